This design comes from an exercise in tuning for small area on the open sky130 flow, not from production work. RTL that was checked went through simulation tests only; none was proved equivalent to the original. Order is by start time. A run may have started before the one above it ended, and the first run may already hold edits. The series may have gaps, and a smaller design here may also do less where the tests do not look. No functional check of the RTL was part of run 1.

$ cat flow/design.v
module sha_spi_host #(
  parameter int unsigned CLK_DIV        = 2,
  parameter int unsigned TIMEOUT_CYCLES = 65535
) (
  input  logic         clk,
  input  logic         reset_n,
  input  logic         start,
  input  logic [511:0] message,
  output logic         busy,
  output logic [255:0] hash,
  output logic         hash_valid,
  output logic         timeout,
  output logic         sck,
  output logic         sdi,
  input  logic         sdo,
  output logic         block_load,
  output logic         message_load,
  input  logic         done,
  output logic [2:0]   fsm_state
);
  localparam logic [1:0] M_IDLE = 2'd0, M_TX = 2'd1, M_WAIT = 2'd2, M_RX = 2'd3;
  localparam logic [15:0] TX_BASE = 16'hF800;
  localparam logic [15:0] RX_BASE = 16'hFC00;
  localparam logic [15:0] TO_LAST = 16'(TIMEOUT_CYCLES - 1);
  logic [1:0]   mode;
  logic [15:0]  cnt;
  logic [511:0] tx_sr;
  logic [255:0] rx_sr;
  logic         done_s1, done_s2;
  logic is_idle, is_tx, is_wait, is_rx;
  logic accept, tx_shift, rx_shift, cnt_end, go_rx, expire;
  assign is_idle = (mode == M_IDLE);
  assign is_tx   = (mode == M_TX);
  assign is_wait = (mode == M_WAIT);
  assign is_rx   = (mode == M_RX);
  assign cnt_end  = &cnt;
  assign accept   = is_idle & start;
  assign tx_shift = is_tx & cnt[1] & cnt[0];
  assign rx_shift = is_rx & ~cnt[1] & cnt[0];
  assign go_rx    = is_wait & done_s2;
  assign expire   = is_wait & ~done_s2 & (cnt == TO_LAST);
  assign busy         = ~is_idle;
  assign block_load   = is_tx;
  assign message_load = is_tx;
  assign sck          = (is_tx & cnt[1]) | (is_rx & ~cnt[1]);
  assign sdi          = is_tx & tx_sr[511];
  assign hash         = rx_sr;
  assign fsm_state    = is_tx   ? {1'b0, cnt[1], ~cnt[1]} :
                        is_wait ? 3'd3 :
                        is_rx   ? {1'b1, 1'b0, cnt[1]} : 3'd0;
  always_ff @(posedge clk or negedge reset_n) begin
    if (!reset_n) begin
      mode       <= M_IDLE;
      hash_valid <= 1'b0;
      timeout    <= 1'b0;
    end else begin
      timeout <= expire;
      if (accept) hash_valid <= 1'b0;
      else if (is_rx & cnt_end) hash_valid <= 1'b1;
      case (mode)
        M_IDLE: if (start) mode <= M_TX;
        M_TX:   if (cnt_end) mode <= M_WAIT;
        M_WAIT: if (done_s2) mode <= M_RX;
                else if (cnt == TO_LAST) mode <= M_IDLE;
        M_RX:   if (cnt_end) mode <= M_IDLE;
      endcase
    end
  end
  always_ff @(posedge clk) begin
    done_s1 <= done;
    done_s2 <= done_s1;
    if (accept)     cnt <= TX_BASE;
    else if (go_rx) cnt <= RX_BASE;
    else            cnt <= cnt + 16'd1;
    tx_sr <= ({512{accept}} & message) |
             ({512{tx_shift}} & {tx_sr[510:0], 1'b0}) |
             ({512{~accept & ~tx_shift}} & tx_sr);
    if (rx_shift) rx_sr <= {rx_sr[254:0], sdo};
  end
endmodule
$ cat flow/config.mk
export PLATFORM = sky130hd
export DESIGN_NAME = sha_spi_host
export DESIGN_NICKNAME = sha_spi_host
export VERILOG_FILES = /design/flow/design.v
export SDC_FILE = /design/flow/constraint.sdc
export NUM_CORES = 4
export LEC_CHECK = 0
export ABC_AREA = 1
export CAP_MARGIN = 20
export CORE_MARGIN = 2
export CORE_UTILIZATION = 40
export SLEW_MARGIN = 20
$ cat flow/constraint.sdc
create_clock -name core_clock -period 5.0 [get_ports {clk}]
set_input_delay 1.0000 -clock core_clock [delete_from_list [all_inputs] [get_ports {clk}]]
set_output_delay 1.0000 -clock core_clock [all_outputs]
set_load 0.01 [all_outputs]
$ cat flow/run.sh
#!/bin/bash
# synth_recipe.tcl (not shown) runs the flow's synth.tcl, then flattens the netlist and writes it again
# the make line also repeats each setting of config.mk as NAME=value (left out here)
make -C /OpenROAD-flow-scripts/flow DESIGN_CONFIG=/design/flow/config.mk WORK_HOME=/design/flow/orfs CLKGATE_MAP_FILE= SYNTH_SCRIPT=/design/flow/synth_recipe.tcl finish
==> impl_metrics.toml, run 1 <==
[synth]
synthCells = 2617
yosys_warnings = 1
async_flop_share_pct = 0.506
synth_seq_cells = 790
synth_area_sq_um = 28200
synth_cell_types = 30
avgSynthCellArea_sq_um = 10.8
synth_ff_type = "dfxtp_1"
synth_edf_count = 256
ys_seq_area_share_pct = 65.3

[cts]
h-tree-depth = 3
root_buffer = "clkbuf_16"
cts_hold_buf = 0
clkTransAtPathRegs_ns = 0.06
cts_tree = "built"
clkSinkCount = 790
cts_setup_buffers = 0
clock_latency_ns = 0.62
cts_resized = 0
cts-buffers-inserted = 83
clockBufferDepth = 3

[floorplanning]
core_sq_um = 69900
rows = 97
die_x_um = 269
start_util_pct = 40.3
die_y_um = 269
die_area_sq_um = 72600
ios = 783

[worst_setup_path]
rr_worst_depth = 6
slowest_delay_ns = 0.63
critPathCaptureType = "output port"
worst_r2r_endpoint = "tx_sr[226]$_DFF_P_"
slowest_stage = "clkdlybuf4s50_1"
critPathMaxFanout = 5
r2r_start = "mode[0]$_DFFE_PN0P_"
crit_chain = "inv_2 -> nor2_4 -> inv_1 -> o21ai_0 -> clkdlybuf4s50_1"
start_kind = "flip-flop"
ff2ff_setup_slack_ns = 2.22
crit_start = "mode[0]$_DFFE_PN0P_"
cp.arrival_ns = 2.26
path_class = "reg -> out"
crit_required_ns = 4.00

[worst_hold_path]
whs_endpoint = "done_s2$_DFF_P_"
worstHoldStart = "done_s1$_DFF_P_"
hold_depth = 0
min_path_type = "reg -> reg"

[grt]
grt_use_met2_pct = 40.4
grt_max_degree = 248
antenna_found_initial = 28
grt_usage_pct = 23.0
top_usage_layer = "met2"
grt_pass1_vias = 22000
grtUsageMet3_pct = 5.51
grtUsageMet1_pct = 27.3
globalRoute.totalOverflow = 0
grt_pass1_wl_mm = 130

[finish]
fin_nets = 3859
layout-drive-gt1-share_pct = 5.19
layout_common_cells = "clkdlybuf4s50_1 (782), nand2_1 (544), inv_1 (531)"
fin_area_sq_um = 39600
areaGrowthSynthToFinish_pct = 40.5
layout_commonest_cell = "clkdlybuf4s50_1"

[timing]
hold_violations = 0
final.period_utilization_pct = 65.3
fin_tns_setup_ns = 0
slew_headroom_pct = 20.3
fin_crit_ns = 3.26
finClkSkew_ns = 0.0229
rsz0062_at_grt = "no"
setup_viol_count_final = 0
fmax_ghz = 0.306
worstMarginPinSlew_ns = 1.20
drv_slew = 0
fin_hold_ws_ns = 0.325

[place]
routabilityCongestion = 0.886
hpwl_mm = 63.7
io_buffers = 782
dpl_cell_area_sq_um = 36700

[routing]
drtIter0Drc = 1618
ant_nets = 0
wire_per_inst_um = 19.7
dr.pass1.iters = 6
routed_wl_mm = 86.2
drc = 0
vias_per_cell = 5.09
vias = 22221

[run]
drv_cap = 0

[status]
status = "timing/DRC/antenna clean"
-- through the flow --
stage	cells	setup slack [ns]	util (%)
2_1_floorplan	2617	-2.04	-
6_report	4369	1.74	56.6
5_1_grt	4367	1.61	56.6
3_3_place_gp	4195	1.77	52.5
4_1_cts	4349	1.69	56.5
3_5_place_dp	4195	1.73	52.5
-- worst max path at each step --
stage	depth (start not counted)	slack [ns]	end
2_1_floorplan	2	-2.04	rx_sr[0]$_DFFE_PP_
3_3_place_gp	5	1.77	tx_sr[359]$_DFF_P_
3_5_place_dp	5	1.73	tx_sr[359]$_DFF_P_
4_1_cts	5	1.69	fsm_state[0]
5_1_grt	5	1.61	fsm_state[0]
6_report	5	1.74	fsm_state[0]
-- layer usage --
layer	share of wire, %	up-vias	routed length [um]
met1	39	10684	33800
met2	51	809	44000
met5	0.081	-	70
li1	-	10590	-
met4	2.7	10	2310
met3	7.1	128	6090
-- area by class of cell --
cell class,instances,area [sq um]
clock buffers,119,2520
inverters,533,2010
clock inverters,35,338
flip-flops and latches,790,18400
well taps,940,1180
repair buffers,808,8150
fillers,6023,30300
multi-input cells,1124,6940
diodes,20,50.0
-- synthesized netlist by cell type, drive strengths merged, types with 2 or more instances --
cell type / number / share of area [%]
dfrtp: 4 / 0.36
inv: 533 / 7.1
clkbuf: 40 / 0.53
nand4: 4 / 0.089
buf: 130 / 2.6
edfxtp: 256 / 27
nor2: 15 / 0.24
ha: 2 / 0.089
dfxtp: 530 / 38
o21ai: 12 / 0.21
or2: 2 / 0.044
nand3: 12 / 0.26
nor3: 6 / 0.11
nand2: 548 / 7.3
xnor2: 2 / 0.062
a21oi: 6 / 0.11
o221ai: 511 / 16
-- cells by family after synthesis --
logic type / share of synthesized area [%]
compound gates: 16.3
xor+xnor: 0.0622
fa+ha+maj: 0.0888
buf+inv: 10.2
flops: 65.3
simple gates: 8.11
-- flip-flops by register name, summed over array words and instances (netlist names) --
signal      cells
hash_valid      1
tx_sr         512
done_s2         1
timeout         1
done_s1         1
mode            2
cnt            16
rx_sr         256
-- worst max-delay path: cells and delay by family (launching register included) --
family	cells	cell delay [ns]
buf+inv	3	0.86
flops	1	0.44
simple gates	1	0.20
compound gates	1	0.16
Power of run 1 is not shown: the default activity estimate is doubtful for this run.
==> inputs of run 2 (changes only) <==
--- a/flow/design.v
+++ b/flow/design.v
@@ -25,10 +25,10 @@
   logic [1:0]   mode;
   logic [15:0]  cnt;
   logic [511:0] tx_sr;
-  logic [255:0] rx_sr;
   logic         done_s1, done_s2;
   logic is_idle, is_tx, is_wait, is_rx;
-  logic accept, tx_shift, rx_shift, cnt_end, go_rx, expire;
+  logic accept, tx_shift, rx_shift, shift, hold, cnt_end, go_rx, expire;
+  logic [511:0] shift_in;
   assign is_idle = (mode == M_IDLE);
   assign is_tx   = (mode == M_TX);
   assign is_wait = (mode == M_WAIT);
@@ -37,6 +37,9 @@
   assign accept   = is_idle & start;
   assign tx_shift = is_tx & cnt[1] & cnt[0];
   assign rx_shift = is_rx & ~cnt[1] & cnt[0];
+  assign shift    = tx_shift | rx_shift;
+  assign hold     = ~accept & ~shift;
+  assign shift_in = {tx_sr[510:0], sdo};
   assign go_rx    = is_wait & done_s2;
   assign expire   = is_wait & ~done_s2 & (cnt == TO_LAST);
   assign busy         = ~is_idle;
@@ -44,7 +47,7 @@
   assign message_load = is_tx;
   assign sck          = (is_tx & cnt[1]) | (is_rx & ~cnt[1]);
   assign sdi          = is_tx & tx_sr[511];
-  assign hash         = rx_sr;
+  assign hash         = tx_sr[255:0];
   assign fsm_state    = is_tx   ? {1'b0, cnt[1], ~cnt[1]} :
                         is_wait ? 3'd3 :
                         is_rx   ? {1'b1, 1'b0, cnt[1]} : 3'd0;
@@ -72,9 +75,7 @@
     if (accept)     cnt <= TX_BASE;
     else if (go_rx) cnt <= RX_BASE;
     else            cnt <= cnt + 16'd1;
-    tx_sr <= ({512{accept}} & message) |
-             ({512{tx_shift}} & {tx_sr[510:0], 1'b0}) |
-             ({512{~accept & ~tx_shift}} & tx_sr);
-    if (rx_shift) rx_sr <= {rx_sr[254:0], sdo};
+    for (int i = 0; i < 512; i++)
+      tx_sr[i] <= (accept & message[i]) | (shift & shift_in[i]) | (hold & tx_sr[i]);
   end
 endmodule
==> flow/flow/run.sh (new file) <==
#!/bin/bash
# Standard ORFS layout, except that the port buffers are the smallest buffer (buf_1)
# instead of the cell buffer_ports picks by default.
set -euo pipefail
export BUFFER_PORTS_ARGS="-buffer_cell sky130_fd_sc_hd__buf_1"
bash standard.sh > flow_make.log 2>&1
==> flow/standard.sh (new file) <==
#!/bin/bash
# synth_recipe.tcl (not shown) runs the flow's synth.tcl, then flattens the netlist and writes it again
# the make line also repeats each setting of config.mk as NAME=value (left out here)
make -C /OpenROAD-flow-scripts/flow DESIGN_CONFIG=/design/flow/config.mk WORK_HOME=/design/flow/orfs CLKGATE_MAP_FILE= SYNTH_SCRIPT=/design/flow/synth_recipe.tcl "${@:-finish}"
--- a/flow/config.mk
+++ b/flow/config.mk
@@ -9,4 +9,5 @@
 export CAP_MARGIN = 20
 export CORE_MARGIN = 2
 export CORE_UTILIZATION = 40
+export CTS_BUF_LIST = sky130_fd_sc_hd__clkbuf_4
 export SLEW_MARGIN = 20
removed: flow/run.sh
==> run 2 against run 1 <==
Effect of this change:
- final area down 35%
- register-to-register slack better by 0.08 ns
- worst setup slack worse by 0.11 ns
- clock skew up 0.022 ns
- non-clock buffer count is 3 lower
- wire length shrank 16%
- global-route usage is 0.70 points higher
- first-iteration DRC count is 12% lower
- via count decreased by 11%
- sequential share of layout area decreased by 4.8 points
- synthesized cell count up 0.19%
- highest routed layer unchanged
==> impl_metrics.toml, run 2 <==
[floorplanning]
start_util_pct = 40.3
ios = 783
die_y_um = 242
die_x_um = 242
rows = 87
core_sq_um = 56300
die_area_sq_um = 58700

[worst_hold_path]
worstHoldStart = "done"
min_path_type = "in -> reg"

[synth]
synthCells = 2622
synth_cell_types = 29
ys_top_cells_by_area = "dfxtp_1 (47%), o221ai_1 (20%), nand2_1 (9.2%)"
synth_area_sq_um = 22700
synth_seq_cells = 534
synth_common_cells = "nand2_1 (554), inv_1 (532), dfxtp_1 (530)"
synth_edf_count = 0
synth_ff_type = "dfxtp_1"
yosys.area.top_type = "dfxtp_1"
yosysMostFrequentCell = "nand2_1"
synth_top_area_share_pct = 46.7
yosys_warnings = 1
avgSynthCellArea_sq_um = 8.66
ys_seq_area_share_pct = 47.2
async_flop_share_pct = 0.749

[worst_setup_path]
rr_worst_depth = 6
cp.arrival_ns = 2.37
slowest_delay_ns = 0.44
critPathCaptureType = "output port"
slowest_stage = "buf_1"
crit_required_ns = 4.00
critPathMaxFanout = 6
path_class = "reg -> out"
crit_start = "mode[1]$_DFFE_PN0P_"
cp_common_cell = "nand2_1"
crit_path_end = "fsm_state[1]"
crit_chain = "inv_1 -> nand2_1 -> inv_1 -> nand2_1 -> nand2_1 -> buf_1"
start_kind = "flip-flop"
worst_r2r_endpoint = "tx_sr[443]$_DFF_P_"
ff2ff_setup_slack_ns = 2.30
r2r_start = "mode[1]$_DFFE_PN0P_"

[finish]
fin_nets = 3670
fin_area_sq_um = 25700
fillerInstances = 5841
top_regs = "tx_sr (512), cnt (16), mode (2)"
areaGrowthSynthToFinish_pct = 13.0
layout-drive-gt1-share_pct = 8.02
top_register = "tx_sr"
layout_commonest_cell = "buf_1"
layout_common_cells = "buf_1 (782), nand2_1 (554), inv_1 (532)"
largest_reg_flops = 512

[cts]
cts_resized = 0
cts_tree = "built"
h-tree-depth = 4
clock_latency_ns = 0.95
clkSinkCount = 534
root_buffer = "clkbuf_4"
clockBufferDepth = 3
clkTransAtPathRegs_ns = 0.06
cts-buffers-inserted = 147

[routing]
routed_wl_mm = 72.8
vias = 19847
wire_per_inst_um = 18.1
drtIter0Drc = 1429
ant_nets = 0
drc = 0
dr.pass1.iters = 7
vias_per_cell = 4.95

[grt]
grt_pass1_vias = 19068
grt_pass1_wl_mm = 108
grt_usage_pct = 23.7
grt_max_degree = 195
antenna_found_initial = 20
globalRoute.totalOverflow = 0

[timing]
finClkSkew_ns = 0.0451
fin_crit_ns = 3.37
fin_tns_setup_ns = 0
fmax_ghz = 0.297
slew_headroom_pct = 36.5
worstMarginPinSlew_ns = 0.953
final.period_utilization_pct = 67.4
drv_slew = 0
hold_violations = 0
rsz0062_at_grt = "no"
setup_viol_count_final = 0

[status]
status = "timing/DRC/antenna clean"

[place]
dpl_cell_area_sq_um = 23800
io_buffers = 782
routabilityCongestion = 0.950
hpwl_mm = 54.0

[run]
drv_cap = 0
## run 2: changes by cell type after synthesis, sizes merged, moves of 2 or more
cell,previous run,this run
nand3,12,15
buf,130,422
nand2,548,555
clkbuf,40,3
edfxtp,256,0
o21a,0,2
o21ai,12,7
nand4,4,2
## run 2: repair_timing
item,4_1_cts,5_1_grt
hold buffers,1,0
hold endpoints to repair,4,0
setup buffers,0,0
## run 2: through the flow
step / setup slack [ns] / hold slack, ns / util [%] / instances
after detailed placement: 2.05 / 0.312 / 42.3 / 3757
final: 1.63 / 0.174 / 45.6 / 4013
after floorplan: 3.08 / 0.310 / - / 2622
after global placement: 2.07 / 0.311 / 42.3 / 3757
after global routing: 1.40 / 0.0932 / 45.6 / 4004
after CTS: 1.44 / 0.0326 / 45.5 / 3999
## run 2: critical path: cells and delay by family (launching register included)
kind                   cells  cell delay (ns)
flip-flops                 1             0.43
buffers and inverters      3             0.69
AND/OR/NAND/NOR            3             0.31
## run 2: worst min path at each step
stage,end,depth (start not counted)
final,done_s1$_DFF_P_,1
after global routing,done_s1$_DFF_P_,1
after CTS,done_s1$_DFF_P_,1
after detailed placement,done_s2$_DFF_P_,0
after global placement,done_s2$_DFF_P_,0
after floorplan,done_s2$_DFF_P_,0
## run 2: routing by layer
layer / vias to the layer above / wire length (um) / GRT usage [%]
li1: 9745 / - / -
met1: 9137 / 29500 / 27.9
met2: 798 / 33200 / 36.8
met3: 147 / 7350 / 10.3
met4: 20 / 2570 / 12.2
met5: - / 154 / 0
## run 2: final cells by class
| cell class | count | area (sq um) | area share, % |
|---|---|---|---|
| Sequential cell | 534 | 10700 | 41.7 |
| Multi-Input combinational cell | 1129 | 6930 | 27.0 |
| Timing Repair Buffer | 805 | 3200 | 12.5 |
| Inverter | 534 | 2010 | 7.84 |
| Clock buffer | 220 | 1650 | 6.43 |
| Tap cell | 756 | 946 | 3.69 |
| Clock inverter | 21 | 188 | 0.731 |
| Antenna cell | 14 | 35.0 | 0.136 |
## run 2: kinds of logic after synthesis
| group | Yosys count | synth area share [%] |
|---|---|---|
| buf+inv | 959 | 22.4 |
| simple gates | 598 | 10.1 |
| flops | 534 | 47.2 |
| compound gates | 528 | 20.1 |
| fa+ha+maj | 2 | 0.110 |
| xor+xnor | 1 | 0.0386 |
Power of run 2 is not shown: the default activity estimate is doubtful for this run.
==> inputs of run 3 (changes only) <==
--- a/flow/config.mk
+++ b/flow/config.mk
@@ -9,5 +9,4 @@
 export CAP_MARGIN = 20
 export CORE_MARGIN = 2
 export CORE_UTILIZATION = 40
-export CTS_BUF_LIST = sky130_fd_sc_hd__clkbuf_4
 export SLEW_MARGIN = 20
==> run 3 against run 2 <==
Effect of this change:
- synthesized cell count is the same
- core utilization grew 0.080 points
- via count shrank 2.2%
- global-route usage shrank 0.52 points
- critical endpoint unchanged
- highest routed layer unchanged
==> impl_metrics.toml, run 3 <==
[routing]
drc = 0
vias_per_cell = 5.02
drt-met1-wl_mm = 29.0
ant_nets = 0
drtIter0Drc = 1534
wire_per_inst_um = 18.6
top_layer_used = "met5"
dr.pass1.iters = 5
routed_wl_mm = 72.0
vias = 19417
wl_met3_mm = 7.19
wl_met2_mm = 32.6

[timing]
fmax_ghz = 0.326
slew_headroom_pct = 32.3
fin_tns_setup_ns = 0
fin_crit_ns = 3.07
drv_slew = 0
rsz0062_at_grt = "no"
final.period_utilization_pct = 61.3
hold_violations = 0
finClkSkew_ns = 0.0292
worstMarginPinSlew_ns = 1.02
setup_viol_count_final = 0

[floorplanning]
die_area_sq_um = 58700
ios = 783
start_util_pct = 40.3
die_y_um = 242
core_sq_um = 56300
die_x_um = 242
rows = 87

[place]
routabilityCongestion = 0.950
io_buffers = 782
hpwl_mm = 54.0

[finish]
top_regs = "tx_sr (512), cnt (16), mode (2)"
multi_input_area_sq_um = 6930
largest_reg_flops = 512
fillerInstances = 5737
layout_common_cells = "buf_1 (782), nand2_1 (554), inv_1 (532)"
seq_area_sq_um = 10700
top_register = "tx_sr"
areaGrowthSynthToFinish_pct = 13.2
fin_nets = 3578
layout-drive-gt1-share_pct = 3.81
layout_commonest_cell = "buf_1"

[status]
status = "timing/DRC/antenna clean"

[worst_setup_path]
start_kind = "flip-flop"
cp_common_cell = "nand2_1"
critPathMaxFanout = 6
cp.arrival_ns = 2.07
crit_family = "buffers and inverters"
slowest_stage = "buf_1"
ff2ff_setup_slack_ns = 2.33
rr_worst_depth = 6
slowest_delay_ns = 0.46
crit_required_ns = 4.00
critPathCaptureType = "output port"
crit_chain = "inv_1 -> nand2_1 -> inv_1 -> nand2_1 -> nand2_1 -> buf_1"
worst_r2r_endpoint = "tx_sr[421]$_DFF_P_"
path_class = "reg -> out"
r2r_start = "mode[1]$_DFFE_PN0P_"
critPathBufInv = 3

[worst_hold_path]
min_path_type = "in -> async"

[cts]
clkTransAtPathRegs_ns = 0.06
cts_resized = 0
cts-buffers-inserted = 56
clock_latency_ns = 0.61
cts_hold_buf = 0
root_buffer = "clkbuf_16"
clkSinkCount = 534
h-tree-depth = 2
clockBufferDepth = 3
cts_setup_buffers = 0
cts_tree = "built"

[synth]
avgSynthCellArea_sq_um = 8.66
yosysMostFrequentCell = "nand2_1"
synth_seq_cells = 534
synth_common_cells = "nand2_1 (554), inv_1 (532), dfxtp_1 (530)"
synth_ff_type = "dfxtp_1"
synth_edf_count = 0
ys_top_cells_by_area = "dfxtp_1 (47%), o221ai_1 (20%), nand2_1 (9.2%)"
yosys_warnings = 1
synth_cell_types = 29
ys_seq_area_share_pct = 47.2
synthCells = 2622
async_flop_share_pct = 0.749
yosys.area.top_type = "dfxtp_1"
synth_top_area_share_pct = 46.7
synth_area_sq_um = 22700

[grt]
grt_usage_pct = 23.2
grt_pass1_wl_mm = 107
globalRoute.totalOverflow = 0
grt_pass1_vias = 18499
antenna_found_initial = 22
grt_max_degree = 195

[run]
drv_cap = 0
run 3: changes by cell type in the layout (fill, tap and decap cells not counted), sizes merged:
cell | previous run | this run
diode | 14 | 10
bufinv | 3 | 4
inv | 537 | 536
clkbuf | 220 | 84
clkinv | 13 | 8
dlygate4sd3 | 1 | 0
run 3: layout make-up:
type	instances	area share (%)
flip-flops and latches	534	41.7
repair buffers	804	12.4
clock inverters	16	0.808
multi-input cells	1129	26.9
clock buffers	84	6.60
well taps	756	3.68
diodes	10	0.0973
inverters	534	7.83
run 3: worst reg2reg max path, delay by kind of cell (launching register included):
kind	cells	cell delay [ns]
buffers and inverters	2	1.34
AND/OR/NAND/NOR	3	0.53
flip-flops	1	0.43
AO/OA/AOI/OAI	1	0.23
run 3: per-stage QoR:
step / worst slack (ns) / instance area [sq um] / hold slack (ns) / cells / util, %
6_report: 1.93 / 25700 / 0.220 / 3867 / 45.7
5_1_grt: 1.79 / 25700 / 0.207 / 3862 / 45.7
4_1_cts: 1.87 / 25700 / 0.183 / 3857 / 45.6
3_5_place_dp: 2.05 / 23800 / 0.312 / 3757 / 42.3
3_3_place_gp: 2.07 / 23800 / 0.311 / 3757 / 42.3
2_1_floorplan: 3.08 / 22700 / 0.310 / 2622 / -
run 3: worst max-delay path by stage:
stage | startpoint | endpoint | slack, ns | depth (start not counted)
2_1_floorplan | mode[1]$_DFFE_PN0P_ | sck | 3.08 | 5
3_3_place_gp | start | tx_sr[428]$_DFF_P_ | 2.07 | 6
3_5_place_dp | start | tx_sr[430]$_DFF_P_ | 2.05 | 6
4_1_cts | mode[1]$_DFFE_PN0P_ | fsm_state[1] | 1.87 | 6
5_1_grt | mode[1]$_DFFE_PN0P_ | fsm_state[1] | 1.79 | 6
6_report | mode[1]$_DFFE_PN0P_ | fsm_state[1] | 1.93 | 6
run 3: kinds of logic after synthesis:
| kind of cell | synth area share (%) |
|---|---|
| buffers and inverters | 22.4 |
| and+or+nand+nor | 10.1 |
| DFF | 47.2 |
| AOI/OAI and AO/OA | 20.1 |
| adders and majority gates | 0.110 |
| xor gates and xnor gates | 0.0386 |
run 3: metal layers:
metal | up-vias | track usage [%]
li1 | 9485 | -
met5 | - | 0
met1 | 8976 | 28.2
met3 | 168 | 8.60
met4 | 30 | 10.8
met2 | 758 | 36.5
Power of run 3 is not shown: the default activity estimate is doubtful for this run.
==> inputs of run 4 (changes only) <==
==> flow/flow/run.sh (replaced) <==
#!/bin/bash
# Standard ORFS layout with four changes that only affect how the layout is built:
#  - the port buffers are the smallest buffer (buf_1) instead of buffer_ports' default cell;
#  - before floorplanning, the combinational logic is remapped for area (flow/restructure.tcl);
#  - the floorplan step removes buffers instead of resizing (REMOVE_ABC_BUFFERS);
#  - clock tree synthesis uses larger sink clusters and no dummy loads.
set -euo pipefail
HERE=$(cd "$(dirname "$0")" && pwd)
export BUFFER_PORTS_ARGS="-buffer_cell sky130_fd_sc_hd__buf_1"
export REMOVE_ABC_BUFFERS=1
export PRE_FLOORPLAN_TCL="$HERE/restructure.tcl"
export CTS_ARGS="-sink_clustering_enable -repair_clock_nets -dont_use_dummy_load -sink_clustering_size 12 -sink_clustering_max_diameter 60 -buf_list sky130_fd_sc_hd__clkbuf_8"
bash standard.sh > flow_make.log 2>&1
==> flow/flow/restructure.tcl (new file) <==
# Pre-floorplan hook: remap the synthesized combinational logic for area with OpenROAD's
# restructure (ABC). Registers are untouched.
set_dont_use $::env(DONT_USE_CELLS)
file mkdir $::env(OBJECTS_DIR)/rmp
restructure -target area -liberty_file [lindex $::env(LIB_FILES) 0] \
  -tielo_port sky130_fd_sc_hd__conb_1/LO -tiehi_port sky130_fd_sc_hd__conb_1/HI \
  -work_dir $::env(OBJECTS_DIR)/rmp -abc_logfile $::env(OBJECTS_DIR)/rmp/abc.log
report_design_area
--- a/flow/config.mk
+++ b/flow/config.mk
@@ -8,5 +8,5 @@
 export ABC_AREA = 1
 export CAP_MARGIN = 20
 export CORE_MARGIN = 2
-export CORE_UTILIZATION = 40
+export CORE_UTILIZATION = 30
 export SLEW_MARGIN = 20
==> run 4 against run 3 <==
Effect of this change:
- wire length decreased by 9.4%
- sequential share of layout area grew 4.6 points
- core utilization is 9.0 points lower
- final cell count decreased by 13%
- count of clock-buffer cells in the layout is 32 lower
- maximum frequency is 1.5% lower
- via count decreased by 6.8%
- critical path type unchanged
- worst hold slack worse by 0.047 ns
==> impl_metrics.toml, run 4 <==
[status]
status = "timing/DRC/antenna clean"

[cts]
cts_tree = "built"
cts_hold_buf = 0
clkSinkCount = 534
clockBufferDepth = 3
cts-buffers-inserted = 52
cts_setup_buffers = 0
h-tree-depth = 2
clock_latency_ns = 0.63
clkTransAtPathRegs_ns = 0.09
cts_resized = 0
root_buffer = "clkbuf_8"

[floorplanning]
die_area_sq_um = 65800
die_x_um = 257
ios = 783
core_sq_um = 63100
rows = 92
die_y_um = 257
start_util_pct = 30.3

[finish]
fillerInstances = 6536
final_util_pct = 36.7
layout_common_cells = "buf_1 (782), dfxtp_1 (530), clkinv_1 (526)"
areaGrowthSynthToFinish_pct = 21.0
top_regs = "tx_sr (512), cnt (16), mode (2)"
top_register = "tx_sr"
fin_nets = 3011
layout_commonest_cell = "buf_1"
largest_reg_flops = 512
layout-drive-gt1-share_pct = 2.89

[worst_setup_path]
slowest_delay_ns = 0.39
slowest_stage = "dfrtp_1"
crit_chain = "clkinv_1 -> nor2_1 -> clkinv_1 -> o22ai_1 -> buf_1"
critPathMaxFanout = 7
critPathBufInv = 3
cp.arrival_ns = 2.11
crit_required_ns = 4.00
critPathCaptureType = "output port"
rr_worst_depth = 14
worst_r2r_endpoint = "mode[1]$_DFFE_PN0P_"
r2r_start = "cnt[1]$_SDFF_PP0_"
cp_common_cell = "clkinv_1"
crit_family = "buffers and inverters"
start_kind = "flip-flop"
path_class = "reg -> out"
ff2ff_setup_slack_ns = 1.92

[synth]
avgSynthCellArea_sq_um = 10.1
yosys_warnings = 1
synth_area_sq_um = 19100
synthCells = 1898

[grt]
grt_pass1_vias = 16897
antenna_found_initial = 14
grt_max_degree = 207
globalRoute.totalOverflow = 0
grt_pass1_wl_mm = 96.6
grt_usage_pct = 18.2

[timing]
finClkSkew_ns = 0.0441
fmax_ghz = 0.321
setup_slack_ns = 1.89
rsz0062_at_grt = "no"
hold_violations = 0
worstMarginPinSlew_ns = 1.12
setup_viol_count_final = 0
final.period_utilization_pct = 62.2
fin_tns_setup_ns = 0
fin_crit_ns = 3.11
slew_headroom_pct = 25.6
drv_slew = 0

[place]
io_buffers = 782
dp_slack_ns = 1.73
routabilityCongestion = 0.937
hpwl_mm = 46.4

[routing]
wire_per_inst_um = 19.4
vias_per_cell = 5.39
drc = 0
ant_nets = 0
routed_wl_mm = 65.2
dr.pass1.iters = 10
drtIter0Drc = 3712
vias = 18088

[worst_hold_path]
min_path_type = "in -> async"

[run]
drv_cap = 0
run 4: cell count changes in the layout (fill, tap and decap cells not counted), moves of 9 or more:
cell       before  now
clkbuf_16      56    0
o221ai_1      511    1
clkbuf_8       19   52
clkbuf_1        9    0
inv_1         532    0
a222oi_1        0  512
diode_2        10   20
clkinv_1        1  526
nand2_1       554    6
nand3_1        14    3
run 4: worst max-delay path by stage:
stage	endpoint	cells past startpoint	startpoint
2_1_floorplan	tx_sr[0]$_DFF_P_	8	mode[0]$_DFFE_PN0P_
3_3_place_gp	tx_sr[154]$_DFF_P_	7	start
3_5_place_dp	tx_sr[154]$_DFF_P_	7	start
4_1_cts	sck	5	mode[0]$_DFFE_PN0P_
5_1_grt	hash_valid$_DFFE_PN0P_	13	cnt[1]$_SDFF_PP0_
6_report	sck	5	mode[0]$_DFFE_PN0P_
run 4: area by class of cell:
| type | count | area, sq um | share of cell area (%) |
|---|---|---|---|
| Antenna cell | 20 | 50.0 | 0.216 |
| Clock buffer | 52 | 716 | 3.09 |
| Inverter | 527 | 1990 | 8.58 |
| Multi-Input combinational cell | 580 | 5490 | 23.7 |
| Sequential cell | 534 | 10700 | 46.3 |
| Tap cell | 846 | 1060 | 4.57 |
| Timing Repair Buffer | 799 | 3140 | 13.6 |
run 4: routing by layer:
metal  track usage, %  part of all wire (%)  vias up
met3             5.71                    10      137
met1             21.1                    38     8685
met2             30.5                    49      982
li1                 -                     -     8280
met5                0                 0.046        -
met4             8.62                   3.6        4
run 4: metrics by stage:
step / std cells / hold slack (ns) / cell area (sq um)
2_1_floorplan: 1641 / 0.310 / 18200
3_3_place_gp: 3286 / 0.324 / 22400
3_5_place_dp: 3286 / 0.317 / 22400
4_1_cts: 3338 / 0.0967 / 23100
5_1_grt: 3348 / 0.127 / 23100
6_report: 3358 / 0.173 / 23100
run 4: worst reg2reg max path: cells and delay by family (launching register included):
| family | cells | cell delay (ns) |
|---|---|---|
| buf+inv | 2 | 0.35 |
| flops | 1 | 0.38 |
| compound gates | 2 | 0.19 |
| simple gates | 10 | 2.03 |
Power of run 4 is not shown: the default activity estimate is doubtful for this run.
==> inputs of run 5 (changes only) <==
--- a/flow/flow/run.sh
+++ b/flow/flow/run.sh
@@ -9,5 +9,5 @@
 export BUFFER_PORTS_ARGS="-buffer_cell sky130_fd_sc_hd__buf_1"
 export REMOVE_ABC_BUFFERS=1
 export PRE_FLOORPLAN_TCL="$HERE/restructure.tcl"
-export CTS_ARGS="-sink_clustering_enable -repair_clock_nets -dont_use_dummy_load -sink_clustering_size 12 -sink_clustering_max_diameter 60 -buf_list sky130_fd_sc_hd__clkbuf_8"
+export CTS_ARGS="-sink_clustering_enable -repair_clock_nets -dont_use_dummy_load -sink_clustering_size 16 -sink_clustering_max_diameter 60 -buf_list sky130_fd_sc_hd__clkbuf_8"
 bash standard.sh > flow_make.log 2>&1
==> run 5 against run 4 <==
Effect of this change:
- flip-flop and latch count stayed put
- non-clock buffer count stayed put
- die area stayed put
- synthesized area stayed put
- core utilization is 0.18 points lower
- critical endpoint unchanged
==> impl_metrics.toml, run 5 <==
[finish]
multi_input_area_sq_um = 5490
layout_commonest_cell = "buf_1"
top_register = "tx_sr"
largest_reg_flops = 512
final_util_pct = 36.5
fin_nets = 3003
seq_area_sq_um = 10700
top_regs = "tx_sr (512), cnt (16), mode (2)"
fillerInstances = 6544
areaGrowthSynthToFinish_pct = 20.4
layout-drive-gt1-share_pct = 2.58
fin_area_sq_um = 23000
layout_common_cells = "buf_1 (782), dfxtp_1 (530), clkinv_1 (526)"

[grt]
top_usage_layer = "met2"
globalRoute.totalOverflow = 0
grtUsageMet3_pct = 5.36
grtUsageMet1_pct = 21.4
grt_pass1_vias = 16734
grt_pass1_wl_mm = 96.5
grt_use_met2_pct = 30.9
grt_max_degree = 207
antenna_found_initial = 13
grt_usage_pct = 18.1

[routing]
vias_per_cell = 5.42
dr.pass1.iters = 12
drtIter0Drc = 3483
drc = 0
vias = 18134
routed_wl_mm = 65.0
wire_per_inst_um = 19.4
ant_nets = 0

[place]
dpl_cell_area_sq_um = 22400
hpwl_mm = 46.4
io_buffers = 782
routabilityCongestion = 0.937

[timing]
drv_slew = 0
fin_hold_ws_ns = 0.178
finClkSkew_ns = 0.0743
fin_crit_ns = 3.11
setup_viol_count_final = 0
hold_violations = 0
rsz0062_at_grt = "no"
final.period_utilization_pct = 62.3
fmax_ghz = 0.321
fin_tns_setup_ns = 0
worstMarginPinSlew_ns = 1.13
slew_headroom_pct = 24.6

[synth]
avgSynthCellArea_sq_um = 10.1
yosys_warnings = 1
synthCells = 1898
synth_area_sq_um = 19100

[cts]
root_buffer = "clkbuf_8"
cts_hold_buf = 0
clock_latency_ns = 0.62
clkSinkCount = 534
cts_resized = 0
h-tree-depth = 2
cts_tree = "built"
cts-buffers-inserted = 44
clockBufferDepth = 3
clkTransAtPathRegs_ns = 0.10
cts_setup_buffers = 0

[worst_setup_path]
crit_chain = "clkinv_1 -> nor2_1 -> clkinv_1 -> o22ai_1 -> buf_1"
rr_worst_depth = 9
critPathMaxFanout = 7
cp_common_cell = "clkinv_1"
slowest_stage = "dfrtp_1"
path_class = "reg -> out"
slowest_delay_ns = 0.40
start_kind = "flip-flop"
crit_required_ns = 4.00
critPathCaptureType = "output port"
cp.arrival_ns = 2.11

[floorplanning]
rows = 92
core_sq_um = 63100
ios = 783
die_y_um = 257
die_area_sq_um = 65800
start_util_pct = 30.3
die_x_um = 257

[run]
drv_cap = 0

[status]
status = "timing/DRC/antenna clean"

[worst_hold_path]
min_path_type = "in -> async"
==> run 5: path summary, 6_finish.rpt <==
kind | startpoint | end | slack, ns
worst max register to register | mode[0]$_DFFE_PN0P_ | tx_sr[284]$_DFF_P_ | 1.92
worst max-delay path | mode[0]$_DFFE_PN0P_ | sck | 1.89
min in group core_clock | done_s1$_DFF_P_ | done_s2$_DFF_P_ | 0.34
worst min-delay path | reset_n | mode[0]$_DFFE_PN0P_ | 0.18
max in group asynchronous | reset_n | mode[1]$_DFFE_PN0P_ | 4.65
worst min register to register | done_s1$_DFF_P_ | done_s2$_DFF_P_ | 0.34
==> run 5: per-stage QoR <==
step | instances | setup WS, ns
CTS | 3330 | 1.79
floorplan | 1641 | -85.92
global placement | 3286 | 1.83
finish | 3348 | 1.89
detailed placement | 3286 | 1.73
global route | 3339 | 1.61
==> run 5: critical path, delay by kind of cell, from the launching register on <==
kind                   cells  cell delay [ns]
buffers and inverters      3             0.54
flip-flops                 1             0.40
AO/OA/AOI/OAI              1             0.25
AND/OR/NAND/NOR            1             0.31
==> run 5: layout make-up <==
cell class                 count  area share [%]
antenna                       18           0.196
clock buffer                  44            2.63
sequential                   534            46.5
timing repair buffer         799            13.6
inverter                     527            8.62
multi-input combinational    580            23.8
tap                          846            4.60
==> run 5: layer usage <==
| metal | vias to the layer above | routed length (um) |
|---|---|---|
| li1 | 8272 | - |
| met1 | 8718 | 24800 |
| met2 | 1015 | 32100 |
| met3 | 123 | 6270 |
| met4 | 6 | 1840 |
| met5 | - | 44 |
Power of run 5 is not shown: the default activity estimate is doubtful for this run.
==> inputs of run 6 (changes only) <==
--- a/flow/flow/run.sh
+++ b/flow/flow/run.sh
@@ -9,5 +9,5 @@
 export BUFFER_PORTS_ARGS="-buffer_cell sky130_fd_sc_hd__buf_1"
 export REMOVE_ABC_BUFFERS=1
 export PRE_FLOORPLAN_TCL="$HERE/restructure.tcl"
-export CTS_ARGS="-sink_clustering_enable -repair_clock_nets -dont_use_dummy_load -sink_clustering_size 16 -sink_clustering_max_diameter 60 -buf_list sky130_fd_sc_hd__clkbuf_8"
+export CTS_ARGS="-sink_clustering_enable -repair_clock_nets -dont_use_dummy_load -sink_clustering_size 32 -sink_clustering_max_diameter 80 -buf_list sky130_fd_sc_hd__clkbuf_16"
 bash standard.sh > flow_make.log 2>&1
==> run 6 against run 5 <==
Effect of this change:
- worst setup slack better by 0.0025 ns
- core utilization rose by 0.17 points
- flip-flop and latch count unchanged
- clock skew fell by 0.0048 ns
- register-to-register slack worse by 0.02 ns
- maximum frequency hardly changed
- critical path depth unchanged
- via count is 1.3% lower
- synthesized cell count did not move
- still clean
- highest routed layer unchanged
==> impl_metrics.toml, run 6 <==
[status]
status = "timing/DRC/antenna clean"

[worst_setup_path]
start_kind = "flip-flop"
crit_family = "buffers and inverters"
crit_path_end = "sck"
ff2ff_setup_slack_ns = 1.90
path_class = "reg -> out"
slowest_delay_ns = 0.40
critPathCaptureType = "output port"
cp.arrival_ns = 2.11
crit_chain = "clkinv_1 -> nor2_1 -> clkinv_1 -> o22ai_1 -> buf_1"
critPathMaxFanout = 7
crit_start = "mode[0]$_DFFE_PN0P_"
cp_common_cell = "clkinv_1"
rr_worst_depth = 14
path_depth = 5
critPathBufInv = 3
slowest_stage = "dfrtp_1"
crit_required_ns = 4.00
worst_r2r_endpoint = "mode[1]$_DFFE_PN0P_"
r2r_start = "cnt[1]$_SDFF_PP0_"

[timing]
fin_tns_setup_ns = 0
worstMarginPinSlew_ns = 1.11
fin_crit_ns = 3.11
setup_viol_count_final = 0
rsz0062_at_grt = "no"
fin_hold_ws_ns = 0.193
slew_headroom_pct = 25.9
hold_violations = 0
finClkSkew_ns = 0.0695
drv_slew = 0
fmax_ghz = 0.321
final.period_utilization_pct = 62.2

[routing]
vias = 17902
vias_per_cell = 5.38
routed_wl_mm = 64.4
dr.pass1.iters = 14
wire_per_inst_um = 19.3
ant_nets = 0
drtIter0Drc = 3624
drc = 0

[cts]
root_buffer = "clkbuf_16"
cts_hold_buf = 0
h-tree-depth = 1
cts_setup_buffers = 0
cts_tree = "built"
clock_latency_ns = 0.61
clockBufferDepth = 3
clkSinkCount = 534
cts-buffers-inserted = 29
clkTransAtPathRegs_ns = 0.11
cts_resized = 0

[worst_hold_path]
min_path_type = "in -> async"

[grt]
grt_max_degree = 207
grtUsageMet1_pct = 21.3
grt_use_met2_pct = 30.9
grtUsageMet3_pct = 4.56
top_usage_layer = "met2"
grt_pass1_vias = 16636
antenna_found_initial = 10
grt_usage_pct = 17.9
grt_pass1_wl_mm = 95.8
globalRoute.totalOverflow = 0

[finish]
layout-drive-gt1-share_pct = 1.98
fin_area_sq_um = 23100
areaGrowthSynthToFinish_pct = 21.0
largest_reg_flops = 512
layout_common_cells = "buf_1 (782), dfxtp_1 (530), clkinv_1 (526)"
top_register = "tx_sr"
top_regs = "tx_sr (512), cnt (16), mode (2)"
fin_nets = 2988
layout_commonest_cell = "buf_1"

[floorplanning]
start_util_pct = 30.3
die_y_um = 257
core_sq_um = 63100
die_area_sq_um = 65800
rows = 92
ios = 783
die_x_um = 257

[place]
io_buffers = 782
hpwl_mm = 46.4
routabilityCongestion = 0.937
dpl_cell_area_sq_um = 22400

[synth]
yosys_warnings = 1
synth_area_sq_um = 19100
avgSynthCellArea_sq_um = 10.1
synthCells = 1898

[run]
drv_cap = 0
[run 6: routing by layer]
layer	share of wire, %	wire length, um
met1	38	24500
met5	0.068	44
met4	3.1	1980
met2	49	31800
met3	9.4	6070
[run 6: worst reg2reg max path, delay by kind of cell, from the launching register on]
| family | cells | cell delay, ns |
|---|---|---|
| compound gates | 2 | 0.18 |
| buf+inv | 2 | 0.35 |
| flops | 1 | 0.39 |
| simple gates | 10 | 2.03 |
[run 6: layout make-up]
type	count	area [sq um]
sequential	534	10700
fill	6501	39900
tap	846	1060
inverter	527	1990
antenna	14	35.0
clock buffer	29	726
multi-input combinational	580	5490
timing repair buffer	799	3140
[run 6: worst min path at each step]
stage | start | endpoint | slack (ns) | cells past startpoint
6_report | reset_n | mode[0]$_DFFE_PN0P_ | 0.19 | 1
5_1_grt | reset_n | mode[0]$_DFFE_PN0P_ | 0.17 | 1
4_1_cts | reset_n | mode[0]$_DFFE_PN0P_ | 0.15 | 1
3_5_place_dp | done_s1$_DFF_P_ | done_s2$_DFF_P_ | 0.32 | 0
3_3_place_gp | done_s1$_DFF_P_ | done_s2$_DFF_P_ | 0.32 | 0
2_1_floorplan | done_s1$_DFF_P_ | done_s2$_DFF_P_ | 0.31 | 0
[run 6: metrics by stage]
step | cells | setup WS [ns] | util (%)
after floorplan | 1641 | -85.92 | -
after global placement | 3286 | 1.83 | 35.5
after detailed placement | 3286 | 1.73 | 35.5
after CTS | 3315 | 1.81 | 36.6
after global routing | 3321 | 1.57 | 36.7
final | 3329 | 1.89 | 36.7
Power of run 6 is not shown: the default activity estimate is doubtful for this run.
==> inputs of run 7 (changes only) <==
--- a/flow/flow/run.sh
+++ b/flow/flow/run.sh
@@ -9,5 +9,5 @@
 export BUFFER_PORTS_ARGS="-buffer_cell sky130_fd_sc_hd__buf_1"
 export REMOVE_ABC_BUFFERS=1
 export PRE_FLOORPLAN_TCL="$HERE/restructure.tcl"
-export CTS_ARGS="-sink_clustering_enable -repair_clock_nets -dont_use_dummy_load -sink_clustering_size 32 -sink_clustering_max_diameter 80 -buf_list sky130_fd_sc_hd__clkbuf_16"
+export CTS_ARGS="-sink_clustering_enable -repair_clock_nets -dont_use_dummy_load -sink_clustering_size 8 -sink_clustering_max_diameter 40 -buf_list sky130_fd_sc_hd__clkbuf_4"
 bash standard.sh > flow_make.log 2>&1
==> run 7 against run 6 <==
Effect of this change:
- still clean on timing, DRC and antenna
- critical path depth is the same
- clock skew grew 0.088 ns
- core utilization is essentially flat
- sequential share of layout area is essentially flat
==> impl_metrics.toml, run 7 <==
[routing]
drc = 0
routed_wl_mm = 65.6
vias_per_cell = 5.41
vias = 18389
dr.pass1.iters = 11
ant_nets = 0
drtIter0Drc = 3647
wire_per_inst_um = 19.3

[worst_setup_path]
path_depth = 5
start_kind = "flip-flop"
crit_family = "buffers and inverters"
slowest_stage = "dfrtp_1"
crit_required_ns = 4.00
cp.arrival_ns = 2.34
worst_r2r_endpoint = "tx_sr[169]$_DFF_P_"
cp_common_cell = "clkinv_1"
rr_worst_depth = 9
r2r_start = "mode[0]$_DFFE_PN0P_"
critPathMaxFanout = 7
crit_start = "mode[0]$_DFFE_PN0P_"
critPathBufInv = 3
critPathCaptureType = "output port"
ff2ff_setup_slack_ns = 1.82
crit_chain = "clkinv_1 -> nor2_1 -> clkinv_1 -> o22ai_1 -> buf_1"
slowest_delay_ns = 0.39
path_class = "reg -> out"

[floorplanning]
core_sq_um = 63100
die_area_sq_um = 65800
die_x_um = 257
ios = 783
start_util_pct = 30.3
rows = 92
die_y_um = 257

[finish]
layout_common_cells = "buf_1 (782), dfxtp_1 (530), clkinv_1 (526)"
multi_input_area_sq_um = 5490
layout_commonest_cell = "buf_1"
fillerInstances = 6539
layout-drive-gt1-share_pct = 4.38
areaGrowthSynthToFinish_pct = 20.9
fin_nets = 3051
top_regs = "tx_sr (512), cnt (16), mode (2)"
final_cell_count_no_fill = 3397
top_register = "tx_sr"
seq_area_sq_um = 10700
largest_reg_flops = 512

[cts]
clockBufferDepth = 3
cts_resized = 0
clock_latency_ns = 0.84
clkTransAtPathRegs_ns = 0.09
h-tree-depth = 3
cts-buffers-inserted = 91
cts_tree = "built"
root_buffer = "clkbuf_4"
clkSinkCount = 534

[run]
drv_cap = 0

[worst_hold_path]
min_path_type = "in -> reg"
whs_endpoint = "done_s1$_DFF_P_"
worstHoldStart = "done"
hold_depth = 1

[synth]
synthCells = 1898
synth_area_sq_um = 19100
avgSynthCellArea_sq_um = 10.1
yosys_warnings = 1

[place]
dp_slack_ns = 1.73
hpwl_mm = 46.4
routabilityCongestion = 0.937
io_buffers = 782
dp.cells = 3286

[timing]
setup_viol_count_final = 0
slew_headroom_pct = 21.0
setup_slack_ns = 1.66
rsz0062_at_grt = "no"
fin_crit_ns = 3.34
finClkSkew_ns = 0.157
drv_slew = 0
worstMarginPinSlew_ns = 1.19
fmax_ghz = 0.300
hold_violations = 0
final.period_utilization_pct = 66.7
fin_tns_setup_ns = 0

[grt]
globalRoute.totalOverflow = 0
grt_usage_pct = 18.4
grt_max_degree = 207
grt_pass1_wl_mm = 97.5
antenna_found_initial = 12
grt_pass1_vias = 17185

[status]
status = "timing/DRC/antenna clean"
==> run 7: how the worst max path moves through the flow <==
stage                              end  slack [ns]
global placement    tx_sr[154]$_DFF_P_        1.83
global route                       sck        1.40
floorplan             tx_sr[0]$_DFF_P_      -85.92
finish                             sck        1.66
detailed placement  tx_sr[154]$_DFF_P_        1.73
CTS                                sck        1.51
==> run 7: metrics by stage <==
| stage | instance area (sq um) | util (%) | hold slack (ns) |
|---|---|---|---|
| finish | 23100 | 36.7 | 0.250 |
| global route | 23100 | 36.6 | 0.120 |
| CTS | 23100 | 36.6 | 0.0955 |
| detailed placement | 22400 | 35.5 | 0.317 |
| global placement | 22400 | 35.5 | 0.324 |
| floorplan | 18200 | - | 0.310 |
==> run 7: area by class of cell <==
| type | count | area share, % |
|---|---|---|
| sequential | 534 | 46.3 |
| multi-input combinational | 580 | 23.7 |
| timing repair buffer | 800 | 13.6 |
| inverter | 527 | 8.59 |
| tap | 846 | 4.58 |
| clock buffer | 91 | 2.95 |
| antenna | 19 | 0.206 |
==> run 7: repair_timing <==
action	in CTS	in global routing
endpoints found under the hold margin	4	0
setup buffers	0	0
hold buffers	1	0
endpoints found under the setup margin	0	0
==> run 7: routing by layer <==
| layer | share of wire, % | GRT usage [%] | vias to the layer above |
|---|---|---|---|
| met5 | 0.067 | 0 | - |
| met4 | 3.0 | 7.59 | 6 |
| met3 | 10 | 6.41 | 144 |
| met2 | 49 | 31.1 | 1084 |
| met1 | 38 | 21.2 | 8757 |
| li1 | - | - | 8398 |
==> run 7: worst reg2reg max path, delay by kind of cell, from the launching register on <==
kind	cells	cell delay, ns
DFF	1	0.39
AOI/OAI and AO/OA	2	0.73
buffers and inverters	4	0.89
and+or+nand+nor	3	0.88
Power of run 7 is not shown: the default activity estimate is doubtful for this run.
==> inputs of run 8 (changes only) <==
--- a/flow/design.v
+++ b/flow/design.v
@@ -19,15 +19,15 @@
   output logic [2:0]   fsm_state
 );
   localparam logic [1:0] M_IDLE = 2'd0, M_TX = 2'd1, M_WAIT = 2'd2, M_RX = 2'd3;
-  localparam logic [15:0] TX_BASE = 16'hF800;
-  localparam logic [15:0] RX_BASE = 16'hFC00;
-  localparam logic [15:0] TO_LAST = 16'(TIMEOUT_CYCLES - 1);
+  localparam logic [10:0] TX_BASE = 11'h000;
+  localparam logic [10:0] RX_BASE = 11'h400;
+  localparam logic [16:0] TO_STATE = 17'b11111111110000000;
   logic [1:0]   mode;
-  logic [15:0]  cnt;
+  logic [10:0]  cnt;
   logic [511:0] tx_sr;
   logic         done_s1, done_s2;
   logic is_idle, is_tx, is_wait, is_rx;
-  logic accept, tx_shift, rx_shift, shift, hold, cnt_end, go_rx, expire;
+  logic accept, tx_shift, rx_shift, shift, hold, cnt_end, go_rx, to_last, expire, ser_in;
   logic [511:0] shift_in;
   assign is_idle = (mode == M_IDLE);
   assign is_tx   = (mode == M_TX);
@@ -37,11 +37,13 @@
   assign accept   = is_idle & start;
   assign tx_shift = is_tx & cnt[1] & cnt[0];
   assign rx_shift = is_rx & ~cnt[1] & cnt[0];
-  assign shift    = tx_shift | rx_shift;
+  assign shift    = tx_shift | rx_shift | is_wait;
   assign hold     = ~accept & ~shift;
-  assign shift_in = {tx_sr[510:0], sdo};
+  assign ser_in   = is_rx ? sdo : (is_wait & ~(tx_sr[16] ^ tx_sr[13]));
+  assign shift_in = {tx_sr[510:0], ser_in};
+  assign to_last  = (tx_sr[16:0] == TO_STATE);
   assign go_rx    = is_wait & done_s2;
-  assign expire   = is_wait & ~done_s2 & (cnt == TO_LAST);
+  assign expire   = is_wait & ~done_s2 & to_last;
   assign busy         = ~is_idle;
   assign block_load   = is_tx;
   assign message_load = is_tx;
@@ -64,7 +66,7 @@
         M_IDLE: if (start) mode <= M_TX;
         M_TX:   if (cnt_end) mode <= M_WAIT;
         M_WAIT: if (done_s2) mode <= M_RX;
-                else if (cnt == TO_LAST) mode <= M_IDLE;
+                else if (to_last) mode <= M_IDLE;
         M_RX:   if (cnt_end) mode <= M_IDLE;
       endcase
     end
@@ -74,7 +76,7 @@
     done_s2 <= done_s1;
     if (accept)     cnt <= TX_BASE;
     else if (go_rx) cnt <= RX_BASE;
-    else            cnt <= cnt + 16'd1;
+    else            cnt <= cnt + 11'd1;
     for (int i = 0; i < 512; i++)
       tx_sr[i] <= (accept & message[i]) | (shift & shift_in[i]) | (hold & tx_sr[i]);
   end
--- a/flow/flow/run.sh
+++ b/flow/flow/run.sh
@@ -9,5 +9,5 @@
 export BUFFER_PORTS_ARGS="-buffer_cell sky130_fd_sc_hd__buf_1"
 export REMOVE_ABC_BUFFERS=1
 export PRE_FLOORPLAN_TCL="$HERE/restructure.tcl"
-export CTS_ARGS="-sink_clustering_enable -repair_clock_nets -dont_use_dummy_load -sink_clustering_size 8 -sink_clustering_max_diameter 40 -buf_list sky130_fd_sc_hd__clkbuf_4"
+export CTS_ARGS="-sink_clustering_enable -repair_clock_nets -dont_use_dummy_load -sink_clustering_size 16 -sink_clustering_max_diameter 60 -buf_list sky130_fd_sc_hd__clkbuf_8"
 bash standard.sh > flow_make.log 2>&1
==> flow/flow/restructure.tcl (replaced) <==
# Pre-floorplan hook: remap the synthesized combinational logic for area with OpenROAD's
# restructure (ABC). Registers are untouched. ABC is given a copy of the liberty file
# without the platform's don't-use cells, so it cannot map to them.
set_dont_use $::env(DONT_USE_CELLS)
set rmp_dir $::env(OBJECTS_DIR)/rmp
file mkdir $rmp_dir
set src_lib [lindex $::env(LIB_FILES) 0]
set abc_lib $rmp_dir/abc_cells.lib
set in [open $src_lib r]
set out [open $abc_lib w]
set skipping 0
set dropped 0
while {[gets $in line] >= 0} {
  if {$skipping} {
    if {$line eq "    \}"} { set skipping 0 }
    continue
  }
  if {[regexp {^    cell \(\"?([^\")]+)\"?\)} $line -> cell_name]} {
    foreach pattern $::env(DONT_USE_CELLS) {
      if {[string match $pattern $cell_name]} {
        set skipping 1
        incr dropped
        break
      }
    }
    if {$skipping} { continue }
  }
  puts $out $line
}
close $in
close $out
puts "restructure: dropped $dropped don't-use cells from the ABC liberty"
restructure -target area -liberty_file $abc_lib \
  -tielo_port sky130_fd_sc_hd__conb_1/LO -tiehi_port sky130_fd_sc_hd__conb_1/HI \
  -work_dir $rmp_dir -abc_logfile $rmp_dir/abc.log
report_design_area
==> run 8 against run 7 <==
Effect of this change:
- register-to-register slack lost 0.11 ns
- worst hold slack lost 0.021 ns
- core utilization shrank 0.23 points
- global-route usage grew 0.11 points
- worst setup slack gained 0.051 ns
==> impl_metrics.toml, run 8 <==
[timing]
fin_hold_ws_ns = 0.229
finClkSkew_ns = 0.0519
fin_tns_setup_ns = 0
slew_headroom_pct = 13.2
drv_slew = 0
setup_viol_count_final = 0
fin_crit_ns = 3.29
fmax_ghz = 0.304
rsz0062_at_grt = "no"
hold_violations = 0
final.period_utilization_pct = 65.7
worstMarginPinSlew_ns = 1.30

[worst_setup_path]
cp_common_cell = "clkinv_1"
start_kind = "flip-flop"
cp.arrival_ns = 3.74
crit_required_ns = 5.46
slowest_delay_ns = 0.61
critPathCaptureType = "flip-flop"
crit_family = "compound AO/OA/AOI/OAI gates"
critPathBufInv = 4
crit_chain = "clkinv_1 -> nor2_1 -> clkinv_1 -> o22ai_1 -> a21o_4 -> nor2_4 -> buf_12 -> a222oi_1 -> clkinv_1"
critPathMaxFanout = 135
slowest_stage = "a21o_4"
path_class = "reg -> reg"

[grt]
grt_usage_pct = 18.5
globalRoute.totalOverflow = 0
grt_pass1_vias = 17015
grt_pass1_wl_mm = 98.5
antenna_found_initial = 10
grt_max_degree = 228

[place]
hpwl_mm = 46.7
dpl_cell_area_sq_um = 22300
routabilityCongestion = 0.980
io_buffers = 782

[finish]
seq_area_sq_um = 10600
fillerInstances = 6589
fin_area_sq_um = 22900
multi_input_area_sq_um = 5480
layout-drive-gt1-share_pct = 2.56
layout_commonest_cell = "buf_1"
top_regs = "tx_sr (512), cnt (11), mode (2)"
top_register = "tx_sr"
largest_reg_flops = 512
areaGrowthSynthToFinish_pct = 20.6
fin_nets = 2983
layout_common_cells = "buf_1 (782), dfxtp_1 (525), clkinv_1 (520)"
final_util_pct = 36.4

[synth]
yosys_warnings = 1
synthCells = 1879
synth_area_sq_um = 19000
avgSynthCellArea_sq_um = 10.1

[worst_hold_path]
min_path_type = "in -> async"

[cts]
clkTransAtPathRegs_ns = 0.09
root_buffer = "clkbuf_8"
cts_hold_buf = 0
cts_resized = 0
cts_tree = "built"
clkSinkCount = 529
cts_setup_buffers = 0
cts-buffers-inserted = 44
clock_latency_ns = 0.61
clockBufferDepth = 3
h-tree-depth = 2

[floorplanning]
die_y_um = 256
ios = 783
die_area_sq_um = 65300
core_sq_um = 62900
die_x_um = 256
rows = 92
start_util_pct = 30.2

[run]
drv_cap = 0

[routing]
drtIter0Drc = 3671
routed_wl_mm = 65.4
vias = 17938
wire_per_inst_um = 19.7
drc = 0
ant_nets = 0
vias_per_cell = 5.41
dr.pass1.iters = 10

[status]
status = "timing/DRC/antenna clean"
run 8: changes by cell type in the layout (fill, tap and decap cells not counted), moves of 5 or more:
cell and delta:
diode_2 -13, clkinv_1 -6, o21ai_0 -5, buf_4 -5, clkbuf_4 -91, clkbuf_8 +44
dfxtp_1 -5
run 8: area by class of cell:
cell class | instances | share of cell area, %
Tap cell | 846 | 4.62
Timing Repair Buffer | 798 | 13.9
Inverter | 520 | 8.52
Multi-Input combinational cell | 573 | 23.9
Clock buffer | 44 | 2.64
Sequential cell | 529 | 46.3
Antenna cell | 6 | 0.0656
run 8: metrics by stage:
| stage | setup WS (ns) | cells |
|---|---|---|
| CTS | 1.75 | 3310 |
| global route | 1.47 | 3315 |
| global placement | 1.81 | 3266 |
| finish | 1.71 | 3316 |
| detailed placement | 1.76 | 3266 |
| floorplan | -43.69 | 1622 |
run 8: worst paths after layout:
path	startpoint	end	slack, ns	cells after the start
min reg2reg	done_s1$_DFF_P_	done_s2$_DFF_P_	0.35	0
min in group core_clock	done_s1$_DFF_P_	done_s2$_DFF_P_	0.35	0
max in group asynchronous	reset_n	mode[0]$_DFFE_PN0P_	4.54	1
max reg2reg	mode[0]$_DFFE_PN0P_	tx_sr[187]$_DFF_P_	1.71	9
max	mode[0]$_DFFE_PN0P_	tx_sr[187]$_DFF_P_	1.71	9
min	reset_n	timeout$_DFF_PN0_	0.23	1
run 8: layer usage:
metal	vias up	GRT usage, %	share of wire, %
li1	8190	-	-
met1	8635	22.1	39
met2	977	31.5	48
met3	126	5.03	9.4
met4	10	7.34	3.4
met5	-	0	0.11
Power of run 8 is not shown: the default activity estimate is doubtful for this run.
==> inputs of run 9 (changes only) <==
--- a/flow/flow/run.sh
+++ b/flow/flow/run.sh
@@ -9,5 +9,5 @@
 export BUFFER_PORTS_ARGS="-buffer_cell sky130_fd_sc_hd__buf_1"
 export REMOVE_ABC_BUFFERS=1
 export PRE_FLOORPLAN_TCL="$HERE/restructure.tcl"
-export CTS_ARGS="-sink_clustering_enable -repair_clock_nets -dont_use_dummy_load -sink_clustering_size 16 -sink_clustering_max_diameter 60 -buf_list sky130_fd_sc_hd__clkbuf_8"
+export CTS_ARGS="-sink_clustering_enable -repair_clock_nets -dont_use_dummy_load -sink_clustering_size 20 -sink_clustering_max_diameter 40 -buf_list sky130_fd_sc_hd__clkbuf_8"
 bash standard.sh > flow_make.log 2>&1
==> run 9 against run 8 <==
Effect of this change:
- wire length rose by 0.92%
- critical path depth did not move
- via count rose by 1.4%
- register-to-register slack barely moved
- flip-flop and latch count did not move
- non-clock buffer count did not move
- synthesized cell count did not move
- final area rose by 2.3%
- critical endpoint is now tx_sr[442]$_DFF_P_
- highest routed layer unchanged
==> impl_metrics.toml, run 9 <==
[status]
status = "timing/DRC/antenna clean"

[cts]
cts_tree = "built"
cts_setup_buffers = 0
clkSinkCount = 529
clkTransAtPathRegs_ns = 0.08
cts_hold_buf = 0
cts_resized = 0
root_buffer = "clkbuf_8"
cts-buffers-inserted = 82
clockBufferDepth = 3
clock_latency_ns = 0.68
h-tree-depth = 3

[finish]
seq_area_sq_um = 10600
layout_common_cells = "buf_1 (782), dfxtp_1 (525), clkinv_1 (520)"
fillerInstances = 6548
areaGrowthSynthToFinish_pct = 23.4
layout_commonest_cell = "buf_1"
multi_input_area_sq_um = 5480
fin_nets = 3021
largest_reg_flops = 512
top_register = "tx_sr"
top_regs = "tx_sr (512), cnt (11), mode (2)"
layout-drive-gt1-share_pct = 4.04

[timing]
hold_violations = 0
rsz0062_at_grt = "no"
fin_crit_ns = 3.28
setup_viol_count_final = 0
drv_slew = 0
finClkSkew_ns = 0.102
worstMarginPinSlew_ns = 1.27
slew_headroom_pct = 15.5
fin_tns_setup_ns = 0
final.period_utilization_pct = 65.6
fmax_ghz = 0.305

[routing]
wire_per_inst_um = 19.7
routed_wl_mm = 66.0
vias = 18193
vias_per_cell = 5.43
drtIter0Drc = 3709
ant_nets = 0
drc = 0
dr.pass1.iters = 13

[synth]
avgSynthCellArea_sq_um = 10.1
yosys_warnings = 1
synthCells = 1879
synth_area_sq_um = 19000

[grt]
grt_usage_pct = 18.8
grt_max_degree = 228
globalRoute.totalOverflow = 0
grt_pass1_vias = 17278
antenna_found_initial = 8
grt_pass1_wl_mm = 99.2

[run]
drv_cap = 0

[worst_setup_path]
critPathCaptureType = "flip-flop"
rr_worst_depth = 9
path_class = "reg -> reg"
critPathMaxFanout = 135
r2r_start = "mode[0]$_DFFE_PN0P_"
start_kind = "flip-flop"
crit_chain = "clkinv_1 -> nor2_1 -> clkinv_1 -> o22ai_1 -> a21o_4 -> nor2_4 -> buf_12 -> a222oi_1 -> clkinv_1"
crit_required_ns = 5.45
ff2ff_setup_slack_ns = 1.72
worst_r2r_endpoint = "tx_sr[442]$_DFF_P_"
slowest_stage = "a21o_4"
cp_common_cell = "clkinv_1"
slowest_delay_ns = 0.63
cp.arrival_ns = 3.73

[place]
hpwl_mm = 46.7
io_buffers = 782
routabilityCongestion = 0.980

[floorplanning]
rows = 92
start_util_pct = 30.2
die_y_um = 256
ios = 783
die_area_sq_um = 65300
core_sq_um = 62900
die_x_um = 256

[worst_hold_path]
min_path_type = "in -> async"
[run 9: cell count changes in the layout (fill, tap and decap cells not counted), sizes merged]
cell,delta
clkbuf,+38
diode,-1
[run 9: how the worst max path moves through the flow]
stage / end / cells past startpoint / slack, ns / start
after floorplan: tx_sr[0]$_DFF_P_ / 4 / -43.69 / start
after global placement: tx_sr[245]$_DFF_P_ / 7 / 1.81 / start
after detailed placement: tx_sr[247]$_DFF_P_ / 10 / 1.76 / mode[0]$_DFFE_PN0P_
after CTS: tx_sr[252]$_DFF_P_ / 10 / 1.77 / mode[0]$_DFFE_PN0P_
after global routing: tx_sr[483]$_DFF_P_ / 10 / 1.49 / mode[0]$_DFFE_PN0P_
final: tx_sr[442]$_DFF_P_ / 9 / 1.72 / mode[0]$_DFFE_PN0P_
[run 9: metrics by stage]
step | hold slack, ns | cell area, sq um | util (%) | setup slack (ns) | cells
after floorplan | 0.310 | 18000 | - | -43.69 | 1622
after global placement | 0.337 | 22300 | 35.4 | 1.81 | 3266
after detailed placement | 0.324 | 22300 | 35.4 | 1.76 | 3266
after CTS | 0.126 | 23400 | 37.2 | 1.77 | 3348
after global routing | 0.159 | 23400 | 37.3 | 1.49 | 3351
final | 0.213 | 23400 | 37.3 | 1.72 | 3353
[run 9: cell type report]
type,instances,share of cell area (%)
inverters,520,8.33
clock buffers,82,4.82
diodes,5,0.0534
repair buffers,798,13.6
flip-flops and latches,529,45.3
well taps,846,4.52
multi-input cells,573,23.4
[run 9: critical path, delay by kind of cell (launching register included)]
| kind | cells | cell delay [ns] |
|---|---|---|
| simple gates | 2 | 0.53 |
| compound gates | 3 | 1.29 |
| buf+inv | 4 | 0.69 |
| flops | 1 | 0.37 |
[run 9: routing by layer]
layer	wire, um	vias to the layer above	GRT usage, %	share of wire (%)
li1	-	8268	-	-
met1	25300	8710	22.0	38
met2	31600	1049	31.5	48
met3	6610	156	5.98	10
met4	2370	10	8.02	3.6
met5	71	-	0	0.11
Power of run 9 is not shown: the default activity estimate is doubtful for this run.
==> inputs of run 10 (changes only) <==
--- a/flow/flow/run.sh
+++ b/flow/flow/run.sh
@@ -9,5 +9,5 @@
 export BUFFER_PORTS_ARGS="-buffer_cell sky130_fd_sc_hd__buf_1"
 export REMOVE_ABC_BUFFERS=1
 export PRE_FLOORPLAN_TCL="$HERE/restructure.tcl"
-export CTS_ARGS="-sink_clustering_enable -repair_clock_nets -dont_use_dummy_load -sink_clustering_size 20 -sink_clustering_max_diameter 40 -buf_list sky130_fd_sc_hd__clkbuf_8"
+export CTS_ARGS="-sink_clustering_enable -repair_clock_nets -dont_use_dummy_load -sink_clustering_size 18 -sink_clustering_max_diameter 100 -buf_list sky130_fd_sc_hd__clkbuf_8"
 bash standard.sh > flow_make.log 2>&1
==> run 10 against run 9 <==
Effect of this change:
- count of clock-buffer cells in the layout is 46 lower
- die area unchanged
- flip-flop and latch count unchanged
- still clean
- clock skew down 0.053 ns
- critical endpoint is now tx_sr[187]$_DFF_P_
- non-clock buffer count did not move
- first-iteration DRC count shrank 6.2%
- synthesized area is the same
- worst hold slack improved by 0.050 ns
- via count is 1.3% lower
- maximum frequency decreased by 0.43%
- wire length is 1.2% lower
==> impl_metrics.toml, run 10 <==
[synth]
synthCells = 1879
avgSynthCellArea_sq_um = 10.1
synth_area_sq_um = 19000
yosys_warnings = 1

[grt]
grt_pass1_wl_mm = 98.4
grt_usage_pct = 18.5
globalRoute.totalOverflow = 0
antenna_found_initial = 10
grt_pass1_vias = 16914
grt_max_degree = 228

[floorplanning]
die_area_sq_um = 65300
die_y_um = 256
start_util_pct = 30.2
ios = 783
core_sq_um = 62900
rows = 92
die_x_um = 256

[timing]
drv_slew = 0
fin_tns_setup_ns = 0
setup_viol_count_final = 0
rsz0062_at_grt = "no"
fmax_ghz = 0.303
worstMarginPinSlew_ns = 1.29
hold_violations = 0
fin_crit_ns = 3.30
slew_headroom_pct = 13.9
finClkSkew_ns = 0.0485
final.period_utilization_pct = 65.9

[worst_hold_path]
min_path_type = "in -> async"

[worst_setup_path]
ff2ff_setup_slack_ns = 1.70
r2r_start = "mode[0]$_DFFE_PN0P_"
worst_r2r_endpoint = "tx_sr[187]$_DFF_P_"
cp.arrival_ns = 3.78
crit_start = "mode[0]$_DFFE_PN0P_"
critPathCaptureType = "flip-flop"
start_kind = "flip-flop"
rr_worst_depth = 9
critPathMaxFanout = 135
path_class = "reg -> reg"
crit_required_ns = 5.48

[cts]
cts_setup_buffers = 0
cts_hold_buf = 0
cts-buffers-inserted = 36
clkTransAtPathRegs_ns = 0.11
clockBufferDepth = 3
root_buffer = "clkbuf_8"
cts_tree = "built"
clkSinkCount = 529
cts_resized = 0
h-tree-depth = 2
clock_latency_ns = 0.60

[routing]
vias = 17961
drc = 0
vias_per_cell = 5.43
dr.pass1.iters = 11
ant_nets = 0
wire_per_inst_um = 19.7
drtIter0Drc = 3479
routed_wl_mm = 65.2

[finish]
top_regs = "tx_sr (512), cnt (11), mode (2)"
layout_common_cells = "buf_1 (782), dfxtp_1 (525), clkinv_1 (520)"
top_register = "tx_sr"
fin_nets = 2975
largest_reg_flops = 512
seq_area_sq_um = 10600
fillerInstances = 6606
layout_commonest_cell = "buf_1"
final_cell_count_no_fill = 3308
layout-drive-gt1-share_pct = 2.24
multi_input_area_sq_um = 5480
areaGrowthSynthToFinish_pct = 20.0

[place]
io_buffers = 782
routabilityCongestion = 0.980
hpwl_mm = 46.7
dp.cells = 3266

[run]
drv_cap = 0

[status]
status = "timing/DRC/antenna clean"
## run 10: changes by cell type in the layout (fill, tap and decap cells not counted), sizes merged
cell	delta
clkbuf	-46
diode	+1
## run 10: worst max-delay path by stage
stage / endpoint / slack, ns / depth (start not counted)
2_1_floorplan: tx_sr[0]$_DFF_P_ / -43.69 / 4
3_3_place_gp: tx_sr[245]$_DFF_P_ / 1.81 / 7
3_5_place_dp: tx_sr[247]$_DFF_P_ / 1.76 / 10
4_1_cts: tx_sr[247]$_DFF_P_ / 1.78 / 10
5_1_grt: tx_sr[493]$_DFF_P_ / 1.50 / 10
6_report: tx_sr[187]$_DFF_P_ / 1.70 / 9
## run 10: layout make-up
type,count,share of cell area [%]
tap,846,4.65
inverter,520,8.57
multi-input combinational,573,24.0
antenna,6,0.0659
timing repair buffer,798,14.0
sequential,529,46.6
clock buffer,36,2.17
## run 10: worst max-delay path: stages, from the launching register on
cell      delay (ns)
dfrtp_1         0.39
clkinv_1        0.16
nor2_1          0.30
clkinv_1        0.14
o22ai_1         0.23
a21o_4          0.61
nor2_4          0.24
buf_12          0.25
a222oi_1        0.46
clkinv_1        0.13
## run 10: per-layer routing
metal,share of wire (%),GRT usage [%],vias up
li1,-,-,8167
met1,39,22.2,8671
met2,48,31.5,967
met3,9.4,5.08,144
met4,3.8,7.13,12
met5,0.13,0,-
## run 10: through the flow
step / hold WS, ns / util (%) / cell area [sq um] / setup WS [ns]
after CTS: 0.188 / 36.2 / 22800 / 1.78
after global placement: 0.337 / 35.4 / 22300 / 1.81
final: 0.264 / 36.3 / 22800 / 1.70
after floorplan: 0.310 / - / 18000 / -43.69
after detailed placement: 0.324 / 35.4 / 22300 / 1.76
after global routing: 0.214 / 36.3 / 22800 / 1.50
Power of run 10 is not shown: the default activity estimate is doubtful for this run.
==> inputs of run 11 (changes only) <==
--- a/flow/flow/run.sh
+++ b/flow/flow/run.sh
@@ -9,5 +9,5 @@
 export BUFFER_PORTS_ARGS="-buffer_cell sky130_fd_sc_hd__buf_1"
 export REMOVE_ABC_BUFFERS=1
 export PRE_FLOORPLAN_TCL="$HERE/restructure.tcl"
-export CTS_ARGS="-sink_clustering_enable -repair_clock_nets -dont_use_dummy_load -sink_clustering_size 18 -sink_clustering_max_diameter 100 -buf_list sky130_fd_sc_hd__clkbuf_8"
+export CTS_ARGS="-sink_clustering_enable -repair_clock_nets -dont_use_dummy_load -sink_clustering_size 16 -sink_clustering_max_diameter 100 -buf_list sky130_fd_sc_hd__clkbuf_8"
 bash standard.sh > flow_make.log 2>&1
==> run 11 against run 10 <==
Effect of this change:
- sequential share of layout area is 0.11 points lower
- die area stayed put
- via count is 0.26% higher
- synthesized cell count stayed put
- flip-flop and latch count stayed put
- still clean
- non-clock buffer count stayed put
- clock skew is 0.0045 ns higher
- count of clock-buffer cells in the layout is 4 higher
- maximum frequency is 0.70% higher
==> impl_metrics.toml, run 11 <==
[routing]
vias_per_cell = 5.44
ant_nets = 0
drt-met1-wl_mm = 25.4
vias = 18007
wl_met3_mm = 6.12
drtIter0Drc = 3673
wl_met2_mm = 31.3
routed_wl_mm = 65.5
drc = 0
wire_per_inst_um = 19.8
top_layer_used = "met5"
dr.pass1.iters = 13

[status]
status = "timing/DRC/antenna clean"

[synth]
yosys_warnings = 1
avgSynthCellArea_sq_um = 10.1
synth_area_sq_um = 19000
synthCells = 1879

[timing]
drv_slew = 0
final.period_utilization_pct = 65.5
finClkSkew_ns = 0.0530
rsz0062_at_grt = "no"
fin_crit_ns = 3.27
hold_violations = 0
slew_headroom_pct = 15.4
setup_viol_count_final = 0
fin_hold_ws_ns = 0.245
fin_tns_setup_ns = 0
worstMarginPinSlew_ns = 1.27
fmax_ghz = 0.306

[cts]
cts_resized = 0
h-tree-depth = 2
clockBufferDepth = 3
cts_hold_buf = 0
clkTransAtPathRegs_ns = 0.10
root_buffer = "clkbuf_8"
cts_setup_buffers = 0
clkSinkCount = 529
cts-buffers-inserted = 40
clock_latency_ns = 0.62
cts_tree = "built"

[floorplanning]
die_area_sq_um = 65300
core_sq_um = 62900
start_util_pct = 30.2
ios = 783
die_x_um = 256
rows = 92
die_y_um = 256

[finish]
fillerInstances = 6586
layout_common_cells = "buf_1 (782), dfxtp_1 (525), clkinv_1 (520)"
top_regs = "tx_sr (512), cnt (11), mode (2)"
fin_nets = 2979
layout-drive-gt1-share_pct = 2.40
multi_input_area_sq_um = 5480
top_register = "tx_sr"
layout_commonest_cell = "buf_1"
final_util_pct = 36.3
seq_area_sq_um = 10600
areaGrowthSynthToFinish_pct = 20.3
largest_reg_flops = 512

[worst_setup_path]
cp_common_cell = "clkinv_1"
crit_required_ns = 5.47
path_class = "reg -> reg"
slowest_delay_ns = 0.61
crit_family = "compound AO/OA/AOI/OAI gates"
start_kind = "flip-flop"
critPathMaxFanout = 63
cp.arrival_ns = 3.74
slowest_stage = "a21o_4"
r2r_start = "mode[0]$_DFFE_PN0P_"
crit_start = "mode[0]$_DFFE_PN0P_"
critPathCaptureType = "flip-flop"
crit_chain = "clkinv_1 -> nor2_1 -> clkinv_1 -> o22ai_1 -> a21o_4 -> nor2_4 -> buf_12 -> buf_4 -> a222oi_1 -> clkinv_1"
critPathBufInv = 5

[place]
io_buffers = 782
routabilityCongestion = 0.980
hpwl_mm = 46.7

[grt]
antenna_found_initial = 9
grt_pass1_vias = 17012
globalRoute.totalOverflow = 0
grt_max_degree = 228
grt_pass1_wl_mm = 98.7
grt_usage_pct = 18.6

[run]
drv_cap = 0

[worst_hold_path]
min_path_type = "in -> async"
run 11: worst paths after layout:
check                      cells after the start  slack, ns                     end
max                                           10       1.73      tx_sr[247]$_DFF_P_
min                                            1       0.25       timeout$_DFF_PN0_
max reg2reg                                   10       1.73      tx_sr[247]$_DFF_P_
min reg2reg                                    0       0.35         done_s2$_DFF_P_
max in group asynchronous                      1       4.53  hash_valid$_DFFE_PN0P_
min in group core_clock                        0       0.35         done_s2$_DFF_P_
run 11: cell type report:
type                       count  area share, %
timing repair buffer         798           13.9
clock buffer                  40           2.41
multi-input combinational    573           24.0
sequential                   529           46.4
antenna                        6         0.0657
inverter                     520           8.54
tap                          846           4.63
run 11: metrics by stage:
stage	area, sq um	instances	setup WS (ns)
after detailed placement	22300	3266	1.76
after CTS	22800	3306	1.75
after floorplan	18000	1622	-43.69
final	22800	3312	1.73
after global placement	22300	3266	1.81
after global routing	22800	3310	1.47
run 11: per-layer routing:
| layer | up-vias | GRT usage (%) |
|---|---|---|
| met3 | 152 | 5.31 |
| met2 | 1016 | 31.5 |
| li1 | 8185 | - |
| met4 | 10 | 7.29 |
| met5 | - | 0 |
| met1 | 8644 | 22.1 |
Power of run 11 is not shown: the default activity estimate is doubtful for this run.

re-timing with driven ports:
How much do the figures lean on ideal ports? The routed layouts below were timed once more, with nothing changed but the port constraints. Step 1 (the two cells are an assumption about what drives the block):
set clk [get_ports {clk}]
set_driving_cell -lib_cell sky130_fd_sc_hd__clkbuf_16 $clk
set_driving_cell -lib_cell sky130_fd_sc_hd__buf_2 [delete_from_list [all_inputs] $clk]
Step 2 moves the port delays by t, midway between the first and last clock arrival at a register: inputs arrive t later, outputs are due t later. That takes back most of the time a late clock gives input paths. Three values: ideal ports, drivers, drivers and shift; two values: the first two.
run	shift t [ns]	setup slack, ns	worst hold slack (ns)	worst setup path after step 2	slew at the worst register clock pin (ns)
run 1	0.673	1.737 / 1.673 / 1.734	0.325 / 0.325 / 0.325	input to register	0.06 / 0.06
run 2	0.980	1.631 / 1.573 / 2.002	0.174 / 0.159 / 0.324	input to register	0.07 / 0.07
run 3	0.652	1.935 / 1.875 / 2.020	0.220 / 0.213 / 0.325	input to register	0.06 / 0.06
run 4	0.665	1.889 / 1.831 / 1.675	0.173 / 0.153 / 0.336	input to register	0.09 / 0.09
run 5	0.643	1.886 / 1.828 / 1.648	0.178 / 0.156 / 0.340	input to register	0.11 / 0.11
run 6	0.629	1.888 / 1.831 / 1.688	0.193 / 0.172 / 0.333	input to register	0.11 / 0.11
run 7	0.814	1.664 / 1.612 / 1.576	0.250 / 0.222 / 0.337	input to register	0.10 / 0.10
run 8	0.643	1.715 / 1.715 / 1.683	0.229 / 0.202 / 0.347	input to register	0.11 / 0.11
run 9	0.667	1.718 / 1.718 / 1.637	0.213 / 0.184 / 0.345	input to register	0.09 / 0.09
run 10	0.631	1.704 / 1.704 / 1.700	0.264 / 0.237 / 0.353	input to register	0.11 / 0.11
run 11	0.647	1.727 / 1.727 / 1.706	0.245 / 0.218 / 0.349	input to register	0.11 / 0.11
After both steps every run listed still meets setup and hold. For run 5, which loses most, drivers alone change the setup slack by -0.058 ns; drivers and shift together by -0.238 ns.
